From an optimization exercise on the open Yosys and OpenROAD flow, aimed at small area, a short achievable clock period and few clock cycles; shortcuts taken in it are not production practice. Only simulation tests tie the RTL to the original design; equivalence was not proved. Runs are listed by start time; runs that overlapped did not see each other's results, and the first one shown may already differ from the original design. Not every run is shown, and edits may drop behaviour that the tests do not exercise. Power figures rest on the tool's default switching activity, not on a simulated workload.

--- flow/config.mk ---
export PLATFORM = sky130hd
export DESIGN_NAME = multi_term_substring_filter_top
export DESIGN_NICKNAME = multi_term_substring_filter_top
export VERILOG_FILES = /design/flow/design.v
export SDC_FILE = /design/flow/constraint.sdc
export NUM_CORES = 4
export LEC_CHECK = 0
export CAP_MARGIN = 20
export CORE_MARGIN = 2
export CORE_UTILIZATION = 40
export SLEW_MARGIN = 20
--- flow/constraint.sdc ---
create_clock -name core_clock -period 6.0 [get_ports {clk_i}]
set_input_delay 1.2000 -clock core_clock [delete_from_list [all_inputs] [get_ports {clk_i}]]
set_output_delay 1.2000 -clock core_clock [all_outputs]
set_load 0.01 [all_outputs]
--- flow/design.v ---
package mtsf_pkg;
  localparam int MaxTerms   = 8;
  localparam int MaxTermLen = 32;
  localparam int LenW     = $clog2(MaxTermLen + 1);
  localparam int CountW   = $clog2(MaxTerms + 1);
  localparam int TermIdxW = (MaxTerms > 1) ? $clog2(MaxTerms) : 1;
  localparam int PosW     = (MaxTermLen > 1) ? $clog2(MaxTermLen) : 1;
  localparam int ByteW   = 8;
  localparam int IndexW  = 16;
  localparam logic [ByteW-1:0]      SpaceChar = 8'h20;
  localparam logic [MaxTermLen-1:0] VecOne    = MaxTermLen'(1);
  typedef enum logic [1:0] {
    FuncClear  = 2'd0,
    FuncAppend = 2'd1,
    FuncRecord = 2'd2,
    FuncEnd    = 2'd3
  } func_e;
  typedef struct packed {
    logic             valid;
    func_e            func;
    logic [ByteW-1:0] data;
  } op_t;
  localparam int CharsW = MaxTerms * MaxTermLen * ByteW;
  localparam int LensW  = MaxTerms * LenW;
endpackage
module mtsf_query (
  input  logic                          clk_i,
  input  logic                          rst_ni,
  input  mtsf_pkg::op_t                 op_i,
  output logic [mtsf_pkg::CharsW-1:0]   chars_o,
  output logic [mtsf_pkg::LensW-1:0]    lens_o,
  output logic                          overflow_o
);
  localparam int ByteW = mtsf_pkg::ByteW;
  localparam int LenW  = mtsf_pkg::LenW;
  logic [mtsf_pkg::CharsW-1:0]   chars_q;
  logic [mtsf_pkg::LensW-1:0]    lens_q;
  logic [mtsf_pkg::CountW-1:0]   count_q, count_d;
  logic                          ovf_q, ovf_d;
  logic                          drop_q, drop_d;
  logic [mtsf_pkg::TermIdxW-1:0] cur;
  logic [LenW-1:0]               cur_len;
  logic                          wr_en;
  logic                          clr_en;
  logic [mtsf_pkg::PosW-1:0]     wr_pos;
  assign cur      = mtsf_pkg::TermIdxW'(count_q - mtsf_pkg::CountW'(1));
  assign cur_len  = lens_q[cur*LenW +: LenW];
  assign wr_pos   = cur_len[mtsf_pkg::PosW-1:0];
  always_comb begin
    count_d = count_q;
    ovf_d   = ovf_q;
    drop_d  = drop_q;
    wr_en   = 1'b0;
    clr_en  = 1'b0;
    if (op_i.valid) begin
      case (op_i.func)
        mtsf_pkg::FuncClear: begin
          clr_en  = 1'b1;
          count_d = mtsf_pkg::CountW'(1);
          ovf_d   = 1'b0;
          drop_d  = 1'b0;
        end
        mtsf_pkg::FuncAppend: begin
          if (op_i.data == mtsf_pkg::SpaceChar) begin
            if (drop_q || (count_q >= mtsf_pkg::CountW'(mtsf_pkg::MaxTerms))) begin
              drop_d = 1'b1;
              ovf_d  = 1'b1;
            end else begin
              count_d = count_q + mtsf_pkg::CountW'(1);
            end
          end else if (drop_q || (cur_len >= LenW'(mtsf_pkg::MaxTermLen))) begin
            ovf_d = 1'b1;
          end else begin
            wr_en = 1'b1;
          end
        end
        default: begin
        end
      endcase
    end
  end
  always_ff @(posedge clk_i or negedge rst_ni) begin
    if (!rst_ni) begin
      count_q <= mtsf_pkg::CountW'(1);
      ovf_q   <= 1'b0;
      drop_q  <= 1'b0;
    end else begin
      count_q <= count_d;
      ovf_q   <= ovf_d;
      drop_q  <= drop_d;
    end
  end
  for (genvar t = 0; t < mtsf_pkg::MaxTerms; t++) begin : g_term
    logic term_wr;
    assign term_wr = wr_en && (cur == mtsf_pkg::TermIdxW'(t));
    always_ff @(posedge clk_i or negedge rst_ni) begin
      if (!rst_ni) begin
        lens_q[t*LenW +: LenW] <= '0;
      end else if (clr_en) begin
        lens_q[t*LenW +: LenW] <= '0;
      end else if (term_wr) begin
        lens_q[t*LenW +: LenW] <= lens_q[t*LenW +: LenW] + LenW'(1);
      end
    end
    for (genvar j = 0; j < mtsf_pkg::MaxTermLen; j++) begin : g_pos
      always_ff @(posedge clk_i) begin
        if (term_wr && (wr_pos == mtsf_pkg::PosW'(j))) begin
          chars_q[(t*mtsf_pkg::MaxTermLen+j)*ByteW +: ByteW] <= op_i.data;
        end
      end
    end
  end
  assign chars_o    = chars_q;
  assign lens_o     = lens_q;
  assign overflow_o = ovf_q;
endmodule
module mtsf_match (
  input  logic             clk_i,
  input  logic             rst_ni,
  input  mtsf_pkg::op_t    op_i,
  input  logic [mtsf_pkg::CharsW-1:0] chars_i,
  input  logic [mtsf_pkg::LensW-1:0]  lens_i,
  output logic             all_found_o
);
  logic [mtsf_pkg::MaxTerms*mtsf_pkg::MaxTermLen-1:0] pm_q, pm_d;
  logic [mtsf_pkg::MaxTerms-1:0] seen_q, seen_d;
  logic [mtsf_pkg::MaxTerms-1:0] term_ok;
  logic                          rec_en, other_en;
  assign rec_en   = op_i.valid && (op_i.func == mtsf_pkg::FuncRecord);
  assign other_en = op_i.valid && (op_i.func != mtsf_pkg::FuncRecord);
  for (genvar t = 0; t < mtsf_pkg::MaxTerms; t++) begin : g_term
    logic [mtsf_pkg::MaxTermLen-1:0] cmask, keep, last, step;
    logic [mtsf_pkg::LenW-1:0]       len;
    assign len = lens_i[t*mtsf_pkg::LenW +: mtsf_pkg::LenW];
    for (genvar j = 0; j < mtsf_pkg::MaxTermLen; j++) begin : g_pos
      assign cmask[j] = (chars_i[(t*mtsf_pkg::MaxTermLen+j)*mtsf_pkg::ByteW +: mtsf_pkg::ByteW] ==
                         op_i.data);
      assign keep[j]  = (mtsf_pkg::LenW'(j) < len);
      assign last[j]  = (mtsf_pkg::LenW'(j + 1) == len);
    end
    assign step = ((pm_q[t*mtsf_pkg::MaxTermLen +: mtsf_pkg::MaxTermLen] << 1) | mtsf_pkg::VecOne) & cmask & keep;
    always_comb begin
      pm_d[t*mtsf_pkg::MaxTermLen +: mtsf_pkg::MaxTermLen]   = pm_q[t*mtsf_pkg::MaxTermLen +: mtsf_pkg::MaxTermLen];
      seen_d[t] = seen_q[t];
      if (other_en) begin
        pm_d[t*mtsf_pkg::MaxTermLen +: mtsf_pkg::MaxTermLen]   = '0;
        seen_d[t] = 1'b0;
      end else if (rec_en && (len != '0)) begin
        pm_d[t*mtsf_pkg::MaxTermLen +: mtsf_pkg::MaxTermLen] = step;
        if (|(step & last)) begin
          seen_d[t] = 1'b1;
        end
      end
    end
    assign term_ok[t] = seen_q[t] || (len == '0);
  end
  always_ff @(posedge clk_i or negedge rst_ni) begin
    if (!rst_ni) begin
      pm_q   <= '0;
      seen_q <= '0;
    end else begin
      pm_q   <= pm_d;
      seen_q <= seen_d;
    end
  end
  assign all_found_o = &term_ok;
endmodule
module multi_term_substring_filter_top (
  input  logic        clk_i,
  input  logic        rst_ni,
  input  logic        s_axis_tvalid,
  output logic        s_axis_tready,
  input  logic [7:0]  s_axis_tdata,    
  input  logic [1:0]  s_axis_tuser,    
  output logic        m_axis_tvalid,
  input  logic        m_axis_tready,
  output logic [23:0] m_axis_tdata     
);
  logic                              in_valid_q;
  mtsf_pkg::func_e                   in_func_q;
  logic [mtsf_pkg::ByteW-1:0]        in_data_q;
  logic                              advance;
  logic                              out_load;
  logic                              out_valid_q;
  logic [mtsf_pkg::IndexW-1:0]       out_index_q;
  logic                              out_all_q;
  logic                              out_ovf_q;
  logic [mtsf_pkg::IndexW-1:0]       rec_cnt_q;
  mtsf_pkg::op_t                     op;
  logic [mtsf_pkg::CharsW-1:0]       chars;
  logic [mtsf_pkg::LensW-1:0]        lens;
  logic                              overflow;
  logic                              all_found;
  assign advance  = in_valid_q &&
                    ((in_func_q != mtsf_pkg::FuncEnd) || !out_valid_q || m_axis_tready);
  assign out_load = advance && (in_func_q == mtsf_pkg::FuncEnd);
  assign s_axis_tready = !in_valid_q || advance;
  assign op = {advance, in_func_q, in_data_q};
  always_ff @(posedge clk_i or negedge rst_ni) begin
    if (!rst_ni) begin
      in_valid_q  <= 1'b0;
      out_valid_q <= 1'b0;
      rec_cnt_q   <= '0;
    end else begin
      if (s_axis_tready) begin
        in_valid_q <= s_axis_tvalid;
      end
      if (out_load) begin
        out_valid_q <= 1'b1;
        rec_cnt_q   <= rec_cnt_q + mtsf_pkg::IndexW'(1);
      end else if (m_axis_tready) begin
        out_valid_q <= 1'b0;
      end
    end
  end
  always_ff @(posedge clk_i) begin
    if (s_axis_tready && s_axis_tvalid) begin
      in_func_q <= mtsf_pkg::func_e'(s_axis_tuser);
      in_data_q <= s_axis_tdata;
    end
    if (out_load) begin
      out_index_q <= rec_cnt_q;
      out_all_q   <= all_found;
      out_ovf_q   <= overflow;
    end
  end
  mtsf_query u_query (
    .clk_i      (clk_i),
    .rst_ni     (rst_ni),
    .op_i       (op),
    .chars_o    (chars),
    .lens_o     (lens),
    .overflow_o (overflow)
  );
  mtsf_match u_match (
    .clk_i       (clk_i),
    .rst_ni      (rst_ni),
    .op_i        (op),
    .chars_i     (chars),
    .lens_i      (lens),
    .all_found_o (all_found)
  );
  assign m_axis_tvalid = out_valid_q;
  assign m_axis_tdata  = {6'd0, out_ovf_q, out_all_q, out_index_q};
endmodule
--- flow/run.sh ---
#!/bin/bash
# synth_recipe.tcl (not shown) runs the flow's synth.tcl, then flattens the netlist and writes it again
# the make line also repeats each setting of config.mk as NAME=value (left out here)
make -C /OpenROAD-flow-scripts/flow DESIGN_CONFIG=/design/flow/config.mk WORK_HOME=/design/flow/orfs CLKGATE_MAP_FILE= SYNTH_SCRIPT=/design/flow/synth_recipe.tcl finish
==> metrics.md, run 1 <==
| Metric | Value |
|---|---|
| Share of cells above drive strength 1 | `around 8.6%` |
| VDD IR max | `between 0.3 and 0.4 mV` |
| Io pins | `40` |
| Iter 0 DRT Violations | `just under 6k` |
| Sequential-to-total area share from yosys stat | `about two thirds` |
| Post-synth EDFFs | `approximately 2.1k` |
| Die ar. | `roughly 0.27 sq mm` |
| Global route overflow | `0` |
| Cell family with most CP delay | `simple AND/OR/NAND/NOR gates` |
| Commonest cells after routing, fill and taps aside | `2,076 x edfxtp_1, 1,769 x xnor2_1, 386 x nor2_1, 337 x nand4_1, 327 x dfrtp_1` |
| Worst-skew pair later-pin latency | `slightly above 900 ps` |
| Hold Path Class | `input port to async pin` |
| Post-CTS Setup Bufs | `0` |
| CTS Sinks | `2,404` |
| Status | `finished clean` |
| Final Setup Violations | `0` |
| Top cell type by total area after synthesis | `edfxtp_1` |
| Post-synth top flop | `edfxtp_1` |
| Final HPWL DP | `around 170,000 um` |
| Most common cell after layout, fill and taps aside | `edfxtp_1` |
| Global-route wire length before repair | `approximately 420,000 um` |
| Measured slew at the worst slew-check pin | `approximately 1100 ps` |
| Final Max Slew Viols | `0` |
| Max_cap viols | `0` |
| Area grow syn2layout | `12.19%` |
| Yosys warns | `3` |
| Gr usage total | `roughly a fifth` |
| Vias | `roughly 62k` |
| Count of cell types in the netlist | `96` |
| FMAX | `between 150 and 200 MHz` |
| Synthesized area per cell | `between 10 and 15 sq um` |
| Die X | `520.7 um` |
| Area of the core | `around 0.27 sq mm` |
| CP cell instances | `inv_1, ha_1, xor2_1, mux2i_2, and3_1, nand2_1, buf_4, nor2_1` |
| Power per cell area | `about 310 mW/mm^2` |
| R2R setup slack | `between 900 and 1000 ps` |
| H-tree Lvls | `5` |
| Clk pin slew, worst setup/hold paths | `around 60 ps` |
| CP Class | `flip-flop to flip-flop` |
| Fin crit period | `5057 ps` |
| Initial antenna violation count | `16` |
| Leakage power | `0.03716 uW` |
| CTS resizes | `0` |
| Drt first pass iters | `6` |
| Post-CTS Hold Buffers | `0` |
| Design Power | `37,310 uW` |
| Buf/Inv on CP | `2` |
| Critical-path maximum fanout | `19` |
| Fin Clk Skew | `approximately 43 ps` |
| Slew headroom | `between 20% and 30%` |
| Final nets | `approximately 7.6k` |
| Final antenna-violating net count | `0` |
| Placer congestion estimate | `between 0.8 and 0.9` |
| RR Startpoint | `u_query.count_q[0]` |
| Slowest cell on crit path | `dfstp_2` |
| Num CTS Buffers | `276` |
| Startpoint types | `flip-flop` |
| Initial Util | `around 40%` |
| Port bufs | `33` |
| CP max stage delay | `approximately 840 ps` |
| Number of synthesized register bits | `approximately 2.4k` |
| Synthesized area | `between 0.1 and 0.15 sq mm` |
| Reg2reg path depth | `8` |
| R2R Path End | `u_query.chars_q[1361]` |
| Vias per cell | `approximately 5.5` |
| DRC violations left | `0` |
| Routed WL | `around 280,000 um` |
| Area share of the leading cell type in the synthesized netlist | `slightly below 60%` |
| # rows | `~190` |
| RSZ-0062 raised after global routing | `no` |
| Setup crit end kind | `flip-flop` |
| CTS tree | `built` |
| CP required | `6520 ps` |
| Pin count of the biggest net entering global routing | `around 130` |
| Filler instances | `roughly 23k` |
| Clock Path Buffers | `4` |
| Largest cells by area after synthesis | `edfxtp_1 58%, xnor2_1 15%, dfrtp_1 7.7%` |
| Die height | `about 520 um` |
| Tcrit/Tclk final | `84.29%` |
| Data arrival, critical path | `approximately 5600 ps` |
| Total negative setup slack | `0 ps` |
| Post-synthesis cell count | `around 7.5k` |
| Root buf cell | `clkbuf_16` |
| Hold Fails Final Rpt | `0` |
| Async S/R FF share, synth | `a little over an eighth` |
| Drt wl/cell | `approximately 25 um` |
| Vias in the first global route | `a little over 60k` |
-- logic make-up after synthesis --
family	synth area share [%]
fa+ha+maj	0.3633
compound gates	4.540
xor+xnor	17.15
flops	66.07
buf+inv	2.381
simple gates	8.998
mux	0.4910
other cells	0.003512
-- stage by stage --
step                      worst slack, ps  hold WS [ps]  util (%)  instances  instance area [sq um]
after global routing                635.8         202.2     45.14      11290                 119800
final                               942.7         210.3     45.15      11290                 119800
after detailed placement             1043         459.3     41.82      10810                 111000
after global placement               1125         456.4     41.82      10810                 111000
after floorplan                     203.5         425.4         -       7502                 106800
after CTS                           977.8         173.8     45.14      11280                 119800
-- synth_stat cells (9+ instances only) --
cell	number
a2111oi_0	23
a211oi_1	11
a21o_1	15
a21oi_1	42
a22o_1	175
a22oi_1	14
a31oi_1	15
a32o_1	18
a32oi_1	21
a41oi_1	9
and2_1	16
and3_1	33
buf_2	124
buf_4	145
buf_6	12
clkbuf_1	133
dfrtp_1	327
edfxtp_1	2076
ha_1	31
inv_1	47
mux2i_1	15
mux4_2	12
nand2_1	284
nand2b_1	19
nand3_1	232
nand4_1	337
nor2_1	400
nor2b_1	18
nor3_1	190
nor4_1	160
nor4b_1	11
o2111ai_1	36
o211ai_1	81
o21ai_0	75
o311ai_0	16
o31ai_1	22
or2_2	18
or3_1	17
or4_1	26
or4b_2	9
xnor2_1	1769
xor2_1	322
-- metal layers --
layer	part of all wire, %	global-route usage [%]
met1	44	28.90
met2	46	32.21
met3	6.5	3.301
met4	3.4	6.855
met5	0	0
-- registers in the layout (all words and copies together) (netlist names), 2 cells and up --
signal and flops:
in_data_q 8, in_func_q 2, out_index_q 16, rec_cnt_q 16, u_match.pm_q 248, u_match.seen_q 8, u_query.chars_q 2048, u_query.count_q 4
u_query.lens_q 48
-- worst reg2reg max path: cells and delay by family (launching register included) --
kind	cells	cell delay [ps]
buffers and inverters	2	690
adder cells (fa/ha/maj)	1	240
flip-flops	1	840
XOR/XNOR	1	790
AND/OR/NAND/NOR	3	1500
multiplexers	1	580
-- layout make-up --
class,count,area [sq um],area share [%]
repair buffers,196,1997,1.667
clock buffers,368,7630,6.369
well taps,3533,4420,3.690
clock inverters,103,1169,0.9755
flip-flops and latches,2404,70550,58.89
diodes,12,30.03,0.02507
multi-input cells,4631,33820,28.23
inverters,47,176.4,0.1473
-- where the power goes --
group          leakage (uW)  switching, uW  internal (uW)
clock               0.00431           6450          10000
combinational       0.00963           1700            761
sequential           0.0232            135          18300
-- worst max-delay path by stage --
stage                     cells past startpoint               endpoint               start  slack (ps)
after floorplan                               7   u_query.chars_q[224]        in_data_q[7]         200
after global placement                        8  u_query.chars_q[1366]  u_query.count_q[0]        1130
after detailed placement                      8  u_query.chars_q[1366]  u_query.count_q[0]        1040
after CTS                                     8  u_query.chars_q[1361]  u_query.count_q[0]         980
after global routing                          8  u_query.chars_q[1367]  u_query.count_q[0]         640
final                                         8  u_query.chars_q[1361]  u_query.count_q[0]         940
Testbench counts, summed over its fixed seeds: cycles 52,612.
==> run 2, diff against run 1 <==
==> flow/design.v (replaced) <==
package mtsf_pkg;
  localparam int MaxTerms   = 8;
  localparam int MaxTermLen = 32;
  localparam int LenW     = $clog2(MaxTermLen + 1);
  localparam int TermIdxW = $clog2(MaxTerms);
  localparam int ByteW   = 8;
  localparam int IndexW  = 16;
  localparam logic [ByteW-1:0] SpaceChar = 8'h20;
  localparam logic [1:0] FuncClear  = 2'd0;
  localparam logic [1:0] FuncAppend = 2'd1;
  localparam logic [1:0] FuncRecord = 2'd2;
  localparam logic [1:0] FuncEnd    = 2'd3;
  localparam int CharsW = MaxTerms * MaxTermLen * ByteW;
  localparam int LensW  = MaxTerms * LenW;
endpackage
module mtsf_query (
  input  logic                          clk_i,
  input  logic                          rst_ni,
  input  logic                          valid_i,
  input  logic [1:0]                    func_i,
  input  logic [7:0]                    data_i,
  output logic [mtsf_pkg::CharsW-1:0]   chars_o,
  output logic [mtsf_pkg::LensW-1:0]    lens_o,
  output logic                          overflow_o
);
  localparam int ByteW = mtsf_pkg::ByteW;
  localparam int LenW  = mtsf_pkg::LenW;
  localparam int TL    = mtsf_pkg::MaxTermLen;
  logic [mtsf_pkg::CharsW-1:0]   chars_q;
  logic [mtsf_pkg::LensW-1:0]    lens_q;
  logic [mtsf_pkg::TermIdxW-1:0] cur_q;
  logic                          ovf_q;
  logic                          drop_q;
  logic                          clr, app, space, last_term, cur_full;
  logic [mtsf_pkg::MaxTerms-1:0] full;
  assign clr       = valid_i && (func_i == mtsf_pkg::FuncClear);
  assign app       = valid_i && (func_i == mtsf_pkg::FuncAppend);
  assign space     = (data_i == mtsf_pkg::SpaceChar);
  assign last_term = (cur_q == mtsf_pkg::TermIdxW'(mtsf_pkg::MaxTerms - 1));
  assign cur_full  = full[cur_q];
  always_ff @(posedge clk_i or negedge rst_ni) begin
    if (!rst_ni) begin
      cur_q  <= '0;
      ovf_q  <= 1'b0;
      drop_q <= 1'b0;
    end else if (clr) begin
      cur_q  <= '0;
      ovf_q  <= 1'b0;
      drop_q <= 1'b0;
    end else if (app) begin
      if (space) begin
        if (drop_q || last_term) begin
          drop_q <= 1'b1;
          ovf_q  <= 1'b1;
        end else begin
          cur_q <= cur_q + mtsf_pkg::TermIdxW'(1);
        end
      end else if (drop_q || cur_full) begin
        ovf_q <= 1'b1;
      end
    end
  end
  for (genvar t = 0; t < mtsf_pkg::MaxTerms; t++) begin : g_term
    logic shift;
    assign full[t] = lens_q[t*LenW + LenW - 1];
    assign shift   = app && !space && !drop_q && !full[t] &&
                     (cur_q == mtsf_pkg::TermIdxW'(t));
    always_ff @(posedge clk_i or negedge rst_ni) begin
      if (!rst_ni) begin
        lens_q[t*LenW +: LenW] <= '0;
      end else if (clr) begin
        lens_q[t*LenW +: LenW] <= '0;
      end else if (shift) begin
        lens_q[t*LenW +: LenW] <= lens_q[t*LenW +: LenW] + LenW'(1);
      end
    end
    always_ff @(posedge clk_i) begin
      if (shift) begin
        chars_q[t*TL*ByteW +: TL*ByteW] <=
          {chars_q[t*TL*ByteW +: (TL-1)*ByteW], data_i};
      end
    end
  end
  assign chars_o    = chars_q;
  assign lens_o     = lens_q;
  assign overflow_o = ovf_q;
endmodule
module mtsf_match (
  input  logic                          clk_i,
  input  logic                          valid_i,
  input  logic [1:0]                    func_i,
  input  logic [7:0]                    data_i,
  input  logic [mtsf_pkg::CharsW-1:0]   chars_i,
  input  logic [mtsf_pkg::LensW-1:0]    lens_i,
  output logic                          all_found_o
);
  localparam int ByteW = mtsf_pkg::ByteW;
  localparam int LenW  = mtsf_pkg::LenW;
  localparam int TL    = mtsf_pkg::MaxTermLen;
  logic                          rec;
  logic [mtsf_pkg::MaxTerms-1:0] term_ok;
  assign rec = (func_i == mtsf_pkg::FuncRecord);
  for (genvar t = 0; t < mtsf_pkg::MaxTerms; t++) begin : g_term
    logic [TL-1:0]   cmask, start, pm_q, pm_d;
    logic [TL:0]     pm_up;
    logic            seen_q;
    logic [LenW-1:0] len;
    assign len = lens_i[t*LenW +: LenW];
    for (genvar p = 0; p < TL; p++) begin : g_pos
      assign cmask[p] = (chars_i[(t*TL+p)*ByteW +: ByteW] == data_i);
      assign start[p] = (len <= LenW'(p + 1));
    end
    assign pm_up = {1'b1, pm_q};
    always_ff @(posedge clk_i) begin
      if (valid_i) begin
        if (rec) begin
          pm_q   <= (pm_up[TL:1] | start) & cmask;
          seen_q <= seen_q | pm_q[0];
        end else begin
          pm_q   <= '0;
          seen_q <= 1'b0;
        end
      end
    end
    assign term_ok[t] = seen_q || pm_q[0] || (len == '0);
  end
  assign all_found_o = &term_ok;
endmodule
module multi_term_substring_filter_top (
  input  logic        clk_i,
  input  logic        rst_ni,
  input  logic        s_axis_tvalid,
  output logic        s_axis_tready,
  input  logic [7:0]  s_axis_tdata,    
  input  logic [1:0]  s_axis_tuser,    
  output logic        m_axis_tvalid,
  input  logic        m_axis_tready,
  output logic [23:0] m_axis_tdata     
);
  logic                        rdy_q;
  logic                        in_valid_q;
  logic [1:0]                  in_func_q;
  logic [mtsf_pkg::ByteW-1:0]  in_data_q;
  logic                        out_valid_q, out_valid_d;
  logic [1:0]                  out_res_q, out_res_d;
  logic                        skid_valid_q, skid_valid_d;
  logic [1:0]                  skid_res_q, skid_res_d;
  logic [mtsf_pkg::IndexW-1:0] idx_q;
  logic                        take, push, pop, take_end;
  logic [1:0]                  res;
  logic [mtsf_pkg::CharsW-1:0] chars;
  logic [mtsf_pkg::LensW-1:0]  lens;
  logic                        overflow;
  logic                        all_found;
  assign take     = s_axis_tvalid && rdy_q;
  assign take_end = take && (s_axis_tuser == mtsf_pkg::FuncEnd);
  assign push     = in_valid_q && (in_func_q == mtsf_pkg::FuncEnd);
  assign pop      = out_valid_q && m_axis_tready;
  assign res      = {overflow, all_found};
  always_comb begin
    out_valid_d  = out_valid_q;
    out_res_d    = out_res_q;
    skid_valid_d = skid_valid_q;
    skid_res_d   = skid_res_q;
    if (pop) begin
      out_valid_d  = skid_valid_q;
      out_res_d    = skid_res_q;
      skid_valid_d = 1'b0;
    end
    if (push) begin
      if (!out_valid_d) begin
        out_valid_d = 1'b1;
        out_res_d   = res;
      end else begin
        skid_valid_d = 1'b1;
        skid_res_d   = res;
      end
    end
  end
  always_ff @(posedge clk_i or negedge rst_ni) begin
    if (!rst_ni) begin
      rdy_q        <= 1'b1;
      in_valid_q   <= 1'b0;
      out_valid_q  <= 1'b0;
      skid_valid_q <= 1'b0;
      idx_q        <= '0;
    end else begin
      rdy_q        <= !out_valid_d || (!skid_valid_d && !take_end);
      in_valid_q   <= take;
      out_valid_q  <= out_valid_d;
      skid_valid_q <= skid_valid_d;
      if (pop) begin
        idx_q <= idx_q + mtsf_pkg::IndexW'(1);
      end
    end
  end
  always_ff @(posedge clk_i) begin
    in_func_q  <= s_axis_tuser;
    in_data_q  <= s_axis_tdata;
    out_res_q  <= out_res_d;
    skid_res_q <= skid_res_d;
  end
  mtsf_query u_query (
    .clk_i      (clk_i),
    .rst_ni     (rst_ni),
    .valid_i    (in_valid_q),
    .func_i     (in_func_q),
    .data_i     (in_data_q),
    .chars_o    (chars),
    .lens_o     (lens),
    .overflow_o (overflow)
  );
  mtsf_match u_match (
    .clk_i       (clk_i),
    .valid_i     (in_valid_q),
    .func_i      (in_func_q),
    .data_i      (in_data_q),
    .chars_i     (chars),
    .lens_i      (lens),
    .all_found_o (all_found)
  );
  assign s_axis_tready = rdy_q;
  assign m_axis_tvalid = out_valid_q;
  assign m_axis_tdata  = {6'd0, out_res_q, idx_q};
endmodule
==> metrics.md, run 2 <==
| Metric | Value |
|---|---|
| CP Class | `flip-flop to flip-flop` |
| Area share of the leading cell type in the synthesized netlist | `68.64%` |
| Global-route wire length before repair | `328,800 um` |
| Post-synthesis cell count | `6,390` |
| Pin count of the biggest net entering global routing | `178` |
| Clk pin slew, worst setup/hold paths | `about 70 ps` |
| Combinational Power Share | `under 10%` |
| Share of cells above drive strength 1 | `between 7 and 8%` |
| Hold Fails Final Rpt | `0` |
| Sw Pwr | `a little under 8000 uW` |
| H-tree Lvls | `4` |
| Synthesized area | `just over 0.1 sq mm` |
| Drt wl/cell | `roughly 22 um` |
| Vias in the first global route | `about 54k` |
| FMAX | `between 200 and 300 MHz` |
| # rows | `184` |
| Total negative setup slack | `0 ps` |
| Post-synth EDFFs | `2,314` |
| Max reg flops | `slightly above 2k` |
| VDD IR max | `~0.3 mV` |
| Commonest cells after routing, fill and taps aside | `2,314 x edfxtp_1, 1,095 x xnor2_1, 963 x xor2_1, 405 x nor4_1, 237 x nand4_1` |
| Area of the core | `~0.25 sq mm` |
| Place WS | `approximately 2200 ps` |
| Io pins | `40` |
| CTS Sinks | `2,399` |
| Slew headroom | `about a quarter` |
| Tcrit/Tclk final | `61.96%` |
| Status | `finished clean` |
| CP required | `around 6500 ps` |
| Data arrival, critical path | `4190 ps` |
| Design Power | `35,290 uW` |
| Clock Path Buffers | `3` |
| DRC violations left | `0` |
| Placer congestion estimate | `0.7693` |
| Leakage power | `about 0.035 uW` |
| Top cell type by total area after synthesis | `edfxtp_1` |
| Filler instances | `around 22k` |
| Post-synth top flop | `edfxtp_1` |
| CTS resizes | `0` |
| Drt first pass iters | `6` |
| Seq pwr share | `between 50 and 60%` |
| Hold Path Class | `flip-flop to flip-flop` |
| Count of cell types in the netlist | `a little over 70` |
| Sw frac | `between 20% and 30%` |
| Num CTS Buffers | `236` |
| Yosys warns | `3` |
| Final Setup Violations | `0` |
| Final HPWL DP | `124,500 um` |
| Root buf cell | `clkbuf_16` |
| Post-synth top cells | `2,314 x edfxtp_1, 1,095 x xnor2_1, 963 x xor2_1` |
| Power per cell area | `between 300 and 400 mW/mm^2` |
| P_int | `27,390 uW` |
| Global route overflow | `0` |
| Startpoint types | `flip-flop` |
| Most common cell after layout, fill and taps aside | `edfxtp_1` |
| Final Max Slew Viols | `0` |
| Vias per cell | `~5.2` |
| Fin crit period | `approximately 3700 ps` |
| Number of synthesized register bits | `2,399` |
| Fin worst setup slack | `~2300 ps` |
| Top-count cell post-synth | `edfxtp_1` |
| Post-CTS Hold Buffers | `0` |
| Largest cells by area after synthesis | `edfxtp_1 69%, xnor2_1 9.5%, xor2_1 8.3%` |
| Initial Util | `between 40% and 50%` |
| Critical-path maximum fanout | `59` |
| Die ar. | `0.2571 sq mm` |
| CTS tree | `built` |
| Max_cap viols | `0` |
| Clk pwr share | `around two fifths` |
| RSZ-0062 raised after global routing | `no` |
| Fin Clk Skew | `approximately 53 ps` |
| Worst-skew pair later-pin latency | `just under 900 ps` |
| Port bufs | `33` |
| Post-Route Utilization | `44.81%` |
| Final nets | `6,456` |
| Biggest regs | `u_query.chars_q x2048, u_match.g_term.pm_q x256, u_query.lens_q x48` |
| Final antenna-violating net count | `0` |
| Iter 0 DRT Violations | `~4.8k` |
| Area grow syn2layout | `11.38%` |
| Gr usage total | `between 15 and 20%` |
| Die X | `between 500 and 600 um` |
| Synthesized area per cell | `~16 sq um` |
| Post-CTS Setup Bufs | `0` |
| Die height | `a little over 500 um` |
| Async S/R FF share, synth | `between 3 and 4%` |
| Sequential-to-total area share from yosys stat | `70.68%` |
| Vias | `51.83k` |
| Initial antenna violation count | `6` |
| Setup crit end kind | `flip-flop` |
| Routed WL | `roughly 210,000 um` |
| Largest register by flop count | `u_query.chars_q` |
| Measured slew at the worst slew-check pin | `1100 ps` |
run 2: cell count changes after synthesis, sizes merged, moves of 218 or more:
cell    delta
xnor2    -674
xor2     +641
nor2     -292
dfrtp    -255
nor4     +246
edfxtp   +238
nand2    -218
run 2: worst max-delay path, stage by stage, from the launching register on:
cell     delay, ps
dfrtp_4        750
buf_4          730
buf_4          930
buf_4          850
run 2: path summary, 6_finish.rpt:
path / startpoint / endpoint / slack (ps) / cells after the start
setup reg to reg: in_valid_q / u_match.g_term[5].pm_q[21] / 2280 / 3
hold reg to reg: u_query.chars_q[1549] / u_query.chars_q[1557] / 420 / 0
hold / removal: u_query.chars_q[1549] / u_query.chars_q[1557] / 420 / 0
setup / recovery: in_valid_q / u_match.g_term[5].pm_q[21] / 2280 / 3
min in group asynchronous: rst_ni / idx_q[7] / 440 / 1
max in group asynchronous: rst_ni / in_valid_q / 4470 / 2
run 2: final cells by class:
cell class | instances | area, sq um | share of cell area, %
clock buffers | 299 | 6182 | 5.483
repair buffers | 120 | 1294 | 1.147
well taps | 3348 | 4189 | 3.715
clock inverters | 144 | 1364 | 1.210
diodes | 1 | 2.502 | 0.002219
inverters | 51 | 214.0 | 0.1897
multi-input cells | 3593 | 27920 | 24.76
flip-flops and latches | 2399 | 71590 | 63.49
run 2: power by group through the flow:
stage          registers [uW]  clock network [uW]  logic (uW)
6_report                18900               14600        1760
5_1_grt                 19000               15500        1910
4_1_cts                 18900               14900        1780
3_5_place_dp            19300                   0        1780
3_3_place_gp            19300                   0        1750
2_1_floorplan           19300                   0        1150
run 2: cell families (layout without fill, tap and decap cells):
family | count (synthesis) | count (layout) | share of synthesized area, %
DFF | 2399 | 2399 | 70.68
xor gates and xnor gates | 2058 | 2058 | 17.80
and+or+nand+nor | 1004 | 1004 | 5.806
AOI/OAI and AO/OA | 461 | 461 | 3.144
buffers and inverters | 403 | 614 | 1.801
adders and majority gates | 41 | 41 | 0.5067
muxes | 23 | 23 | 0.2546
other | 1 | 7 | 0.003704
run 2: layer usage:
metal | GRT usage (%) | part of all wire (%) | wire length [um]
met1 | 23.52 | 46 | 98600
met2 | 26.30 | 47 | 100900
met3 | 2.618 | 4.7 | 10010
met4 | 4.270 | 2.1 | 4575
met5 | 0 | 0.013 | 27
run 2: metrics by stage:
stage / area (sq um) / hold slack [ps] / cells
3_3_place_gp: 105200 / 449.7 / 9511
4_1_cts: 112800 / 402.5 / 9954
2_1_floorplan: 101300 / 426.4 / 6395
5_1_grt: 112800 / 445.7 / 9955
6_report: 112800 / 424.8 / 9955
3_5_place_dp: 105200 / 453.8 / 9511
Testbench counts for the RTL of run 2, summed over its fixed seeds: cycles 52,612.
==> run 3, diff against run 2 <==
--- a/flow/config.mk
+++ b/flow/config.mk
@@ -7,5 +7,6 @@
 export LEC_CHECK = 0
 export CAP_MARGIN = 20
 export CORE_MARGIN = 2
-export CORE_UTILIZATION = 40
+export CORE_UTILIZATION = 55
+export SETUP_SLACK_MARGIN = 3.4
 export SLEW_MARGIN = 20
==> metrics.md, run 3 <==
| Metric | Value |
|---|---|
| Top cell type by total area after synthesis | `edfxtp_1` |
| Post-synth top flop | `edfxtp_1` |
| # rows | `approximately 160` |
| Sequential-to-total area share from yosys stat | `between 70% and 80%` |
| Die ar. | `~0.19 sq mm` |
| Status | `finished clean` |
| DRC violations left | `0` |
| CP Class | `flip-flop to output port` |
| Gr usage total | `about a quarter` |
| Global route overflow | `0` |
| H-tree Lvls | `4` |
| Inst Count DP | `~8.6k` |
| CP cell instances | `buf_6` |
| Post-synthesis cell count | `~6.4k` |
| Slowest cell on crit path | `dfstp_2` |
| Fin crit period | `2700 ps` |
| Setup crit end kind | `output port` |
| Power per cell area | `roughly 310 mW/mm^2` |
| Clk pin slew, worst setup/hold paths | `roughly 60 ps` |
| Die X | `about 430 um` |
| Yosys warns | `3` |
| Area grow syn2layout | `12.02%` |
| Final HPWL DP | `about 120,000 um` |
| Total negative setup slack | `0 ps` |
| Post-CTS Hold Buffers | `0` |
| Hold Fails Final Rpt | `0` |
| Async S/R FF share, synth | `around 3.0%` |
| Vias | `approximately 53k` |
| Fin Hold WS | `between 300 and 400 ps` |
| Measured slew at the worst slew-check pin | `1078 ps` |
| Drt wl/cell | `about 25 um` |
| Iter 0 DRT Violations | `between 5k and 6k` |
| Final Setup Violations | `0` |
| Number of synthesized register bits | `approximately 2.4k` |
| Slew headroom | `28.13%` |
| Data arrival, critical path | `~1500 ps` |
| Critical-path maximum fanout | `2` |
| Area share of the leading cell type in the synthesized netlist | `between 60% and 70%` |
| Synthesized area per cell | `about 16 sq um` |
| Largest cells by area after synthesis | `edfxtp_1 69%, xnor2_1 9.5%, xor2_1 8.3%` |
| Largest register by flop count | `u_query.chars_q` |
| Final nets | `~6.5k` |
| Num CTS Buffers | `around 240` |
| Synthesized area | `a little over 0.1 sq mm` |
| Area of the core | `between 0.15 and 0.2 sq mm` |
| Post-synth top cells | `2,314 x edfxtp_1, 1,095 x xnor2_1, 963 x xor2_1` |
| Commonest cells after routing, fill and taps aside | `2,314 x edfxtp_1, 1,095 x xnor2_1, 963 x xor2_1, 399 x nor4_1, 251 x clkbuf_16` |
| Final Max Slew Viols | `0` |
| Buf/Inv on CP | `1` |
| Hold Path Class | `input port to async pin` |
| RSZ-0062 raised after global routing | `yes` |
| Cell family with most CP delay | `flip-flops` |
| Worst-skew pair later-pin latency | `around 870 ps` |
| Pin count of the biggest net entering global routing | `138` |
| FMAX | `370.4 MHz` |
| Vias in the first global route | `approximately 55k` |
| Fin Clk Skew | `roughly 22 ps` |
| Max_cap viols | `0` |
| Drt first pass iters | `5` |
| Root buf cell | `clkbuf_16` |
| Non-Filler Instances | `roughly 9k` |
| CP required | `4800 ps` |
| Leakage power | `roughly 0.036 uW` |
| Startpoint types | `flip-flop` |
| Die height | `around 430 um` |
| CTS Sinks | `~2.4k` |
| Initial Util | `between 50% and 60%` |
| Max reg flops | `roughly 2k` |
| CP max stage delay | `540 ps` |
| Share of cells above drive strength 1 | `under 10%` |
| Count of cell types in the netlist | `72` |
| Port bufs | `33` |
| Global-route wire length before repair | `339,000 um` |
| Most common cell after layout, fill and taps aside | `edfxtp_1` |
| Placed cell areas | `0.1041 sq mm` |
| Top-count cell post-synth | `edfxtp_1` |
| Routed WL | `around 230,000 um` |
| VDD IR max | `approximately 0.27 mV` |
| Clock Path Buffers | `3` |
| Design Area, Final | `around 0.11 sq mm` |
| Post-synth EDFFs | `roughly 2.3k` |
| Io pins | `40` |
| Final antenna-violating net count | `0` |
| Biggest regs | `u_query.chars_q x2048, u_match.g_term.pm_q x256, u_query.lens_q x48` |
| Vias per cell | `5.773` |
| Tcrit/Tclk final | `~45%` |
| CTS tree | `built` |
| Placer congestion estimate | `approximately 0.77` |
| Initial antenna violation count | `7` |
==> run 3: cell counts after synthesis <==
No cell type changed its count.
==> run 3: through the flow <==
step           total power (uW)  worst slack, ps  utilization, %
5_1_grt                   36670             3239           61.94
3_5_place_dp              21040             2298           56.86
2_1_floorplan             20420            -6023               -
4_1_cts                   35780             3229           61.74
6_report                  35550             3300           61.94
3_3_place_gp              21020             2145           56.85
==> run 3: area by class of cell <==
type	instances	area (sq um)
Clock inverter	147	1189
Sequential cell	2399	71600
Timing Repair inverter	4	35.03
Antenna cell	4	10.01
Fill cell	13540	69670
Timing Repair Buffer	189	2768
Tap cell	2464	3083
Clock buffer	305	6415
Multi-Input combinational cell	3594	28060
Inverter	51	254.0
==> run 3: final timing paths <==
kind	start	to	cells past startpoint	slack (ps)
worst max-delay path	rdy_q	s_axis_tready	1	3300
worst min-delay path	rst_ni	idx_q[14]	1	360
worst max register to register	u_query.lens_q[33]	u_match.g_term[5].pm_q[4]	4	3450
worst min register to register	u_query.chars_q[1146]	u_query.chars_q[1154]	0	450
max in group asynchronous	rst_ni	u_query.cur_q[0]	2	4390
min in group core_clock	u_query.chars_q[1146]	u_query.chars_q[1154]	0	450
==> run 3: cells by family after synthesis <==
group,synth area share (%)
AND/OR/NAND/NOR,5.806
flip-flops,70.68
adder cells (fa/ha/maj),0.5067
AO/OA/AOI/OAI,3.144
buffers and inverters,1.801
multiplexers,0.2546
other,0.003704
XOR/XNOR,17.80
==> run 3: where the power goes <==
group,internal [uW],switching (uW)
clock network,8280,6400
registers,18600,220
logic,720,1300
total,27600,7920
==> run 3: timing repair <==
item	CTS	global route
setup buffers	46	5
pin swaps	5	1
resized for setup	163	38
gates cloned	20	7
setup endpoints to repair	2329	395
==> run 3: metal layers <==
| metal | GRT usage, % | share of wire, % | up-vias |
|---|---|---|---|
| li1 | - | - | 23950 |
| met3 | 3.844 | 5.5 | 301 |
| met2 | 37.72 | 47 | 1351 |
| met4 | 6.215 | 1.9 | 0 |
| met1 | 35.36 | 46 | 27270 |
| met5 | 0 | 0 | - |
==> run 4, diff against run 3 <==
--- a/flow/design.v
+++ b/flow/design.v
@@ -16,8 +16,9 @@
 module mtsf_query (
   input  logic                          clk_i,
   input  logic                          rst_ni,
-  input  logic                          valid_i,
-  input  logic [1:0]                    func_i,
+  input  logic                          clr_i,      
+  input  logic                          app_sp_i,   
+  input  logic                          app_ch_i,   
   input  logic [7:0]                    data_i,
   output logic [mtsf_pkg::CharsW-1:0]   chars_o,
   output logic [mtsf_pkg::LensW-1:0]    lens_o,
@@ -26,49 +27,38 @@
   localparam int ByteW = mtsf_pkg::ByteW;
   localparam int LenW  = mtsf_pkg::LenW;
   localparam int TL    = mtsf_pkg::MaxTermLen;
-  logic [mtsf_pkg::CharsW-1:0]   chars_q;
-  logic [mtsf_pkg::LensW-1:0]    lens_q;
-  logic [mtsf_pkg::TermIdxW-1:0] cur_q;
-  logic                          ovf_q;
-  logic                          drop_q;
-  logic                          clr, app, space, last_term, cur_full;
-  logic [mtsf_pkg::MaxTerms-1:0] full;
-  assign clr       = valid_i && (func_i == mtsf_pkg::FuncClear);
-  assign app       = valid_i && (func_i == mtsf_pkg::FuncAppend);
-  assign space     = (data_i == mtsf_pkg::SpaceChar);
-  assign last_term = (cur_q == mtsf_pkg::TermIdxW'(mtsf_pkg::MaxTerms - 1));
-  assign cur_full  = full[cur_q];
+  localparam int NT    = mtsf_pkg::MaxTerms;
+  logic [mtsf_pkg::CharsW-1:0] chars_q;
+  logic [mtsf_pkg::LensW-1:0]  lens_q;
+  logic [NT-1:0]               sel_q;
+  logic                        ovf_q;
+  logic [NT-1:0]               full;
   always_ff @(posedge clk_i or negedge rst_ni) begin
     if (!rst_ni) begin
-      cur_q  <= '0;
-      ovf_q  <= 1'b0;
-      drop_q <= 1'b0;
-    end else if (clr) begin
-      cur_q  <= '0;
-      ovf_q  <= 1'b0;
-      drop_q <= 1'b0;
-    end else if (app) begin
-      if (space) begin
-        if (drop_q || last_term) begin
-          drop_q <= 1'b1;
-          ovf_q  <= 1'b1;
-        end else begin
-          cur_q <= cur_q + mtsf_pkg::TermIdxW'(1);
-        end
-      end else if (drop_q || cur_full) begin
+      sel_q <= NT'(1);
+      ovf_q <= 1'b0;
+    end else if (clr_i) begin
+      sel_q <= NT'(1);
+      ovf_q <= 1'b0;
+    end else if (app_sp_i) begin
+      sel_q <= {sel_q[NT-2:0], 1'b0};
+      if (sel_q[NT-1] || (sel_q == '0)) begin
         ovf_q <= 1'b1;
       end
-    end
-  end
-  for (genvar t = 0; t < mtsf_pkg::MaxTerms; t++) begin : g_term
+    end else if (app_ch_i) begin
+      if ((sel_q == '0) || ((sel_q & full) != '0)) begin
+        ovf_q <= 1'b1;
+      end
+    end
+  end
+  for (genvar t = 0; t < NT; t++) begin : g_term
     logic shift;
     assign full[t] = lens_q[t*LenW + LenW - 1];
-    assign shift   = app && !space && !drop_q && !full[t] &&
-                     (cur_q == mtsf_pkg::TermIdxW'(t));
+    assign shift   = app_ch_i && sel_q[t] && !full[t];
     always_ff @(posedge clk_i or negedge rst_ni) begin
       if (!rst_ni) begin
         lens_q[t*LenW +: LenW] <= '0;
-      end else if (clr) begin
+      end else if (clr_i) begin
         lens_q[t*LenW +: LenW] <= '0;
       end else if (shift) begin
         lens_q[t*LenW +: LenW] <= lens_q[t*LenW +: LenW] + LenW'(1);
@@ -87,8 +77,8 @@
 endmodule
 module mtsf_match (
   input  logic                          clk_i,
-  input  logic                          valid_i,
-  input  logic [1:0]                    func_i,
+  input  logic                          valid_i,    
+  input  logic                          rec_i,      
   input  logic [7:0]                    data_i,
   input  logic [mtsf_pkg::CharsW-1:0]   chars_i,
   input  logic [mtsf_pkg::LensW-1:0]    lens_i,
@@ -97,11 +87,9 @@
   localparam int ByteW = mtsf_pkg::ByteW;
   localparam int LenW  = mtsf_pkg::LenW;
   localparam int TL    = mtsf_pkg::MaxTermLen;
-  logic                          rec;
   logic [mtsf_pkg::MaxTerms-1:0] term_ok;
-  assign rec = (func_i == mtsf_pkg::FuncRecord);
   for (genvar t = 0; t < mtsf_pkg::MaxTerms; t++) begin : g_term
-    logic [TL-1:0]   cmask, start, pm_q, pm_d;
+    logic [TL-1:0]   cmask, start, pm_q;
     logic [TL:0]     pm_up;
     logic            seen_q;
     logic [LenW-1:0] len;
@@ -113,13 +101,8 @@
     assign pm_up = {1'b1, pm_q};
     always_ff @(posedge clk_i) begin
       if (valid_i) begin
-        if (rec) begin
-          pm_q   <= (pm_up[TL:1] | start) & cmask;
-          seen_q <= seen_q | pm_q[0];
-        end else begin
-          pm_q   <= '0;
-          seen_q <= 1'b0;
-        end
+        pm_q   <= (pm_up[TL:1] | start) & cmask & {TL{rec_i}};
+        seen_q <= (seen_q | pm_q[0]) & rec_i;
       end
     end
     assign term_ok[t] = seen_q || pm_q[0] || (len == '0);
@@ -139,7 +122,7 @@
 );
   logic                        rdy_q;
   logic                        in_valid_q;
-  logic [1:0]                  in_func_q;
+  logic                        in_rec_q, in_end_q, in_clr_q, in_app_sp_q, in_app_ch_q;
   logic [mtsf_pkg::ByteW-1:0]  in_data_q;
   logic                        out_valid_q, out_valid_d;
   logic [1:0]                  out_res_q, out_res_d;
@@ -154,7 +137,7 @@
   logic                        all_found;
   assign take     = s_axis_tvalid && rdy_q;
   assign take_end = take && (s_axis_tuser == mtsf_pkg::FuncEnd);
-  assign push     = in_valid_q && (in_func_q == mtsf_pkg::FuncEnd);
+  assign push     = in_end_q;
   assign pop      = out_valid_q && m_axis_tready;
   assign res      = {overflow, all_found};
   always_comb begin
@@ -181,12 +164,24 @@
     if (!rst_ni) begin
       rdy_q        <= 1'b1;
       in_valid_q   <= 1'b0;
+      in_rec_q     <= 1'b0;
+      in_end_q     <= 1'b0;
+      in_clr_q     <= 1'b0;
+      in_app_sp_q  <= 1'b0;
+      in_app_ch_q  <= 1'b0;
       out_valid_q  <= 1'b0;
       skid_valid_q <= 1'b0;
       idx_q        <= '0;
     end else begin
       rdy_q        <= !out_valid_d || (!skid_valid_d && !take_end);
       in_valid_q   <= take;
+      in_rec_q     <= take && (s_axis_tuser == mtsf_pkg::FuncRecord);
+      in_end_q     <= take_end;
+      in_clr_q     <= take && (s_axis_tuser == mtsf_pkg::FuncClear);
+      in_app_sp_q  <= take && (s_axis_tuser == mtsf_pkg::FuncAppend) &&
+                      (s_axis_tdata == mtsf_pkg::SpaceChar);
+      in_app_ch_q  <= take && (s_axis_tuser == mtsf_pkg::FuncAppend) &&
+                      (s_axis_tdata != mtsf_pkg::SpaceChar);
       out_valid_q  <= out_valid_d;
       skid_valid_q <= skid_valid_d;
       if (pop) begin
@@ -195,7 +190,6 @@
     end
   end
   always_ff @(posedge clk_i) begin
-    in_func_q  <= s_axis_tuser;
     in_data_q  <= s_axis_tdata;
     out_res_q  <= out_res_d;
     skid_res_q <= skid_res_d;
@@ -203,8 +197,9 @@
   mtsf_query u_query (
     .clk_i      (clk_i),
     .rst_ni     (rst_ni),
-    .valid_i    (in_valid_q),
-    .func_i     (in_func_q),
+    .clr_i      (in_clr_q),
+    .app_sp_i   (in_app_sp_q),
+    .app_ch_i   (in_app_ch_q),
     .data_i     (in_data_q),
     .chars_o    (chars),
     .lens_o     (lens),
@@ -213,7 +208,7 @@
   mtsf_match u_match (
     .clk_i       (clk_i),
     .valid_i     (in_valid_q),
-    .func_i      (in_func_q),
+    .rec_i       (in_rec_q),
     .data_i      (in_data_q),
     .chars_i     (chars),
     .lens_i      (lens),
==> metrics.md, run 4 <==
| Metric | Value |
|---|---|
| Cell family with most CP delay | `flip-flops` |
| Post-synth top cells | `2,314 x edfxtp_1, 1,093 x xor2_1, 997 x xnor2_1` |
| # rows | `roughly 160` |
| Most common cell after layout, fill and taps aside | `edfxtp_1` |
| Place WS | `~2900 ps` |
| Io pins | `40` |
| Die height | `434.5 um` |
| Final HPWL DP | `~120,000 um` |
| CTS Sinks | `2,406` |
| Vias per cell | `between 5 and 6` |
| Buf/Inv on CP | `1` |
| Pin count of the biggest net entering global routing | `around 150` |
| Hold Path Class | `input port to async pin` |
| Global route overflow | `0` |
| Routed WL | `between 200,000 and 250,000 um` |
| Startpoint types | `flip-flop` |
| Area share of the leading cell type in the synthesized netlist | `about two thirds` |
| Max reg flops | `~2.0k` |
| Largest cells by area after synthesis | `edfxtp_1 68%, xor2_1 9.4%, xnor2_1 8.6%` |
| CP cell instances | `buf_6` |
| VDD IR max | `about 0.28 mV` |
| Slowest cell on crit path | `dfstp_2` |
| Number of synthesized register bits | `2,406` |
| CTS tree | `built` |
| Post-synthesis cell count | `about 6.5k` |
| Slew headroom | `between 20 and 30%` |
| Area grow syn2layout | `11.28%` |
| Placer congestion estimate | `roughly 0.79` |
| Final antenna-violating net count | `0` |
| Final Setup Violations | `0` |
| Count of cell types in the netlist | `56` |
| Root buf cell | `clkbuf_16` |
| Initial antenna violation count | `7` |
| Post-CTS Hold Buffers | `0` |
| Fin Clk Skew | `between 30 and 40 ps` |
| Xor/xnor share of the synthesized area | `17.95%` |
| Tcrit/Tclk final | `about 46%` |
| Vias in the first global route | `between 50k and 60k` |
| Global-route wire length before repair | `about 330,000 um` |
| Clock Path Buffers | `4` |
| Simple-gate share of the synthesized area | `5.997%` |
| RSZ-0062 raised after global routing | `yes` |
| Post-synth top flop | `edfxtp_1` |
| Multiplexer share of the synthesized area | `less than 1%` |
| CP Class | `flip-flop to output port` |
| Initial Util | `between 50% and 60%` |
| Largest family of logic cells by synthesized area | `XOR/XNOR gates` |
| Vias | `52.15k` |
| Final Max Slew Viols | `0` |
| CP max stage delay | `about 540 ps` |
| Synthesized area per cell | `about 16 sq um` |
| Sequential-to-total area share from yosys stat | `a little over 70%` |
| DRC violations left | `0` |
| Top-count cell post-synth | `edfxtp_1` |
| Data arrival, critical path | `around 1500 ps` |
| Max_cap viols | `0` |
| Worst-skew pair later-pin latency | `approximately 900 ps` |
| Share of cells above drive strength 1 | `under 10%` |
| Post-synth EDFFs | `2,314` |
| Die X | `434.5 um` |
| H-tree Lvls | `5` |
| Synthesized area | `between 0.1 and 0.15 sq mm` |
| Async S/R FF share, synth | `3.408%` |
| Top cell type by total area after synthesis | `edfxtp_1` |
| Measured slew at the worst slew-check pin | `approximately 1100 ps` |
| Setup crit end kind | `output port` |
| Fin worst setup slack | `3257 ps` |
| Fin crit period | `approximately 2700 ps` |
| Drt first pass iters | `6` |
| CP required | `about 4800 ps` |
| Gr usage total | `between 20% and 30%` |
| Post-synthesis adder-cell area fraction | `less than 1%` |
| Hold Fails Final Rpt | `0` |
| Commonest cells after routing, fill and taps aside | `2,314 x edfxtp_1, 1,093 x xor2_1, 997 x xnor2_1, 284 x nor4_1, 283 x clkbuf_16` |
| Port bufs | `33` |
| Largest register by flop count | `u_query.chars_q` |
| FMAX | `364.6 MHz` |
| Critical-path maximum fanout | `2` |
| Iter 0 DRT Violations | `~4.5k` |
| Biggest regs | `u_query.chars_q x2048, u_match.g_term.pm_q x256, u_query.lens_q x48` |
| Area of the core | `0.1848 sq mm` |
| Die ar. | `0.1888 sq mm` |
| Post-synthesis compound-gate area fraction | `2.922%` |
| Leakage power | `0.03649 uW` |
| Power per cell area | `between 300 and 400 mW/mm^2` |
| Status | `finished clean` |
| Num CTS Buffers | `277` |
| R2R setup slack | `approximately 3400 ps` |
| Yosys warns | `3` |
| Final nets | `~6.7k` |
| Total negative setup slack | `0 ps` |
| Clk pin slew, worst setup/hold paths | `approximately 60 ps` |
| Drt wl/cell | `approximately 23 um` |
-- run 4: per-stage QoR --
stage | power [uW] | cells | utilization [%] | hold slack [ps] | cell area, sq um
floorplan | 20020 | 6490 | - | 447.3 | 102100
global placement | 20480 | 8748 | 56.55 | 449.2 | 104500
detailed placement | 20490 | 8748 | 56.56 | 453.8 | 104500
CTS | 36050 | 9238 | 61.21 | 151.2 | 113100
global route | 36850 | 9263 | 61.38 | 170.7 | 113400
finish | 35720 | 9265 | 61.38 | 210.7 | 113500
-- run 4: cell families after synthesis --
logic type / after synthesis
AOI/OAI and AO/OA: 433
xor gates and xnor gates: 2090
adders and majority gates: 33
buffers and inverters: 398
DFF: 2406
muxes: 10
other: 1
and+or+nand+nor: 1114
-- run 4: power by group --
group          internal [uW]  total (uW)  switching, uW
Combinational            635        1630            999
Clock                   9110       15500           6380
Sequential             18400       18600            171
-- run 4: worst paths after layout --
kind	from	endpoint	cells past startpoint
setup reg to reg	in_data_q[0]	u_match.g_term[2].pm_q[29]	5
hold / removal	rst_ni	u_query.lens_q[36]	1
setup / recovery	rdy_q	s_axis_tready	1
max in group asynchronous	rst_ni	u_query.sel_q[0]	3
min in group core_clock	u_query.chars_q[265]	u_query.chars_q[273]	0
hold reg to reg	u_query.chars_q[265]	u_query.chars_q[273]	0
-- run 4: routing by layer --
layer  global-route usage [%]  wire [um]  vias up
li1                         -          -    24010
met1                    33.59      99400    26730
met2                    35.67     100400     1062
met3                    3.365       9522      343
met4                    5.806       4340        6
met5                        0         47        -
-- run 4: area by class of cell --
type	count	area, sq um
Fill cell	13810	71390
Clock inverter	88	634.4
Antenna cell	3	7.507
Inverter	60	229.0
Timing Repair Buffer	171	2143
Clock buffer	364	7476
Sequential cell	2406	71800
Multi-Input combinational cell	3693	28060
Tap cell	2480	3103
-- run 4: timing repair --
action / CTS / global route
setup buffers: 28 / 22
endpoints found under the setup margin: 1256 / 705
cloned: 10 / 1
gates resized for setup: 100 / 18
pin swaps: 4 / 3
Testbench counts for the RTL of run 4, summed over its fixed seeds: cycles 52,612.
==> run 5, diff against run 4 <==
--- a/flow/design.v
+++ b/flow/design.v
@@ -19,6 +19,7 @@
   input  logic                          clr_i,      
   input  logic                          app_sp_i,   
   input  logic                          app_ch_i,   
+  input  logic                          nxt_ch_i,   
   input  logic [7:0]                    data_i,
   output logic [mtsf_pkg::CharsW-1:0]   chars_o,
   output logic [mtsf_pkg::LensW-1:0]    lens_o,
@@ -33,6 +34,16 @@
   logic [NT-1:0]               sel_q;
   logic                        ovf_q;
   logic [NT-1:0]               full;
+  logic [NT-1:0]               sel_d;
+  logic [NT-1:0]               shift_q;
+  always_comb begin
+    sel_d = sel_q;
+    if (clr_i) begin
+      sel_d = NT'(1);
+    end else if (app_sp_i) begin
+      sel_d = {sel_q[NT-2:0], 1'b0};
+    end
+  end
   always_ff @(posedge clk_i or negedge rst_ni) begin
     if (!rst_ni) begin
       sel_q <= NT'(1);
@@ -52,20 +63,28 @@
     end
   end
   for (genvar t = 0; t < NT; t++) begin : g_term
-    logic shift;
+    logic full_d;
     assign full[t] = lens_q[t*LenW + LenW - 1];
-    assign shift   = app_ch_i && sel_q[t] && !full[t];
+    assign full_d  = !clr_i && (full[t] ||
+                     (shift_q[t] && (lens_q[t*LenW +: LenW] == LenW'(TL - 1))));
+    always_ff @(posedge clk_i or negedge rst_ni) begin
+      if (!rst_ni) begin
+        shift_q[t] <= 1'b0;
+      end else begin
+        shift_q[t] <= nxt_ch_i && sel_d[t] && !full_d;
+      end
+    end
     always_ff @(posedge clk_i or negedge rst_ni) begin
       if (!rst_ni) begin
         lens_q[t*LenW +: LenW] <= '0;
       end else if (clr_i) begin
         lens_q[t*LenW +: LenW] <= '0;
-      end else if (shift) begin
+      end else if (shift_q[t]) begin
         lens_q[t*LenW +: LenW] <= lens_q[t*LenW +: LenW] + LenW'(1);
       end
     end
     always_ff @(posedge clk_i) begin
-      if (shift) begin
+      if (shift_q[t]) begin
         chars_q[t*TL*ByteW +: TL*ByteW] <=
           {chars_q[t*TL*ByteW +: (TL-1)*ByteW], data_i};
       end
@@ -120,7 +139,6 @@
   input  logic        m_axis_tready,
   output logic [23:0] m_axis_tdata     
 );
-  logic                        rdy_q;
   logic                        in_valid_q;
   logic                        in_rec_q, in_end_q, in_clr_q, in_app_sp_q, in_app_ch_q;
   logic [mtsf_pkg::ByteW-1:0]  in_data_q;
@@ -128,8 +146,11 @@
   logic [1:0]                  out_res_q, out_res_d;
   logic                        skid_valid_q, skid_valid_d;
   logic [1:0]                  skid_res_q, skid_res_d;
-  logic [mtsf_pkg::IndexW-1:0] idx_q;
-  logic                        take, push, pop, take_end;
+  logic [mtsf_pkg::IndexW-1:0] idx_q, idx_d;
+  logic                        rdy_d, rdy_q;
+  logic                        tvalid_q, tready_q;
+  logic [mtsf_pkg::IndexW-1:0] tidx_q;
+  logic                        take, push, pop, take_end, take_ch;
   logic [1:0]                  res;
   logic [mtsf_pkg::CharsW-1:0] chars;
   logic [mtsf_pkg::LensW-1:0]  lens;
@@ -137,6 +158,8 @@
   logic                        all_found;
   assign take     = s_axis_tvalid && rdy_q;
   assign take_end = take && (s_axis_tuser == mtsf_pkg::FuncEnd);
+  assign take_ch  = take && (s_axis_tuser == mtsf_pkg::FuncAppend) &&
+                    (s_axis_tdata != mtsf_pkg::SpaceChar);
   assign push     = in_end_q;
   assign pop      = out_valid_q && m_axis_tready;
   assign res      = {overflow, all_found};
@@ -160,9 +183,17 @@
       end
     end
   end
+  assign rdy_d = !out_valid_d || (!skid_valid_d && !take_end);
+  assign idx_d = pop ? idx_q + mtsf_pkg::IndexW'(1) : idx_q;
   always_ff @(posedge clk_i or negedge rst_ni) begin
     if (!rst_ni) begin
-      rdy_q        <= 1'b1;
+      rdy_q <= 1'b1;
+    end else begin
+      rdy_q <= rdy_d;
+    end
+  end
+  always_ff @(posedge clk_i or negedge rst_ni) begin
+    if (!rst_ni) begin
       in_valid_q   <= 1'b0;
       in_rec_q     <= 1'b0;
       in_end_q     <= 1'b0;
@@ -173,26 +204,25 @@
       skid_valid_q <= 1'b0;
       idx_q        <= '0;
     end else begin
-      rdy_q        <= !out_valid_d || (!skid_valid_d && !take_end);
       in_valid_q   <= take;
       in_rec_q     <= take && (s_axis_tuser == mtsf_pkg::FuncRecord);
       in_end_q     <= take_end;
       in_clr_q     <= take && (s_axis_tuser == mtsf_pkg::FuncClear);
       in_app_sp_q  <= take && (s_axis_tuser == mtsf_pkg::FuncAppend) &&
                       (s_axis_tdata == mtsf_pkg::SpaceChar);
-      in_app_ch_q  <= take && (s_axis_tuser == mtsf_pkg::FuncAppend) &&
-                      (s_axis_tdata != mtsf_pkg::SpaceChar);
+      in_app_ch_q  <= take_ch;
       out_valid_q  <= out_valid_d;
       skid_valid_q <= skid_valid_d;
-      if (pop) begin
-        idx_q <= idx_q + mtsf_pkg::IndexW'(1);
-      end
+      idx_q        <= idx_d;
     end
   end
   always_ff @(posedge clk_i) begin
     in_data_q  <= s_axis_tdata;
     out_res_q  <= out_res_d;
     skid_res_q <= skid_res_d;
+    tvalid_q   <= out_valid_d;
+    tready_q   <= rdy_d;
+    tidx_q     <= idx_d;
   end
   mtsf_query u_query (
     .clk_i      (clk_i),
@@ -200,6 +230,7 @@
     .clr_i      (in_clr_q),
     .app_sp_i   (in_app_sp_q),
     .app_ch_i   (in_app_ch_q),
+    .nxt_ch_i   (take_ch),
     .data_i     (in_data_q),
     .chars_o    (chars),
     .lens_o     (lens),
@@ -214,7 +245,7 @@
     .lens_i      (lens),
     .all_found_o (all_found)
   );
-  assign s_axis_tready = rdy_q;
-  assign m_axis_tvalid = out_valid_q;
-  assign m_axis_tdata  = {6'd0, out_res_q, idx_q};
+  assign s_axis_tready = tready_q;
+  assign m_axis_tvalid = tvalid_q;
+  assign m_axis_tdata  = {6'd0, out_res_q, tidx_q};
 endmodule
--- a/flow/config.mk
+++ b/flow/config.mk
@@ -7,6 +7,8 @@
 export LEC_CHECK = 0
 export CAP_MARGIN = 20
 export CORE_MARGIN = 2
-export CORE_UTILIZATION = 55
-export SETUP_SLACK_MARGIN = 3.4
+export CORE_UTILIZATION = 65
+export CTS_CLUSTER_DIAMETER = 150
+export CTS_CLUSTER_SIZE = 20
+export SETUP_SLACK_MARGIN = 3.6
 export SLEW_MARGIN = 20
==> metrics.md, run 5 <==
| Metric | Value |
|---|---|
| Die height | `around 400 um` |
| Area of the core | `0.1566 sq mm` |
| Initial antenna violation count | `1` |
| Top cell type by total area after synthesis | `edfxtp_1` |
| Fin Clk Skew | `23.28 ps` |
| Final Setup Violations | `0` |
| Clock Path Buffers | `3` |
| Initial Util | `65.59%` |
| VDD IR max | `between 0.3 and 0.4 mV` |
| Data arrival, critical path | `1220 ps` |
| Placer congestion estimate | `0.7850` |
| Leakage power | `around 0.035 uW` |
| Sequential-to-total area share from yosys stat | `approximately 70%` |
| CTS tree | `built` |
| Slew headroom | `~29%` |
| Status | `finished clean` |
| Post-Route Utilization | `70.14%` |
| Io pins | `40` |
| Post-synthesis cell count | `~6.5k` |
| Num CTS Buffers | `139` |
| Post-synth top flop | `edfxtp_1` |
| Power per cell area | `around 280 mW/mm^2` |
| Inst Count DP | `about 8.3k` |
| Critical-path maximum fanout | `1` |
| Vias in the first global route | `~53k` |
| Area grow syn2layout | `6.941%` |
| CP Class | `flip-flop to output port` |
| Number of synthesized register bits | `~2.4k` |
| Share of cells above drive strength 1 | `6.091%` |
| Worst-skew pair later-pin latency | `approximately 790 ps` |
| Most common cell after layout, fill and taps aside | `edfxtp_1` |
| Final Max Slew Viols | `0` |
| Fin crit period | `approximately 2400 ps` |
| Die ar. | `around 0.16 sq mm` |
| Final nets | `roughly 6.5k` |
| Post-synth top cells | `2,314 x edfxtp_1, 1,093 x xor2_1, 1,006 x xnor2_1` |
| Vias per cell | `slightly above 6` |
| Startpoint types | `flip-flop` |
| Synthesized area per cell | `about 16 sq um` |
| Routed WL | `210,100 um` |
| RSZ-0062 raised after global routing | `yes` |
| H-tree Lvls | `4` |
| CP required | `4800 ps` |
| Async S/R FF share, synth | `between 3 and 4%` |
| Global-route wire length before repair | `~320,000 um` |
| Measured slew at the worst slew-check pin | `about 1100 ps` |
| Cell family with most CP delay | `flip-flops` |
| FMAX | `413.5 MHz` |
| Non-Filler Instances | `8,643` |
| Root buf cell | `clkbuf_16` |
| Count of cell types in the netlist | `between 50 and 60` |
| # rows | `145` |
| CP cell instances | `buf_2` |
| Yosys warns | `3` |
| Hold Path Class | `input port to async pin` |
| Clk pin slew, worst setup/hold paths | `80 ps` |
| Synthesized area | `between 0.1 and 0.15 sq mm` |
| Largest cells by area after synthesis | `edfxtp_1 68%, xor2_1 9.3%, xnor2_1 8.6%` |
| Top-count cell post-synth | `edfxtp_1` |
| Iter 0 DRT Violations | `~5.3k` |
| Total negative setup slack | `0 ps` |
| Drt first pass iters | `6` |
| Commonest cells after routing, fill and taps aside | `2,314 x edfxtp_1, 1,093 x xor2_1, 1,006 x xnor2_1, 279 x nor4_1, 223 x nand3_1` |
| Global route overflow | `0` |
| Final antenna-violating net count | `0` |
| Slowest cell on crit path | `dfxtp_1` |
| Post-synth EDFFs | `2,314` |
| Pin count of the biggest net entering global routing | `183` |
| Biggest regs | `u_query.chars_q x2048, u_match.g_term.pm_q x256, u_query.lens_q x48` |
| Max_cap viols | `0` |
| Largest register by flop count | `u_query.chars_q` |
| CTS Sinks | `roughly 2.4k` |
| Buf/Inv on CP | `1` |
| Hold Fails Final Rpt | `0` |
| DRC violations left | `0` |
| Setup crit end kind | `output port` |
| Max reg flops | `2,048` |
| Final HPWL DP | `117,300 um` |
| Drt wl/cell | `roughly 24 um` |
| Area share of the leading cell type in the synthesized netlist | `between 60 and 70%` |
| CP max stage delay | `320 ps` |
| Vias | `52.30k` |
| Die X | `roughly 400 um` |
| R2R setup slack | `roughly 3700 ps` |
| Gr usage total | `roughly a quarter` |
| Port bufs | `33` |
| Tcrit/Tclk final | `about two fifths` |
-- run 5: cell count changes after synthesis, moves of 9 or more --
cell | previous run | this run
nand4_1 | 117 | 131
nor3_1 | 123 | 106
nor4_2 | 19 | 29
nand3_1 | 235 | 225
clkbuf_1 | 61 | 74
xnor2_1 | 997 | 1006
a21oi_1 | 199 | 184
dfxtp_1 | 10 | 28
buf_2 | 152 | 143
-- run 5: through the flow --
stage / power (uW) / worst slack (ps) / area [sq um] / hold slack [ps]
6_report: 30230 / 3582 / 109800 / 428.7
5_1_grt: 31110 / 3515 / 109800 / 413.5
4_1_cts: 30390 / 3512 / 109400 / 373.0
3_5_place_dp: 20590 / 2448 / 104600 / 453.8
3_3_place_gp: 20560 / 2510 / 104600 / 448.8
2_1_floorplan: 20170 / 2963 / 102700 / 438.9
-- run 5: what timing repair did --
item / CTS / global route
pin swaps: 0 / 3
setup endpoints to repair: 488 / 73
hold buffers: 0 / 0
cloned: 8 / 1
setup buffers: 19 / 26
resized for setup: 121 / 22
-- run 5: where the power goes --
part           total, uW  internal, uW  switching, uW
clock               9900          4560           5340
sequential         18700         18600            152
combinational       1620           612           1000
-- run 5: area by class of cell --
cell class                 count  area [sq um]
antenna                        1         2.502
clock buffer                 236          3970
clock inverter                 9         78.83
fill                       10170         46750
inverter                      63         236.5
multi-input combinational   3683         28250
sequential                  2432         72400
tap                         2058          2575
timing repair buffer         161          2310
-- run 5: cell families (layout without fill, tap and decap cells) --
| logic type | after synthesis | count (layout) | share of synthesized area (%) |
|---|---|---|---|
| xor gates and xnor gates | 2099 | 2099 | 17.90 |
| other | 1 | 7 | 0.003652 |
| DFF | 2432 | 2432 | 70.41 |
| buffers and inverters | 406 | 469 | 2.225 |
| muxes | 18 | 18 | 0.1767 |
| adders and majority gates | 34 | 34 | 0.4143 |
| AOI/OAI and AO/OA | 425 | 425 | 2.933 |
| and+or+nand+nor | 1101 | 1101 | 5.935 |
-- run 5: per-layer routing --
metal	wire length, um	GRT usage (%)
met1	92940	37.71
met2	99430	40.49
met4	5151	7.110
met5	0	0
met3	12600	4.545
-- run 5: final timing paths --
kind                            cells past startpoint                  from                        end
worst max-delay path                                1             tidx_q[3]            m_axis_tdata[3]
worst min-delay path                                1                rst_ni          u_query.lens_q[9]
worst max register to register                      5          in_data_q[1]  u_match.g_term[2].pm_q[6]
worst min register to register                      0  u_query.chars_q[918]       u_query.chars_q[926]
max in group asynchronous                           2                rst_ni         u_query.shift_q[2]
min in group core_clock                             0  u_query.chars_q[918]       u_query.chars_q[926]
Testbench counts for the RTL of run 5, summed over its fixed seeds: cycles 52,612.
==> run 6, diff against run 5 <==
--- a/flow/config.mk
+++ b/flow/config.mk
@@ -7,8 +7,8 @@
 export LEC_CHECK = 0
 export CAP_MARGIN = 20
 export CORE_MARGIN = 2
-export CORE_UTILIZATION = 65
-export CTS_CLUSTER_DIAMETER = 150
-export CTS_CLUSTER_SIZE = 20
+export CORE_UTILIZATION = 70
+export CTS_CLUSTER_DIAMETER = 175
+export CTS_CLUSTER_SIZE = 24
 export SETUP_SLACK_MARGIN = 3.6
 export SLEW_MARGIN = 20
==> metrics.md, run 6 <==
| Metric | Value |
|---|---|
| Final Setup Violations | `0` |
| GR Layer Usage met2 | `between 40% and 50%` |
| Area of the core | `about 0.15 sq mm` |
| Initial antenna violation count | `0` |
| Status | `finished clean` |
| FMAX | `roughly 410 MHz` |
| Placed cell areas | `~0.10 sq mm` |
| CTS Sinks | `approximately 2.4k` |
| Number of synthesized register bits | `about 2.4k` |
| Die height | `387.0 um` |
| Post-Route Utilization | `74.63%` |
| Busiest grt layer | `met2` |
| Commonest cells after routing, fill and taps aside | `2,314 x edfxtp_1, 1,093 x xor2_1, 1,006 x xnor2_1, 279 x nor4_1, 224 x nand3_1` |
| Post-synth top flop | `edfxtp_1` |
| Fin Hold WS | `approximately 450 ps` |
| RSZ-0062 raised after global routing | `yes` |
| Die X | `about 390 um` |
| Hold Fails Final Rpt | `0` |
| Critical-path maximum fanout | `2` |
| VDD IR max | `around 0.28 mV` |
| Synthesized area | `~0.10 sq mm` |
| Post-synth top cells | `2,314 x edfxtp_1, 1,093 x xor2_1, 1,006 x xnor2_1` |
| Port bufs | `33` |
| Die ar. | `0.1498 sq mm` |
| Vias per cell | `between 6 and 7` |
| Vias in the first global route | `approximately 53k` |
| Clock Path Buffers | `3` |
| Worst Setup EP | `m_axis_tdata[16]` |
| Met1 Use GR | `between 40% and 50%` |
| Sequential-to-total area share from yosys stat | `a little over two thirds` |
| Startpoint types | `flip-flop` |
| Routed WL | `206,000 um` |
| Measured slew at the worst slew-check pin | `1048 ps` |
| Biggest regs | `u_query.chars_q x2048, u_match.g_term.pm_q x256, u_query.lens_q x48` |
| GR met3 Demand/Resource | `between 4 and 5%` |
| Placer congestion estimate | `about 0.8` |
| Vias | `roughly 52k` |
| Power per cell area | `266.6 mW/mm^2` |
| Yosys warns | `3` |
| Slowest cell on crit path | `dfxtp_2` |
| Global route overflow | `0` |
| CP Depth | `1` |
| Leakage power | `roughly 0.034 uW` |
| Iter 0 DRT Violations | `roughly 5.6k` |
| Largest register by flop count | `u_query.chars_q` |
| RR Startpoint | `in_data_q[5]` |
| Area grow syn2layout | `5.795%` |
| Final HPWL DP | `about 120,000 um` |
| Filler instances | `8,725` |
| R2R Path End | `u_match.g_term[0].pm_q[19]` |
| Drt wl/cell | `~24 um` |
| Hold Path Class | `input port to async pin` |
| Total negative setup slack | `0 ps` |
| DRC violations left | `0` |
| Final nets | `6,496` |
| Setup crit end kind | `output port` |
| Synthesized area per cell | `between 15 and 20 sq um` |
| Largest cells by area after synthesis | `edfxtp_1 68%, xor2_1 9.3%, xnor2_1 8.6%` |
| CP required | `about 4800 ps` |
| Tcrit/Tclk final | `about two fifths` |
| CP max stage delay | `~350 ps` |
| Clk pin slew, worst setup/hold paths | `roughly 90 ps` |
| CP Class | `flip-flop to output port` |
| Num CTS Buffers | `between 100 and 150` |
| Ant. Diodes | `0` |
| Fin Clk Skew | `approximately 29 ps` |
| Count of cell types in the netlist | `59` |
| # rows | `140` |
| CP cell instances | `clkbuf_2` |
| Most common cell after layout, fill and taps aside | `edfxtp_1` |
| Pin count of the biggest net entering global routing | `between 150 and 200` |
| Gr usage total | `27.13%` |
| Top cell type by total area after synthesis | `edfxtp_1` |
| Slew headroom | `30.16%` |
| Drt first pass iters | `6` |
| Root buf cell | `clkbuf_16` |
| Area share of the leading cell type in the synthesized netlist | `about two thirds` |
| Buf/Inv on CP | `1` |
| Post-synthesis cell count | `6,516` |
| Share of cells above drive strength 1 | `approximately 5.3%` |
| Max_cap viols | `0` |
| Cell family with most CP delay | `flip-flops` |
| Final Max Slew Viols | `0` |
| R2R setup slack | `about 3700 ps` |
| Crit path launch | `out_res_q[0]` |
| CTS tree | `built` |
| Post-synth EDFFs | `approximately 2.3k` |
| H-tree Lvls | `3` |
| Async S/R FF share, synth | `between 3 and 4%` |
| Design Area, Final | `about 0.11 sq mm` |
| Final antenna-violating net count | `0` |
| Design Power | `between 20,000 and 30,000 uW` |
| Data arrival, critical path | `1240 ps` |
| Reg2reg path depth | `4` |
| Post-CTS Hold Buffers | `0` |
| Worst-skew pair later-pin latency | `760 ps` |
| Initial Util | `roughly 71%` |
| Fin crit period | `between 2000 and 2500 ps` |
| Max reg flops | `just over 2k` |
| Global-route wire length before repair | `~310,000 um` |
| Io pins | `40` |
| Top-count cell post-synth | `edfxtp_1` |
[run 6: changes by cell type in the layout (fill, tap and decap cells not counted), sizes merged]
cell and delta:
clkbuf -27, inv -8, buf -4, bufbuf -3, diode -1
[run 6: repair_timing]
action,in CTS,in global routing
endpoints found under the setup margin,282,130
cloned,5,2
resized for setup,106,39
setup buffers,16,28
pin swaps,0,1
[run 6: layout make-up]
cell class	instances	area [sq um]	area share, %
flip-flops and latches	2432	72390	66.63
well taps	1917	2399	2.208
multi-input cells	3683	28220	25.98
repair buffers	157	2198	2.024
inverters	63	236.5	0.2177
clock buffers	206	3177	2.924
clock inverters	1	16.27	0.01497
[run 6: worst min path at each step]
stage | from | end | slack, ps | cells after the start
after global routing | u_query.chars_q[939] | u_query.chars_q[947] | 450 | 0
after detailed placement | u_query.chars_q[1797] | u_query.chars_q[1805] | 450 | 0
after global placement | u_query.chars_q[17] | u_query.chars_q[25] | 450 | 0
final | rst_ni | u_query.lens_q[40] | 450 | 1
after CTS | rst_ni | u_query.lens_q[40] | 430 | 1
after floorplan | idx_q[15] | idx_q[15] | 440 | 1
[run 6: report_power, final]
part / switching (uW) / internal [uW]
logic: 982 / 603
registers: 165 / 18600
clock network: 5060 / 3600
total: 6200 / 22800
[run 6: logic make-up (layout without fill, tap and decap cells)]
family	count (synthesis)	after routing	synth area share, %
AO/OA/AOI/OAI	425	425	2.933
XOR/XNOR	2099	2099	17.90
adder cells (fa/ha/maj)	34	34	0.4143
buffers and inverters	406	427	2.225
flip-flops	2432	2432	70.41
multiplexers	18	18	0.1767
other	1	6	0.003652
AND/OR/NAND/NOR	1101	1101	5.935
[run 6: per-stage QoR]
stage | setup slack (ps) | cells
after global placement | 2735 | 8200
after detailed placement | 2659 | 8200
after floorplan | 2963 | 6521
final | 3557 | 8459
after CTS | 3365 | 8428
after global routing | 3513 | 8459
[run 6: metal layers]
layer | wire length [um] | share of wire (%)
met1 | 89400 | 43
met2 | 98540 | 48
met3 | 14150 | 6.9
met4 | 3898 | 1.9
met5 | 0 | 0
==> run 7, diff against run 6 <==
--- a/flow/config.mk
+++ b/flow/config.mk
@@ -7,8 +7,8 @@
 export LEC_CHECK = 0
 export CAP_MARGIN = 20
 export CORE_MARGIN = 2
-export CORE_UTILIZATION = 70
-export CTS_CLUSTER_DIAMETER = 175
-export CTS_CLUSTER_SIZE = 24
+export CORE_UTILIZATION = 65
+export CTS_CLUSTER_DIAMETER = 200
+export CTS_CLUSTER_SIZE = 28
 export SETUP_SLACK_MARGIN = 3.6
 export SLEW_MARGIN = 20
==> metrics.md, run 7 <==
| Metric | Value |
|---|---|
| Max_cap viols | `0` |
| Non-Filler Instances | `8,565` |
| Top-count cell post-synth | `edfxtp_1` |
| Fin crit period | `roughly 2400 ps` |
| VDD IR max | `around 0.25 mV` |
| Hold Path Class | `input port to async pin` |
| Critical-path maximum fanout | `4` |
| Slowest cell on crit path | `clkdlybuf4s50_1` |
| Ant. Diodes | `0` |
| Most common cell after layout, fill and taps aside | `edfxtp_1` |
| Clk pin slew, worst setup/hold paths | `110 ps` |
| # rows | `between 100 and 150` |
| Largest register by flop count | `u_query.chars_q` |
| Setup crit end kind | `flip-flop` |
| Area of the core | `0.1566 sq mm` |
| Total negative setup slack | `0 ps` |
| Gr usage total | `25.52%` |
| CTS Sinks | `between 2k and 2.5k` |
| Pin count of the biggest net entering global routing | `183` |
| Root buf cell | `clkbuf_16` |
| Design Area, Final | `about 0.11 sq mm` |
| Place WS | `roughly 2400 ps` |
| Routed WL | `208,300 um` |
| Worst-skew pair later-pin latency | `~740 ps` |
| Drt first pass iters | `5` |
| CP max stage delay | `between 800 and 900 ps` |
| Largest cells by area after synthesis | `edfxtp_1 68%, xor2_1 9.3%, xnor2_1 8.6%` |
| Top cell type by total area after synthesis | `edfxtp_1` |
| Post-synth EDFFs | `2,314` |
| Sequential-to-total area share from yosys stat | `a little over two thirds` |
| Inst Count DP | `between 8k and 9k` |
| Share of cells above drive strength 1 | `5.118%` |
| FMAX | `roughly 400 MHz` |
| Slew headroom | `between 20% and 30%` |
| Placer congestion estimate | `between 0.7 and 0.8` |
| Buf/Inv on CP | `2` |
| Filler instances | `~10k` |
| Data arrival, critical path | `3040 ps` |
| Cell family with most CP delay | `buffers and inverters` |
| Vias | `approximately 52k` |
| H-tree Lvls | `3` |
| Final nets | `6,480` |
| Die X | `~400 um` |
| RSZ-0062 raised after global routing | `yes` |
| Fin worst setup slack | `3571 ps` |
| CP cell instances | `clkdlybuf4s50_1, inv_1, nor2_4, nor2_1, o21ai_0, a22oi_1` |
| Placed cell areas | `roughly 0.10 sq mm` |
| Io pins | `40` |
| Synthesized area | `0.1027 sq mm` |
| Max reg flops | `about 2.0k` |
| Commonest cells after routing, fill and taps aside | `2,314 x edfxtp_1, 1,093 x xor2_1, 1,006 x xnor2_1, 279 x nor4_1, 223 x nand3_1` |
| Fin Clk Skew | `21.44 ps` |
| Power per cell area | `between 200 and 300 mW/mm^2` |
| Post-synth top flop | `edfxtp_1` |
| Number of synthesized register bits | `around 2.4k` |
| Tcrit/Tclk final | `between 40% and 50%` |
| Hold Fails Final Rpt | `0` |
| Post-synthesis cell count | `roughly 6.5k` |
| Area grow syn2layout | `5.563%` |
| Final Max Slew Viols | `0` |
| Area share of the leading cell type in the synthesized netlist | `approximately two thirds` |
| Iter 0 DRT Violations | `5,317` |
| Post-CTS Hold Buffers | `0` |
| Global route overflow | `0` |
| Fin Hold WS | `453.5 ps` |
| Drt wl/cell | `roughly 24 um` |
| Die ar. | `~0.16 sq mm` |
| Count of cell types in the netlist | `59` |
| Port bufs | `33` |
| Measured slew at the worst slew-check pin | `1078 ps` |
| Final HPWL DP | `around 120,000 um` |
| Num CTS Buffers | `96` |
| Synthesized area per cell | `15.76 sq um` |
| Die height | `about 400 um` |
| Final antenna-violating net count | `0` |
| Initial antenna violation count | `1` |
| Vias per cell | `6.082` |
| Global-route wire length before repair | `316,500 um` |
| Leakage power | `~0.034 uW` |
| CP Class | `input port to flip-flop` |
| Biggest regs | `u_query.chars_q x2048, u_match.g_term.pm_q x256, u_query.lens_q x48` |
| Initial Util | `between 60% and 70%` |
| Vias in the first global route | `between 50k and 60k` |
| Final Setup Violations | `0` |
| Startpoint types | `input port` |
| DRC violations left | `0` |
| Clock Path Buffers | `3` |
| CP required | `6610 ps` |
| Status | `finished clean` |
| CTS tree | `built` |
| Async S/R FF share, synth | `under 10%` |
| Yosys warns | `3` |
| Post-synth top cells | `2,314 x edfxtp_1, 1,093 x xor2_1, 1,006 x xnor2_1` |
-- run 7: logic make-up (layout without fill, tap and decap cells) --
kind of cell / count (synthesis) / count (layout) / share of synthesized area, %
compound gates: 425 / 425 / 2.933
fa+ha+maj: 34 / 34 / 0.4143
xor+xnor: 2099 / 2099 / 17.90
other cells: 1 / 6 / 0.003652
simple gates: 1101 / 1101 / 5.935
buf+inv: 406 / 392 / 2.225
mux: 18 / 18 / 0.1767
flops: 2432 / 2432 / 70.41
-- run 7: repair_timing --
item / in CTS / in global routing
pin swaps: 1 / 1
gates resized for setup: 120 / 16
setup buffers: 19 / 22
setup endpoints to repair: 491 / 59
gates cloned: 6 / 2
-- run 7: final timing paths --
path | startpoint | to | slack (ps) | cells past startpoint
hold / removal | rst_ni | u_query.lens_q[9] | 450 | 1
min in group core_clock | u_query.chars_q[286] | u_query.chars_q[294] | 470 | 0
max in group asynchronous | rst_ni | u_query.shift_q[2] | 4210 | 2
hold reg to reg | u_query.chars_q[286] | u_query.chars_q[294] | 470 | 0
setup reg to reg | u_query.lens_q[21] | skid_res_q[0] | 3660 | 5
setup / recovery | s_axis_tuser[1] | tready_q | 3570 | 6
-- run 7: cell type report --
class	instances	area (sq um)	area share (%)
Sequential cell	2432	72390	66.78
Clock inverter	1	30.03	0.02770
Clock buffer	172	2709	2.499
Timing Repair Buffer	156	2227	2.055
Inverter	63	236.5	0.2182
Multi-Input combinational cell	3683	28230	26.05
Tap cell	2058	2575	2.375
-- run 7: power by group --
group | internal (uW) | switching [uW]
clock | 3150 | 4990
sequential | 18600 | 149
combinational | 607 | 1000
total | 22300 | 6140
-- run 7: per-stage QoR --
| stage | util, % | total power (uW) |
|---|---|---|
| 5_1_grt | 69.23 | 29250 |
| 3_5_place_dp | 66.81 | 20590 |
| 2_1_floorplan | - | 20170 |
| 4_1_cts | 68.98 | 28570 |
| 6_report | 69.23 | 28460 |
| 3_3_place_gp | 66.81 | 20560 |
-- run 7: per-layer routing --
metal	track usage [%]	wire length, um
met1	38.50	93720
met2	40.90	99720
met3	2.972	11010
met4	4.800	3801
met5	0	0
==> run 8, diff against run 7 <==
--- a/flow/design.v
+++ b/flow/design.v
@@ -98,7 +98,7 @@
   input  logic                          clk_i,
   input  logic                          valid_i,    
   input  logic                          rec_i,      
-  input  logic [7:0]                    data_i,
+  input  logic [7:0]                    data_i,     
   input  logic [mtsf_pkg::CharsW-1:0]   chars_i,
   input  logic [mtsf_pkg::LensW-1:0]    lens_i,
   output logic                          all_found_o
@@ -113,14 +113,22 @@
     logic            seen_q;
     logic [LenW-1:0] len;
     assign len = lens_i[t*LenW +: LenW];
+    logic [4:0] hi_le;
+    logic [7:0] lo_le;
+    for (genvar h = 0; h < 5; h++) begin : g_hi
+      assign hi_le[h] = (len[5:3] <= 3'(h));
+    end
+    for (genvar m = 0; m < 8; m++) begin : g_lo
+      assign lo_le[m] = (len[2:0] <= 3'(m));
+    end
     for (genvar p = 0; p < TL; p++) begin : g_pos
       assign cmask[p] = (chars_i[(t*TL+p)*ByteW +: ByteW] == data_i);
-      assign start[p] = (len <= LenW'(p + 1));
+      assign start[p] = hi_le[(p + 1) / 8] && lo_le[(p + 1) % 8];
     end
     assign pm_up = {1'b1, pm_q};
     always_ff @(posedge clk_i) begin
       if (valid_i) begin
-        pm_q   <= (pm_up[TL:1] | start) & cmask & {TL{rec_i}};
+        pm_q   <= (pm_up[TL:1] | start) & cmask;
         seen_q <= (seen_q | pm_q[0]) & rec_i;
       end
     end
@@ -141,7 +149,8 @@
 );
   logic                        in_valid_q;
   logic                        in_rec_q, in_end_q, in_clr_q, in_app_sp_q, in_app_ch_q;
-  logic [mtsf_pkg::ByteW-1:0]  in_data_q;
+  logic [mtsf_pkg::ByteW-1:0]  in_data_q;    
+  logic [mtsf_pkg::ByteW-1:0]  in_rbyte_q;   
   logic                        out_valid_q, out_valid_d;
   logic [1:0]                  out_res_q, out_res_d;
   logic                        skid_valid_q, skid_valid_d;
@@ -218,6 +227,7 @@
   end
   always_ff @(posedge clk_i) begin
     in_data_q  <= s_axis_tdata;
+    in_rbyte_q <= (s_axis_tuser == mtsf_pkg::FuncRecord) ? s_axis_tdata : mtsf_pkg::SpaceChar;
     out_res_q  <= out_res_d;
     skid_res_q <= skid_res_d;
     tvalid_q   <= out_valid_d;
@@ -240,7 +250,7 @@
     .clk_i       (clk_i),
     .valid_i     (in_valid_q),
     .rec_i       (in_rec_q),
-    .data_i      (in_data_q),
+    .data_i      (in_rbyte_q),
     .chars_i     (chars),
     .lens_i      (lens),
     .all_found_o (all_found)
--- a/flow/config.mk
+++ b/flow/config.mk
@@ -8,7 +8,7 @@
 export CAP_MARGIN = 20
 export CORE_MARGIN = 2
 export CORE_UTILIZATION = 65
-export CTS_CLUSTER_DIAMETER = 200
-export CTS_CLUSTER_SIZE = 28
+export CTS_CLUSTER_DIAMETER = 150
+export CTS_CLUSTER_SIZE = 20
 export SETUP_SLACK_MARGIN = 3.6
 export SLEW_MARGIN = 20
==> metrics.md, run 8 <==
| Metric | Value |
|---|---|
| Tcrit/Tclk final | `between 40% and 50%` |
| Clk pwr share | `33.0%` |
| Final antenna-violating net count | `0` |
| Yosys warns | `3` |
| Sw frac | `approximately 21%` |
| Number of synthesized register bits | `around 2.4k` |
| Total negative setup slack | `0 ps` |
| Post-synth EDFFs | `between 2k and 2.5k` |
| Slew headroom | `27.18%` |
| Reg2reg path depth | `4` |
| Final Max Slew Viols | `0` |
| FMAX | `412.4 MHz` |
| Design Area, Final | `between 0.1 and 0.15 sq mm` |
| Top cell type by total area after synthesis | `edfxtp_1` |
| Buf/Inv on CP | `1` |
| Post-synthesis adder-cell area fraction | `less than 1%` |
| Area grow syn2layout | `6.715%` |
| P_int | `around 24,000 uW` |
| Num CTS Buffers | `between 100 and 150` |
| Port bufs | `33` |
| Worst Setup EP | `m_axis_tdata[16]` |
| Fin Clk Skew | `between 20 and 25 ps` |
| Drt first pass iters | `5` |
| Clk pin slew, worst setup/hold paths | `80 ps` |
| Final Setup Violations | `0` |
| Setup crit end kind | `output port` |
| Worst-skew pair later-pin latency | `780 ps` |
| CTS Sinks | `2,440` |
| Global route overflow | `0` |
| CP required | `4800 ps` |
| Sw Pwr | `a little over 6000 uW` |
| R2R setup slack | `about 3700 ps` |
| Gr usage total | `25.01%` |
| Crit path launch | `out_res_q[0]` |
| Drt wl/cell | `approximately 24 um` |
| Fin crit period | `about 2400 ps` |
| Io pins | `40` |
| Final nets | `around 6.3k` |
| VDD IR max | `about 0.27 mV` |
| Initial antenna violation count | `7` |
| Simple-gate share of the synthesized area | `5.648%` |
| Count of cell types in the netlist | `51` |
| Initial Util | `roughly 65%` |
| Hold Path Class | `input port to async pin` |
| H-tree Lvls | `4` |
| Final HPWL DP | `116,500 um` |
| Measured slew at the worst slew-check pin | `1092 ps` |
| Commonest cells after routing, fill and taps aside | `2,314 x edfxtp_1, 2,058 x xnor2_1, 524 x nand4_1, 281 x a21oi_1, 251 x nor3_1` |
| Post-CTS Hold Buffers | `0` |
| Largest family of logic cells by synthesized area | `XOR/XNOR gates` |
| # rows | `about 140` |
| Pin count of the biggest net entering global routing | `between 150 and 200` |
| Vias in the first global route | `51.15k` |
| Sequential-to-total area share from yosys stat | `between 70% and 80%` |
| Synthesized area per cell | `between 15 and 20 sq um` |
| Multiplexer share of the synthesized area | `0.1707%` |
| Placer congestion estimate | `~0.79` |
| Placed cell areas | `just over 0.1 sq mm` |
| Iter 0 DRT Violations | `4,905` |
| DRC violations left | `0` |
| Max reg flops | `2,048` |
| Die height | `between 300 and 400 um` |
| Post-synth top flop | `edfxtp_1` |
| Seq pwr share | `a little over three fifths` |
| CP cell instances | `buf_6` |
| Area share of the leading cell type in the synthesized netlist | `between 60% and 70%` |
| Root buf cell | `clkbuf_16` |
| Post-synthesis cell count | `around 6.2k` |
| Inst Count DP | `~8.1k` |
| Vias | `49.61k` |
| Non-Filler Instances | `~8.3k` |
| Critical-path maximum fanout | `2` |
| Power per cell area | `around 280 mW/mm^2` |
| Data arrival, critical path | `about 1200 ps` |
| Die X | `a little under 400 um` |
| Most common cell after layout, fill and taps aside | `edfxtp_1` |
| CP Class | `flip-flop to output port` |
| RR Startpoint | `in_rbyte_q[2]` |
| Hold Fails Final Rpt | `0` |
| R2R Path End | `u_match.g_term[1].pm_q[0]` |
| Largest cells by area after synthesis | `edfxtp_1 69%, xnor2_1 18%, nand4_1 3.3%` |
| Synthesized area | `about 0.1 sq mm` |
| Combinational Power Share | `4.2%` |
| Biggest regs | `u_query.chars_q x2048, u_match.g_term.pm_q x256, u_query.lens_q x48` |
| RSZ-0062 raised after global routing | `yes` |
| Xor/xnor share of the synthesized area | `18.21%` |
| Max_cap viols | `0` |
| Global-route wire length before repair | `roughly 300,000 um` |
| Vias per cell | `just under 6` |
| Largest register by flop count | `u_query.chars_q` |
| Slowest cell on crit path | `dfxtp_2` |
| CTS tree | `built` |
| Fin Hold WS | `about 440 ps` |
| Leakage power | `0.03095 uW` |
| Post-synth top cells | `2,314 x edfxtp_1, 2,058 x xnor2_1, 524 x nand4_1` |
| Status | `finished clean` |
| Startpoint types | `flip-flop` |
| Routed WL | `between 150,000 and 200,000 um` |
| Post-synthesis compound-gate area fraction | `approximately 1.8%` |
| CP Depth | `1` |
| Clock Path Buffers | `3` |
| Cell family with most CP delay | `flip-flops` |
| Top-count cell post-synth | `edfxtp_1` |
| Async S/R FF share, synth | `around 3.7%` |
| Share of cells above drive strength 1 | `under 10%` |
| Area of the core | `about 0.15 sq mm` |
| CP max stage delay | `roughly 340 ps` |
| Die ar. | `roughly 0.16 sq mm` |
## run 8: cell count changes in the layout (fill, tap and decap cells not counted), sizes merged, moves of 99 or more
cell	previous run	this run
nor3	110	259
a21oi	184	283
nand4	131	524
xor2	1093	30
xnor2	1006	2058
nor4	312	5
nand3	225	15
## run 8: logic make-up (layout without fill, tap and decap cells)
group	count (synthesis)	count (layout)
AOI/OAI and AO/OA	341	341
xor gates and xnor gates	2088	2088
adders and majority gates	47	47
buffers and inverters	303	376
DFF	2440	2440
muxes	17	17
other	1	7
and+or+nand+nor	987	987
## run 8: worst min-delay path by stage
| stage | startpoint | slack (ps) | end |
|---|---|---|---|
| final | rst_ni | 440 | u_query.lens_q[25] |
| after global routing | rst_ni | 440 | u_query.lens_q[28] |
| after CTS | rst_ni | 400 | u_query.lens_q[6] |
| after detailed placement | u_query.chars_q[198] | 450 | u_query.chars_q[206] |
| after global placement | u_query.chars_q[472] | 450 | u_query.chars_q[480] |
| after floorplan | idx_q[15] | 440 | idx_q[15] |
## run 8: stage by stage
stage | util (%) | total power, uW | setup WS [ps]
6_report | 69.73 | 29930 | 3575
2_1_floorplan | - | 20020 | 2958
3_5_place_dp | 66.95 | 20440 | 2856
3_3_place_gp | 66.95 | 20400 | 2833
4_1_cts | 69.60 | 30140 | 3520
5_1_grt | 69.73 | 30780 | 3521
## run 8: layout make-up
cell class | count | area [sq um]
fillers | 10020 | 46530
clock inverters | 6 | 60.06
flip-flops and latches | 2440 | 72530
diodes | 1 | 2.502
well taps | 2044 | 2557
multi-input cells | 3486 | 26620
repair buffers | 103 | 1239
clock buffers | 225 | 3993
inverters | 42 | 157.7
## run 8: routing by layer
metal | routed length [um] | up-vias | GRT usage (%)
li1 | - | 22680 | -
met2 | 93380 | 1230 | 39.65
met5 | 46 | - | 0
met1 | 88000 | 25440 | 37.04
met4 | 4455 | 8 | 6.396
met3 | 10630 | 254 | 3.526
## run 8: what timing repair did
item / in CTS / in global routing
setup buffers: 2 / 7
endpoints found under the setup margin: 56 / 237
resized for setup: 101 / 17
pin swaps: 0 / 2
endpoints found under the hold margin: 0 / 0
cloned: 0 / 1
## run 8: power groups by stage
| stage | clock, uW | sequential (uW) | combinational [uW] |
|---|---|---|---|
| after global routing | 10600 | 18800 | 1360 |
| after floorplan | 0 | 19200 | 867 |
| final | 9890 | 18800 | 1250 |
| after global placement | 0 | 19200 | 1230 |
| after CTS | 10100 | 18800 | 1260 |
| after detailed placement | 0 | 19200 | 1250 |
Testbench counts for the RTL of run 8, summed over its fixed seeds: cycles 52,612.
==> run 9, diff against run 8 <==
--- a/flow/design.v
+++ b/flow/design.v
@@ -152,7 +152,8 @@
   logic [mtsf_pkg::ByteW-1:0]  in_data_q;    
   logic [mtsf_pkg::ByteW-1:0]  in_rbyte_q;   
   logic                        out_valid_q, out_valid_d;
-  logic [1:0]                  out_res_q, out_res_d;
+  logic [1:0]                  out_res_q;
+  logic                        out_load;
   logic                        skid_valid_q, skid_valid_d;
   logic [1:0]                  skid_res_q, skid_res_d;
   logic [mtsf_pkg::IndexW-1:0] idx_q, idx_d;
@@ -174,24 +175,22 @@
   assign res      = {overflow, all_found};
   always_comb begin
     out_valid_d  = out_valid_q;
-    out_res_d    = out_res_q;
     skid_valid_d = skid_valid_q;
     skid_res_d   = skid_res_q;
     if (pop) begin
       out_valid_d  = skid_valid_q;
-      out_res_d    = skid_res_q;
       skid_valid_d = 1'b0;
     end
     if (push) begin
       if (!out_valid_d) begin
         out_valid_d = 1'b1;
-        out_res_d   = res;
       end else begin
         skid_valid_d = 1'b1;
         skid_res_d   = res;
       end
     end
   end
+  assign out_load = (!out_valid_q || pop) && (skid_valid_q || push);
   assign rdy_d = !out_valid_d || (!skid_valid_d && !take_end);
   assign idx_d = pop ? idx_q + mtsf_pkg::IndexW'(1) : idx_q;
   always_ff @(posedge clk_i or negedge rst_ni) begin
@@ -228,7 +227,9 @@
   always_ff @(posedge clk_i) begin
     in_data_q  <= s_axis_tdata;
     in_rbyte_q <= (s_axis_tuser == mtsf_pkg::FuncRecord) ? s_axis_tdata : mtsf_pkg::SpaceChar;
-    out_res_q  <= out_res_d;
+    if (out_load) begin
+      out_res_q <= skid_valid_q ? skid_res_q : res;
+    end
     skid_res_q <= skid_res_d;
     tvalid_q   <= out_valid_d;
     tready_q   <= rdy_d;
--- a/flow/config.mk
+++ b/flow/config.mk
@@ -7,8 +7,8 @@
 export LEC_CHECK = 0
 export CAP_MARGIN = 20
 export CORE_MARGIN = 2
-export CORE_UTILIZATION = 65
-export CTS_CLUSTER_DIAMETER = 150
-export CTS_CLUSTER_SIZE = 20
+export CORE_UTILIZATION = 70
+export CTS_CLUSTER_DIAMETER = 175
+export CTS_CLUSTER_SIZE = 24
 export SETUP_SLACK_MARGIN = 3.6
 export SLEW_MARGIN = 20
==> metrics.md, run 9 <==
| Metric | Value |
|---|---|
| Setup crit end kind | `output port` |
| Combinational Power Share | `under 10%` |
| Drt first pass iters | `6` |
| Design Area, Final | `between 0.1 and 0.15 sq mm` |
| Post-synthesis compound-gate area fraction | `around 1.8%` |
| Commonest cells after routing, fill and taps aside | `2,316 x edfxtp_1, 2,057 x xnor2_1, 525 x nand4_1, 282 x a21oi_1, 252 x nor3_1` |
| Port bufs | `33` |
| Sw frac | `21.42%` |
| Global-route wire length before repair | `~300,000 um` |
| Initial antenna violation count | `4` |
| Yosys warns | `3` |
| Initial Util | `a little over two thirds` |
| Root buf cell | `clkbuf_16` |
| DRC violations left | `0` |
| Seq pwr share | `roughly two thirds` |
| Iter 0 DRT Violations | `a little over 5k` |
| Simple-gate share of the synthesized area | `around 5.6%` |
| R2R Path End | `u_query.chars_q[1784]` |
| Post-synthesis cell count | `~6.2k` |
| Tcrit/Tclk final | `between 40 and 50%` |
| Vias | `about 50k` |
| Gr usage total | `around 27%` |
| Sequential-to-total area share from yosys stat | `about 72%` |
| Most common cell after layout, fill and taps aside | `edfxtp_1` |
| Post-synthesis adder-cell area fraction | `0.5857%` |
| Placed cell areas | `around 0.10 sq mm` |
| Io pins | `40` |
| Place WS | `2860 ps` |
| Global route overflow | `0` |
| Drt wl/cell | `between 20 and 25 um` |
| Multiplexer share of the synthesized area | `0.1608%` |
| Slowest cell on crit path | `edfxtp_1` |
| Largest register by flop count | `u_query.chars_q` |
| Worst-skew pair later-pin latency | `between 700 and 800 ps` |
| Top cell type by total area after synthesis | `edfxtp_1` |
| VDD IR max | `approximately 0.31 mV` |
| Top-count cell post-synth | `edfxtp_1` |
| FMAX | `385.5 MHz` |
| Area grow syn2layout | `5.910%` |
| Biggest regs | `u_query.chars_q x2048, u_match.g_term.pm_q x256, u_query.lens_q x48` |
| Synthesized area per cell | `between 15 and 20 sq um` |
| Startpoint types | `flip-flop` |
| Final nets | `~6.2k` |
| CP max stage delay | `roughly 480 ps` |
| Final HPWL DP | `approximately 120,000 um` |
| Post-synth EDFFs | `about 2.3k` |
| Clk pin slew, worst setup/hold paths | `roughly 90 ps` |
| Measured slew at the worst slew-check pin | `between 1000 and 1500 ps` |
| Die ar. | `about 0.15 sq mm` |
| Clk pwr share | `29.2%` |
| Fin Clk Skew | `between 15 and 20 ps` |
| Post-synth top cells | `2,316 x edfxtp_1, 2,057 x xnor2_1, 525 x nand4_1` |
| Ant. Diodes | `0` |
| CP Class | `flip-flop to output port` |
| H-tree Lvls | `3` |
| Vias in the first global route | `just over 50k` |
| Synthesized area | `around 0.1 sq mm` |
| CTS Sinks | `around 2.4k` |
| # rows | `roughly 140` |
| Buf/Inv on CP | `1` |
| P_int | `23,080 uW` |
| Share of cells above drive strength 1 | `around 4.8%` |
| Data arrival, critical path | `1390 ps` |
| Final Max Slew Viols | `0` |
| Area of the core | `0.1419 sq mm` |
| R2R setup slack | `between 3000 and 4000 ps` |
| RR Startpoint | `u_query.shift_q[6]` |
| Fin crit period | `2594 ps` |
| Pin count of the biggest net entering global routing | `about 210` |
| Total negative setup slack | `0 ps` |
| Post-synth top flop | `edfxtp_1` |
| Clock Path Buffers | `3` |
| Largest family of logic cells by synthesized area | `XOR/XNOR gates` |
| Xor/xnor share of the synthesized area | `a little under a fifth` |
| Power per cell area | `between 200 and 300 mW/mm^2` |
| Final antenna-violating net count | `0` |
| Hold Path Class | `flip-flop to flip-flop` |
| Number of synthesized register bits | `~2.4k` |
| Num CTS Buffers | `111` |
| CTS tree | `built` |
| Die height | `between 300 and 400 um` |
| Final Setup Violations | `0` |
| Vias per cell | `between 6 and 7` |
| Count of cell types in the netlist | `between 50 and 60` |
| Hold Fails Final Rpt | `0` |
| CP cell instances | `buf_6` |
| Die X | `~380 um` |
| Leakage power | `between 0.03 and 0.04 uW` |
| Fin worst setup slack | `~3400 ps` |
| Critical-path maximum fanout | `1` |
| Status | `finished clean` |
| CP Depth | `1` |
| Reg2reg path depth | `1` |
| Slew headroom | `between 10% and 20%` |
| Routed WL | `197,400 um` |
| Largest cells by area after synthesis | `edfxtp_1 69%, xnor2_1 18%, nand4_1 3.3%` |
| Sw Pwr | `6292 uW` |
| CP required | `about 4800 ps` |
| Worst Setup EP | `m_axis_tdata[16]` |
| Placer congestion estimate | `0.7939` |
| Area share of the leading cell type in the synthesized netlist | `approximately 70%` |
| Max reg flops | `around 2k` |
| Max_cap viols | `0` |
| Crit path launch | `out_res_q[0]` |
| Async S/R FF share, synth | `under 10%` |
| Cell family with most CP delay | `flip-flops` |
| RSZ-0062 raised after global routing | `yes` |
-- run 9: cell count changes in the layout (fill, tap and decap cells not counted), moves of 8 or more --
cell and delta:
buf_12 +8, buf_2 -11, buf_6 +8, clkbuf_16 -35, dfxtp_1 -12, dfxtp_2 +9, or2_1 -15, or2_2 +13
-- run 9: worst min path at each step --
stage | start | endpoint | slack [ps] | cells past startpoint
floorplan | u_query.ovf_q | skid_res_q[1] | 420 | 0
global placement | u_query.ovf_q | skid_res_q[1] | 430 | 0
detailed placement | u_query.ovf_q | skid_res_q[1] | 440 | 0
CTS | rst_ni | u_query.lens_q[2] | 460 | 1
global route | u_query.ovf_q | skid_res_q[1] | 470 | 0
finish | u_query.ovf_q | skid_res_q[1] | 470 | 0
-- run 9: kinds of logic (layout without fill, tap and decap cells) --
kind of cell,after synthesis,in the layout
AO/OA/AOI/OAI,340,340
buffers and inverters,302,351
other,1,6
AND/OR/NAND/NOR,982,982
adder cells (fa/ha/maj),47,47
multiplexers,16,16
flip-flops,2440,2440
XOR/XNOR,2089,2089
-- run 9: repair_timing --
item	CTS	global route
setup buffers	5	16
pin swaps	0	1
cloned	0	1
setup endpoints to repair	101	544
hold buffers	0	0
resized for setup	119	18
-- run 9: power by group through the flow --
stage / sequential (uW) / clock (uW) / combinational (uW)
finish: 19300 / 8580 / 1540
global placement: 19600 / 0 / 1440
floorplan: 19600 / 0 / 957
CTS: 19300 / 8720 / 1500
global route: 19300 / 9210 / 1660
detailed placement: 19600 / 0 / 1490
-- run 9: per-stage QoR --
stage               utilization (%)  hold WS (ps)  total power, uW  instances
floorplan                         -         424.9            20560       6222
global placement              72.38         427.2            21070       7943
detailed placement            72.38         440.4            21130       7943
CTS                           74.70         462.6            29480       8144
global route                  74.92         472.7            30160       8161
finish                        74.92         468.4            29370       8161
-- run 9: final cells by class --
| class | count | area [sq um] |
|---|---|---|
| Timing Repair Buffer | 113 | 1526 |
| Sequential cell | 2440 | 72570 |
| Clock buffer | 195 | 3136 |
| Tap cell | 1890 | 2365 |
| Fill cell | 8454 | 35590 |
| Clock inverter | 1 | 8.758 |
| Multi-Input combinational cell | 3480 | 26580 |
| Inverter | 42 | 157.7 |
-- run 9: metal layers --
layer	vias up	share of wire (%)	global-route usage (%)
met4	0	2.0	5.833
met3	253	5.5	2.805
li1	22600	-	-
met1	25860	44	40.65
met5	-	0	0
met2	1395	48	43.13
Testbench counts for the RTL of run 9, summed over its fixed seeds: cycles 52,612.
==> run 10, diff against run 9 <==
--- a/flow/design.v
+++ b/flow/design.v
@@ -152,13 +152,14 @@
   logic [mtsf_pkg::ByteW-1:0]  in_data_q;    
   logic [mtsf_pkg::ByteW-1:0]  in_rbyte_q;   
   logic                        out_valid_q, out_valid_d;
-  logic [1:0]                  out_res_q;
+  logic [1:0]                  out_res_q, out_res_d;
   logic                        out_load;
   logic                        skid_valid_q, skid_valid_d;
   logic [1:0]                  skid_res_q, skid_res_d;
   logic [mtsf_pkg::IndexW-1:0] idx_q, idx_d;
   logic                        rdy_d, rdy_q;
   logic                        tvalid_q, tready_q;
+  logic [1:0]                  tres_q;
   logic [mtsf_pkg::IndexW-1:0] tidx_q;
   logic                        take, push, pop, take_end, take_ch;
   logic [1:0]                  res;
@@ -190,7 +191,8 @@
       end
     end
   end
-  assign out_load = (!out_valid_q || pop) && (skid_valid_q || push);
+  assign out_load  = (!out_valid_q || pop) && (skid_valid_q || push);
+  assign out_res_d = out_load ? (skid_valid_q ? skid_res_q : res) : out_res_q;
   assign rdy_d = !out_valid_d || (!skid_valid_d && !take_end);
   assign idx_d = pop ? idx_q + mtsf_pkg::IndexW'(1) : idx_q;
   always_ff @(posedge clk_i or negedge rst_ni) begin
@@ -228,8 +230,9 @@
     in_data_q  <= s_axis_tdata;
     in_rbyte_q <= (s_axis_tuser == mtsf_pkg::FuncRecord) ? s_axis_tdata : mtsf_pkg::SpaceChar;
     if (out_load) begin
-      out_res_q <= skid_valid_q ? skid_res_q : res;
-    end
+      out_res_q <= out_res_d;
+    end
+    tres_q     <= out_res_d;
     skid_res_q <= skid_res_d;
     tvalid_q   <= out_valid_d;
     tready_q   <= rdy_d;
@@ -258,5 +261,5 @@
   );
   assign s_axis_tready = tready_q;
   assign m_axis_tvalid = tvalid_q;
-  assign m_axis_tdata  = {6'd0, out_res_q, tidx_q};
+  assign m_axis_tdata  = {6'd0, tres_q, tidx_q};
 endmodule
--- a/flow/config.mk
+++ b/flow/config.mk
@@ -7,8 +7,8 @@
 export LEC_CHECK = 0
 export CAP_MARGIN = 20
 export CORE_MARGIN = 2
-export CORE_UTILIZATION = 70
-export CTS_CLUSTER_DIAMETER = 175
-export CTS_CLUSTER_SIZE = 24
+export CORE_UTILIZATION = 65
+export CTS_CLUSTER_DIAMETER = 150
+export CTS_CLUSTER_SIZE = 20
 export SETUP_SLACK_MARGIN = 3.6
 export SLEW_MARGIN = 20
==> metrics.md, run 10 <==
| Metric | Value |
|---|---|
| Synthesized area per cell | `approximately 16 sq um` |
| Measured slew at the worst slew-check pin | `around 1100 ps` |
| Synthesized area | `0.1005 sq mm` |
| Pin count of the biggest net entering global routing | `181` |
| Die X | `between 300 and 400 um` |
| Global-route wire length before repair | `between 300,000 and 400,000 um` |
| Area of the core | `0.1539 sq mm` |
| Die ar. | `0.1578 sq mm` |
| Slew headroom | `between 20% and 30%` |
| CTS Sinks | `~2.4k` |
| WHS Path Cells | `0` |
| Power per cell area | `286.3 mW/mm^2` |
| Final antenna-violating net count | `0` |
| RR Startpoint | `u_query.lens_q[25]` |
| Final nets | `approximately 6.3k` |
| Count of cell types in the netlist | `54` |
| Hold endpoint | `u_query.chars_q[419]` |
| Global route overflow | `0` |
| Most common cell after layout, fill and taps aside | `edfxtp_1` |
| Final Max Slew Viols | `0` |
| Initial Util | `65.31%` |
| RSZ-0062 raised after global routing | `yes` |
| Combinational Power Share | `around 5.1%` |
| Max reg flops | `just over 2k` |
| CP Class | `flip-flop to output port` |
| Area grow syn2layout | `7.105%` |
| Data arrival, critical path | `1260 ps` |
| Critical-path maximum fanout | `1` |
| Root buf cell | `clkbuf_16` |
| CP cell instances | `buf_6` |
| Max_cap viols | `0` |
| Final HPWL DP | `115,000 um` |
| DRC violations left | `0` |
| Iter 0 DRT Violations | `between 5k and 6k` |
| Post-synthesis cell count | `slightly above 6k` |
| Post-CTS Hold Buffers | `0` |
| Cell family with most CP delay | `flip-flops` |
| Vias | `roughly 50k` |
| Fin Clk Skew | `30.75 ps` |
| Commonest cells after routing, fill and taps aside | `2,316 x edfxtp_1, 2,058 x xnor2_1, 526 x nand4_1, 282 x a21oi_1, 250 x nor3_1` |
| Fin crit period | `~2500 ps` |
| Drt first pass iters | `5` |
| Leakage power | `between 0.03 and 0.04 uW` |
| H-tree Lvls | `4` |
| HP Start | `u_query.chars_q[411]` |
| Total negative setup slack | `0 ps` |
| CTS tree | `built` |
| Placer congestion estimate | `~0.77` |
| Post-synth EDFFs | `between 2k and 2.5k` |
| # rows | `roughly 140` |
| Num CTS Buffers | `140` |
| Drt wl/cell | `around 24 um` |
| Tcrit/Tclk final | `between 40 and 50%` |
| Sequential-to-total area share from yosys stat | `72.17%` |
| Largest register by flop count | `u_query.chars_q` |
| Reg2reg path depth | `7` |
| Vias in the first global route | `51.25k` |
| Buf/Inv on CP | `1` |
| Startpoint types | `flip-flop` |
| Largest cells by area after synthesis | `edfxtp_1 69%, xnor2_1 18%, nand4_1 3.3%` |
| Routed WL | `202,000 um` |
| Async S/R FF share, synth | `between 3 and 4%` |
| Clk pin slew, worst setup/hold paths | `around 90 ps` |
| R2R Path End | `out_res_q[0]` |
| FMAX | `406.0 MHz` |
| Setup crit end kind | `output port` |
| Clock Path Buffers | `3` |
| Share of cells above drive strength 1 | `about 5.5%` |
| Hold Fails Final Rpt | `0` |
| CP required | `~4800 ps` |
| Die height | `just under 400 um` |
| CP max stage delay | `370 ps` |
| Clk pwr share | `roughly a third` |
| Sw frac | `21.55%` |
| Post-synth top flop | `edfxtp_1` |
| Io pins | `40` |
| Sw Pwr | `6639 uW` |
| Biggest regs | `u_query.chars_q x2048, u_match.g_term.pm_q x256, u_query.lens_q x48` |
| Top-count cell post-synth | `edfxtp_1` |
| VDD IR max | `between 0.3 and 0.4 mV` |
| Slowest cell on crit path | `dfxtp_2` |
| R2R setup slack | `3680 ps` |
| Top cell type by total area after synthesis | `edfxtp_1` |
| Gr usage total | `about a quarter` |
| Initial antenna violation count | `4` |
| Worst-skew pair later-pin latency | `790 ps` |
| Area share of the leading cell type in the synthesized netlist | `around 69%` |
| Number of synthesized register bits | `around 2.4k` |
| Yosys warns | `3` |
| Final Setup Violations | `0` |
| Vias per cell | `roughly 6.0` |
| Post-synth top cells | `2,316 x edfxtp_1, 2,058 x xnor2_1, 526 x nand4_1` |
| Port bufs | `33` |
| Hold Path Class | `flip-flop to flip-flop` |
| Seq pwr share | `a little over three fifths` |
| Status | `finished clean` |
| P_int | `24,170 uW` |
| Post-Route Utilization | `69.95%` |
-- run 10: cells by family (layout without fill, tap and decap cells) --
logic type               Yosys count  in the layout  share of synthesized area, %
multiplexers                      17             17                        0.1706
flip-flops                      2442           2442                         72.17
buffers and inverters            308            401                         1.422
XOR/XNOR                        2088           2088                         18.20
AND/OR/NAND/NOR                  980            980                         5.633
adder cells (fa/ha/maj)           47             47                        0.5852
AO/OA/AOI/OAI                    342            342                         1.818
other                              1              7                      0.003732
-- run 10: worst max-delay path by stage --
stage / startpoint / cells after the start / slack [ps] / to
5_1_grt: tready_q / 1 / 3490 / s_axis_tready
2_1_floorplan: u_query.shift_q[4] / 4 / 2960 / u_query.lens_q[29]
4_1_cts: tvalid_q / 1 / 3460 / m_axis_tvalid
3_3_place_gp: m_axis_tready / 5 / 2830 / idx_q[15]
6_report: tvalid_q / 1 / 3540 / m_axis_tvalid
3_5_place_dp: m_axis_tready / 5 / 2730 / idx_q[15]
-- run 10: timing repair --
action / in CTS / in global routing
setup buffers: 6 / 6
gates resized for setup: 135 / 17
setup endpoints to repair: 457 / 188
pin swaps: 2 / 0
cloned: 0 / 6
-- run 10: power by group through the flow --
stage,clock network (uW),logic (uW),registers (uW)
CTS,10100,1530,19300
global route,10700,1690,19300
floorplan,0,970,19600
global placement,0,1480,19700
detailed placement,0,1510,19700
finish,9970,1560,19300
-- run 10: cell type report --
type / instances / area, sq um
inverters: 45 / 168.9
clock buffers: 233 / 4023
clock inverters: 7 / 80.08
multi-input cells: 3480 / 26630
fillers: 10050 / 46240
well taps: 2044 / 2557
diodes: 1 / 2.502
repair buffers: 116 / 1553
flip-flops and latches: 2442 / 72610
-- run 10: per-stage QoR --
stage / std cells / cell area, sq um / hold WS, ps / setup slack, ps / total power [uW]
after floorplan: 6230 / 100500 / 438.5 / 2965 / 20600
after global placement: 8108 / 103000 / 449.4 / 2832 / 21130
after detailed placement: 8108 / 103000 / 455.6 / 2727 / 21170
after CTS: 8354 / 107300 / 456.7 / 3463 / 30940
after global routing: 8367 / 107600 / 474.0 / 3487 / 31720
final: 8368 / 107600 / 458.4 / 3537 / 30810
-- run 10: routing by layer --
| metal | GRT usage [%] | routed length, um | vias to the layer above |
|---|---|---|---|
| met5 | 0 | 0 | - |
| met2 | 40.06 | 96250 | 1383 |
| met4 | 5.770 | 3980 | 0 |
| li1 | - | - | 22730 |
| met3 | 3.506 | 12110 | 241 |
| met1 | 37.34 | 89630 | 25590 |
Testbench counts for the RTL of run 10, summed over its fixed seeds: cycles 52,612.
==> run 11, diff against run 10 <==
--- a/flow/config.mk
+++ b/flow/config.mk
@@ -7,8 +7,8 @@
 export LEC_CHECK = 0
 export CAP_MARGIN = 20
 export CORE_MARGIN = 2
-export CORE_UTILIZATION = 65
-export CTS_CLUSTER_DIAMETER = 150
-export CTS_CLUSTER_SIZE = 20
+export CORE_UTILIZATION = 70
+export CTS_CLUSTER_DIAMETER = 175
+export CTS_CLUSTER_SIZE = 24
 export SETUP_SLACK_MARGIN = 3.6
 export SLEW_MARGIN = 20
==> metrics.md, run 11 <==
| Metric | Value |
|---|---|
| Status | `finished clean` |
| Filler instances | `about 8.5k` |
| Share of cells above drive strength 1 | `4.916%` |
| Initial antenna violation count | `4` |
| Die X | `about 380 um` |
| Reg2reg path depth | `7` |
| Slowest cell on crit path | `dfxtp_4` |
| Yosys warns | `3` |
| Post-Route Utilization | `around three quarters` |
| P_int | `about 23,000 uW` |
| Sequential-to-total area share from yosys stat | `~72%` |
| Seq pwr share | `65.6%` |
| Root buf cell | `clkbuf_16` |
| Worst-skew pair later-pin latency | `~750 ps` |
| Tcrit/Tclk final | `roughly two fifths` |
| Final HPWL DP | `between 100,000 and 150,000 um` |
| Combinational Power Share | `around 5.3%` |
| Num CTS Buffers | `roughly 110` |
| Total negative setup slack | `0 ps` |
| Final antenna-violating net count | `0` |
| Post-synth EDFFs | `between 2k and 2.5k` |
| Post-synth top cells | `2,316 x edfxtp_1, 2,058 x xnor2_1, 526 x nand4_1` |
| HP Start | `u_query.chars_q[872]` |
| CP Class | `flip-flop to output port` |
| VDD IR max | `around 0.34 mV` |
| Clock Path Buffers | `3` |
| Max reg flops | `between 2k and 2.5k` |
| Hold Fails Final Rpt | `0` |
| Gr usage total | `27.01%` |
| Global-route wire length before repair | `301,700 um` |
| Post-CTS Hold Buffers | `0` |
| Biggest regs | `u_query.chars_q x2048, u_match.g_term.pm_q x256, u_query.lens_q x48` |
| Top-count cell post-synth | `edfxtp_1` |
| Area grow syn2layout | `6.037%` |
| WHS Path Cells | `0` |
| Cell family with most CP delay | `flip-flops` |
| Leakage power | `between 0.03 and 0.04 uW` |
| Vias per cell | `between 6 and 7` |
| Post-synthesis cell count | `around 6.2k` |
| Most common cell after layout, fill and taps aside | `edfxtp_1` |
| Measured slew at the worst slew-check pin | `around 1200 ps` |
| Post-synth top flop | `edfxtp_1` |
| Hold Path Class | `flip-flop to flip-flop` |
| Slew headroom | `between 20% and 30%` |
| R2R setup slack | `3680 ps` |
| Hold endpoint | `u_query.chars_q[880]` |
| FMAX | `approximately 410 MHz` |
| Area share of the leading cell type in the synthesized netlist | `roughly 69%` |
| # rows | `139` |
| Synthesized area per cell | `16.14 sq um` |
| Global route overflow | `0` |
| Final Max Slew Viols | `0` |
| Iter 0 DRT Violations | `~5.2k` |
| Commonest cells after routing, fill and taps aside | `2,316 x edfxtp_1, 2,058 x xnor2_1, 526 x nand4_1, 282 x a21oi_1, 250 x nor3_1` |
| R2R Path End | `out_res_q[0]` |
| CP max stage delay | `roughly 400 ps` |
| CP cell instances | `buf_6` |
| Largest register by flop count | `u_query.chars_q` |
| Count of cell types in the netlist | `54` |
| Vias | `~50k` |
| Sw Pwr | `approximately 6300 uW` |
| Die height | `~380 um` |
| Startpoint types | `flip-flop` |
| Largest cells by area after synthesis | `edfxtp_1 69%, xnor2_1 18%, nand4_1 3.3%` |
| Async S/R FF share, synth | `between 3 and 4%` |
| Initial Util | `between 70% and 80%` |
| Drt wl/cell | `~24 um` |
| Setup crit end kind | `output port` |
| RR Startpoint | `u_query.lens_q[30]` |
| Data arrival, critical path | `roughly 1300 ps` |
| Number of synthesized register bits | `around 2.4k` |
| Buf/Inv on CP | `1` |
| CTS Sinks | `2,442` |
| Max_cap viols | `0` |
| RSZ-0062 raised after global routing | `yes` |
| CTS tree | `built` |
| Power per cell area | `between 200 and 300 mW/mm^2` |
| Die ar. | `0.1466 sq mm` |
| CP required | `4800 ps` |
| Fin Clk Skew | `26.10 ps` |
| Vias in the first global route | `51.41k` |
| Routed WL | `197,300 um` |
| H-tree Lvls | `3` |
| Port bufs | `33` |
| Area of the core | `0.1431 sq mm` |
| Pin count of the biggest net entering global routing | `between 150 and 200` |
| Sw frac | `between 20% and 30%` |
| Top cell type by total area after synthesis | `edfxtp_1` |
| Drt first pass iters | `5` |
| DRC violations left | `0` |
| Fin crit period | `2460 ps` |
| Critical-path maximum fanout | `1` |
| Io pins | `40` |
| Placer congestion estimate | `a little under 0.8` |
| Clk pin slew, worst setup/hold paths | `90 ps` |
| Final Setup Violations | `0` |
| Synthesized area | `about 0.1 sq mm` |
| Final nets | `between 6k and 7k` |
| Clk pwr share | `slightly below 30%` |
[run 11: cell counts after synthesis]
No cell type changed its count.
[run 11: metal layers]
metal  vias up  routed length, um  GRT usage (%)
met2      1528              95600          43.70
met4         0               3847          5.599
met5         -                  0              0
met3       235              11860          3.118
li1      22630                  -              -
met1     25920              85990          40.43
[run 11: layout make-up]
| class | instances | area, sq um | area share [%] |
|---|---|---|---|
| clock buffers | 194 | 3132 | 2.939 |
| diodes | 1 | 2.502 | 0.002348 |
| well taps | 1903 | 2381 | 2.235 |
| inverters | 45 | 168.9 | 0.1585 |
| flip-flops and latches | 2442 | 72610 | 68.14 |
| repair buffers | 124 | 1620 | 1.521 |
| multi-input cells | 3480 | 26630 | 24.99 |
| clock inverters | 1 | 8.758 | 0.008220 |
[run 11: logic make-up after synthesis]
kind of cell,synth area share [%]
AOI/OAI and AO/OA,1.818
xor gates and xnor gates,18.20
adders and majority gates,0.5852
buffers and inverters,1.422
DFF,72.17
muxes,0.1706
other,0.003732
and+or+nand+nor,5.633
[run 11: worst max path at each step]
stage                                  start            endpoint  slack [ps]  depth (start not counted)
final                               tready_q       s_axis_tready        3540                          1
after global routing                tready_q       s_axis_tready        3500                          1
after CTS                           tready_q       s_axis_tready        3390                          1
after detailed placement       m_axis_tready           idx_q[15]        2600                          5
after global placement         m_axis_tready           idx_q[15]        2680                          5
after floorplan           u_query.shift_q[4]  u_query.lens_q[29]        2960                          4
[run 11: power groups by stage]
| stage | registers [uW] | logic (uW) | clock network, uW |
|---|---|---|---|
| 2_1_floorplan | 19600 | 970 | 0 |
| 3_3_place_gp | 19700 | 1460 | 0 |
| 3_5_place_dp | 19700 | 1510 | 0 |
| 4_1_cts | 19300 | 1550 | 8670 |
| 5_1_grt | 19300 | 1690 | 9230 |
| 6_report | 19300 | 1560 | 8550 |
[run 11: repair_timing]
action	4_1_cts	5_1_grt
setup buffers	8	15
setup endpoints to repair	321	64
resized for setup	123	25
cloned	1	1
endpoints found under the hold margin	0	0
[run 11: metrics by stage]
step	setup WS, ps	hold WS [ps]	std cells	instance area (sq um)	power, uW
2_1_floorplan	2965	438.5	6230	100500	20600
3_3_place_gp	2684	449.5	7968	102800	21130
3_5_place_dp	2604	455.6	7968	102800	21180
4_1_cts	3391	465.4	8172	106200	29520
5_1_grt	3499	481.6	8189	106600	30250
6_report	3540	463.3	8190	106600	29400
==> run 12, diff against run 11 <==
--- a/flow/design.v
+++ b/flow/design.v
@@ -153,13 +153,11 @@
   logic [mtsf_pkg::ByteW-1:0]  in_rbyte_q;   
   logic                        out_valid_q, out_valid_d;
   logic [1:0]                  out_res_q, out_res_d;
-  logic                        out_load;
   logic                        skid_valid_q, skid_valid_d;
   logic [1:0]                  skid_res_q, skid_res_d;
   logic [mtsf_pkg::IndexW-1:0] idx_q, idx_d;
   logic                        rdy_d, rdy_q;
   logic                        tvalid_q, tready_q;
-  logic [1:0]                  tres_q;
   logic [mtsf_pkg::IndexW-1:0] tidx_q;
   logic                        take, push, pop, take_end, take_ch;
   logic [1:0]                  res;
@@ -176,23 +174,24 @@
   assign res      = {overflow, all_found};
   always_comb begin
     out_valid_d  = out_valid_q;
+    out_res_d    = out_res_q;
     skid_valid_d = skid_valid_q;
     skid_res_d   = skid_res_q;
     if (pop) begin
       out_valid_d  = skid_valid_q;
+      out_res_d    = skid_res_q;
       skid_valid_d = 1'b0;
     end
     if (push) begin
       if (!out_valid_d) begin
         out_valid_d = 1'b1;
+        out_res_d   = res;
       end else begin
         skid_valid_d = 1'b1;
         skid_res_d   = res;
       end
     end
   end
-  assign out_load  = (!out_valid_q || pop) && (skid_valid_q || push);
-  assign out_res_d = out_load ? (skid_valid_q ? skid_res_q : res) : out_res_q;
   assign rdy_d = !out_valid_d || (!skid_valid_d && !take_end);
   assign idx_d = pop ? idx_q + mtsf_pkg::IndexW'(1) : idx_q;
   always_ff @(posedge clk_i or negedge rst_ni) begin
@@ -229,10 +228,7 @@
   always_ff @(posedge clk_i) begin
     in_data_q  <= s_axis_tdata;
     in_rbyte_q <= (s_axis_tuser == mtsf_pkg::FuncRecord) ? s_axis_tdata : mtsf_pkg::SpaceChar;
-    if (out_load) begin
-      out_res_q <= out_res_d;
-    end
-    tres_q     <= out_res_d;
+    out_res_q  <= out_res_d;
     skid_res_q <= skid_res_d;
     tvalid_q   <= out_valid_d;
     tready_q   <= rdy_d;
@@ -261,5 +257,5 @@
   );
   assign s_axis_tready = tready_q;
   assign m_axis_tvalid = tvalid_q;
-  assign m_axis_tdata  = {6'd0, tres_q, tidx_q};
+  assign m_axis_tdata  = {6'd0, out_res_q, tidx_q};
 endmodule
==> metrics.md, run 12 <==
| Metric | Value |
|---|---|
| Critical-path maximum fanout | `2` |
| Post-synthesis cell count | `around 6.2k` |
| Initial Util | `between 70% and 80%` |
| Clk pin slew, worst setup/hold paths | `~100 ps` |
| Die ar. | `around 0.15 sq mm` |
| CP Class | `flip-flop to output port` |
| Measured slew at the worst slew-check pin | `around 1100 ps` |
| FMAX | `416.4 MHz` |
| CP required | `4800 ps` |
| Gr usage total | `roughly a quarter` |
| Biggest regs | `u_query.chars_q x2048, u_match.g_term.pm_q x256, u_query.lens_q x48` |
| CP cell instances | `buf_6` |
| Async S/R FF share, synth | `~3.7%` |
| Clock Path Buffers | `3` |
| Fin crit period | `2401 ps` |
| Number of synthesized register bits | `between 2k and 2.5k` |
| Pin count of the biggest net entering global routing | `208` |
| Count of cell types in the netlist | `a little over 50` |
| Combinational Power Share | `between 4 and 5%` |
| Synthesized area | `around 0.10 sq mm` |
| Global-route wire length before repair | `around 300,000 um` |
| Final Max Slew Viols | `0` |
| Hold Path Class | `input port to async pin` |
| Vias | `approximately 50k` |
| Die height | `around 380 um` |
| Max reg flops | `~2k` |
| Seq pwr share | `between 60 and 70%` |
| Tcrit/Tclk final | `40.02%` |
| CTS Sinks | `~2.4k` |
| Routed WL | `195,200 um` |
| # rows | `about 140` |
| Sw Pwr | `~5900 uW` |
| Final Setup Violations | `0` |
| Data arrival, critical path | `between 1000 and 1500 ps` |
| Startpoint types | `flip-flop` |
| Share of cells above drive strength 1 | `4.369%` |
| Port bufs | `33` |
| Die X | `between 300 and 400 um` |
| CP max stage delay | `340 ps` |
| Root buf cell | `clkbuf_16` |
| Setup crit end kind | `output port` |
| H-tree Lvls | `3` |
| Leakage power | `around 0.03 uW` |
| Iter 0 DRT Violations | `just under 5k` |
| RSZ-0062 raised after global routing | `yes` |
| Post-synth top flop | `edfxtp_1` |
| Top cell type by total area after synthesis | `edfxtp_1` |
| Hold Fails Final Rpt | `0` |
| Vias in the first global route | `50.93k` |
| Status | `finished clean` |
| Area of the multi-input gates | `between 0.02 and 0.03 sq mm` |
| Most common cell after layout, fill and taps aside | `edfxtp_1` |
| Inst Count DP | `slightly below 8k` |
| Sw frac | `roughly 21%` |
| Crit path launch | `out_res_q[0]` |
| Worst-skew pair later-pin latency | `between 700 and 800 ps` |
| Area grow syn2layout | `5.731%` |
| Num CTS Buffers | `111` |
| Non-Filler Instances | `around 8.1k` |
| Total negative setup slack | `0 ps` |
| Area of the core | `between 0.1 and 0.15 sq mm` |
| Clk pwr share | `between 20% and 30%` |
| P_int | `22,660 uW` |
| Largest cells by area after synthesis | `edfxtp_1 69%, xnor2_1 18%, nand4_1 3.3%` |
| Buf/Inv on CP | `1` |
| Register area | `approximately 0.073 sq mm` |
| Synthesized area per cell | `between 15 and 20 sq um` |
| Drt wl/cell | `between 20 and 25 um` |
| Sequential-to-total area share from yosys stat | `72.16%` |
| Drt first pass iters | `6` |
| Filler instances | `approximately 8.5k` |
| Global route overflow | `0` |
| Final HPWL DP | `112,600 um` |
| Vias per cell | `6.134` |
| Initial antenna violation count | `5` |
| Post-synth EDFFs | `about 2.3k` |
| Final antenna-violating net count | `0` |
| Largest register by flop count | `u_query.chars_q` |
| Io pins | `40` |
| Post-CTS Hold Buffers | `0` |
| Post-synth top cells | `2,314 x edfxtp_1, 2,058 x xnor2_1, 524 x nand4_1` |
| Slowest cell on crit path | `dfxtp_2` |
| Power per cell area | `269.2 mW/mm^2` |
| Fin Clk Skew | `roughly 22 ps` |
| Yosys warns | `3` |
| DRC violations left | `0` |
| RR Startpoint | `in_rbyte_q[6]` |
| Final nets | `around 6.2k` |
| Commonest cells after routing, fill and taps aside | `2,314 x edfxtp_1, 2,058 x xnor2_1, 524 x nand4_1, 282 x a21oi_1, 251 x nor3_1` |
| CTS tree | `built` |
| Top-count cell post-synth | `edfxtp_1` |
| Slew headroom | `between 20% and 30%` |
| VDD IR max | `~0.3 mV` |
| Area share of the leading cell type in the synthesized netlist | `69.20%` |
| Cell family with most CP delay | `flip-flops` |
| Placer congestion estimate | `around 0.79` |
| Max_cap viols | `0` |
## run 12: cell count changes after synthesis, sizes merged, moves of 3 or more
| cell | change |
|---|---|
| and4 | +4 |
| nand3 | -3 |
| nor2 | +4 |
| inv | -4 |
| nand2 | +10 |
## run 12: repair_timing
item                                    in CTS  in global routing
endpoints found under the setup margin     256                322
resized for setup                          100                 31
setup buffers                                5                  8
pin swaps                                    0                  3
cloned                                       1                  1
## run 12: layout make-up
class	instances	share of cell area [%]
flip-flops and latches	2440	68.32
clock inverters	1	0.008249
diodes	2	0.004714
clock buffers	181	2.904
multi-input cells	3486	25.10
well taps	1890	2.227
repair buffers	99	1.292
inverters	42	0.1485
## run 12: final timing paths
kind / slack [ps] / cells past startpoint / to
worst min register to register: 470 / 0 / u_query.chars_q[913]
min in group core_clock: 470 / 0 / u_query.chars_q[913]
worst min-delay path: 380 / 1 / out_valid_q
worst max-delay path: 3600 / 1 / m_axis_tdata[16]
max in group asynchronous: 4220 / 2 / u_query.shift_q[0]
worst max register to register: 3660 / 4 / u_match.g_term[6].pm_q[22]
## run 12: cells by family after synthesis
group                      share of synthesized area, %
muxes                                            0.1707
buffers and inverters                             1.422
other                                          0.003734
and+or+nand+nor                                   5.648
adders and majority gates                        0.5856
xor gates and xnor gates                          18.21
AOI/OAI and AO/OA                                 1.799
DFF                                               72.16
## run 12: power groups by stage
| stage | Sequential, uW | Combinational (uW) | Clock (uW) |
|---|---|---|---|
| floorplan | 19200 | 867 | 0 |
| global placement | 19200 | 1190 | 0 |
| detailed placement | 19200 | 1220 | 0 |
| CTS | 18800 | 1240 | 8650 |
| global route | 18800 | 1360 | 9200 |
| finish | 18800 | 1260 | 8520 |
## run 12: metrics by stage
step                area (sq um)  total power (uW)  util [%]  hold slack [ps]  setup WS [ps]
global placement          102600             20380     72.32            449.8           2678
CTS                       105800             28690     74.57            334.7           3532
finish                    106200             28580     74.81            375.6           3599
floorplan                 100500             20020         -            438.9           2958
detailed placement        102600             20420     72.32            454.9           2754
global route              106200             29390     74.80            371.8           3519
## run 12: metal layers
layer,part of all wire [%],wire length [um],global-route usage (%)
met1,43,84300,39.20
met2,49,96150,43.82
met3,5.7,11070,2.942
met4,1.9,3719,6.489
met5,0,0,0
Testbench counts for the RTL of run 12, summed over its fixed seeds: cycles 52,612.
==> run 13, diff against run 12 <==
--- a/flow/config.mk
+++ b/flow/config.mk
@@ -10,5 +10,5 @@
 export CORE_UTILIZATION = 70
 export CTS_CLUSTER_DIAMETER = 175
 export CTS_CLUSTER_SIZE = 24
-export SETUP_SLACK_MARGIN = 3.6
+export SETUP_SLACK_MARGIN = 3.7
 export SLEW_MARGIN = 20
==> metrics.md, run 13 <==
| Metric | Value |
|---|---|
| Status | `finished clean` |
| Final Max Slew Viols | `0` |
| Slew headroom | `~30%` |
| Largest family of logic cells by synthesized area | `XOR/XNOR gates` |
| CP Class | `flip-flop to output port` |
| CP required | `approximately 4800 ps` |
| Biggest regs | `u_query.chars_q x2048, u_match.g_term.pm_q x256, u_query.lens_q x48` |
| Startpoint types | `flip-flop` |
| Sw frac | `20.82%` |
| GR met3 Demand/Resource | `roughly 3%` |
| Area of the multi-input gates | `about 0.027 sq mm` |
| Final antenna-violating net count | `0` |
| R2R setup slack | `about 3800 ps` |
| Largest register by flop count | `u_query.chars_q` |
| RR Startpoint | `u_query.lens_q[17]` |
| Cell family with most CP delay | `flip-flops` |
| Commonest cells after routing, fill and taps aside | `2,314 x edfxtp_1, 2,058 x xnor2_1, 524 x nand4_1, 279 x a21oi_1, 250 x nor3_1` |
| Clk pwr share | `29.8%` |
| Synthesized area per cell | `around 16 sq um` |
| Synthesized area | `~0.1 sq mm` |
| Slowest cell on crit path | `dfxtp_2` |
| Register area | `a little over 0.07 sq mm` |
| Worst-skew pair later-pin latency | `roughly 760 ps` |
| Die ar. | `between 0.1 and 0.15 sq mm` |
| Simple-gate share of the synthesized area | `between 5 and 6%` |
| Clock Path Buffers | `3` |
| Yosys warns | `3` |
| Final nets | `6,259` |
| Final Setup Violations | `0` |
| Setup crit end kind | `output port` |
| Drt first pass iters | `5` |
| Max_cap viols | `0` |
| # rows | `between 100 and 150` |
| Post-synth top flop | `edfxtp_1` |
| Vias in the first global route | `51.08k` |
| Crit path launch | `out_res_q[0]` |
| Fin worst setup slack | `between 3000 and 4000 ps` |
| R2R Path End | `out_res_q[0]` |
| Top-count cell post-synth | `edfxtp_1` |
| Clk pin slew, worst setup/hold paths | `100 ps` |
| Total negative setup slack | `0 ps` |
| Async S/R FF share, synth | `3.689%` |
| Count of cell types in the netlist | `51` |
| Reg2reg path depth | `5` |
| Post-synthesis compound-gate area fraction | `~1.8%` |
| Num CTS Buffers | `111` |
| Top cell type by total area after synthesis | `edfxtp_1` |
| CP Depth | `1` |
| Post-synth top cells | `2,314 x edfxtp_1, 2,058 x xnor2_1, 524 x nand4_1` |
| Die X | `~380 um` |
| Io pins | `40` |
| Drt wl/cell | `24.65 um` |
| Worst Setup EP | `m_axis_tdata[16]` |
| Global-route wire length before repair | `between 300,000 and 400,000 um` |
| Buf/Inv on CP | `1` |
| Data arrival, critical path | `around 1200 ps` |
| Routed WL | `201,100 um` |
| Multiplexer share of the synthesized area | `0.1707%` |
| RSZ-0062 raised after global routing | `yes` |
| Met1 Use GR | `40.08%` |
| Post-synthesis cell count | `a little over 6k` |
| Post-synthesis adder-cell area fraction | `less than 1%` |
| CTS Sinks | `between 2k and 2.5k` |
| FMAX | `around 420 MHz` |
| Leakage power | `roughly 0.031 uW` |
| VDD IR max | `between 0.3 and 0.4 mV` |
| Seq pwr share | `65.6%` |
| Filler instances | `about 8.5k` |
| H-tree Lvls | `3` |
| Share of cells above drive strength 1 | `between 4 and 5%` |
| Most common cell after layout, fill and taps aside | `edfxtp_1` |
| DRC violations left | `0` |
| P_int | `22,680 uW` |
| Number of synthesized register bits | `between 2k and 2.5k` |
| Tcrit/Tclk final | `around two fifths` |
| Vias | `50.25k` |
| Power per cell area | `about 270 mW/mm^2` |
| Area of the core | `~0.14 sq mm` |
| Iter 0 DRT Violations | `5,199` |
| Hold Path Class | `input port to async pin` |
| Fin crit period | `between 2000 and 2500 ps` |
| Post-CTS Hold Buffers | `0` |
| CP max stage delay | `between 300 and 400 ps` |
| GR Layer Usage met2 | `about 45%` |
| Busiest grt layer | `met2` |
| Post-synth EDFFs | `about 2.3k` |
| Placer congestion estimate | `~0.79` |
| Xor/xnor share of the synthesized area | `18.21%` |
| Place WS | `between 2000 and 3000 ps` |
| Combinational Power Share | `around 4.5%` |
| Critical-path maximum fanout | `2` |
| Global route overflow | `0` |
| Largest cells by area after synthesis | `edfxtp_1 69%, xnor2_1 18%, nand4_1 3.3%` |
| Pin count of the biggest net entering global routing | `208` |
| Sw Pwr | `between 5000 and 6000 uW` |
| Vias per cell | `between 6 and 7` |
| Root buf cell | `clkbuf_16` |
| Initial antenna violation count | `4` |
| Area share of the leading cell type in the synthesized netlist | `69.20%` |
| Area grow syn2layout | `6.123%` |
| Final HPWL DP | `112,600 um` |
| Gr usage total | `27.21%` |
| Measured slew at the worst slew-check pin | `between 1000 and 1500 ps` |
| Fin Clk Skew | `between 20 and 25 ps` |
| Initial Util | `70.75%` |
| Die height | `between 300 and 400 um` |
| Hold Fails Final Rpt | `0` |
| CTS tree | `built` |
| Port bufs | `33` |
| Max reg flops | `about 2.0k` |
| CP cell instances | `buf_6` |
| Sequential-to-total area share from yosys stat | `between 70% and 80%` |
-- run 13: cell counts after synthesis --
Identical to the previous run, type by type.
-- run 13: cells by family (layout without fill, tap and decap cells) --
kind of cell | Yosys count | count (layout)
compound gates | 341 | 341
xor+xnor | 2088 | 2088
fa+ha+maj | 47 | 47
buf+inv | 303 | 341
flops | 2440 | 2440
mux | 17 | 17
other cells | 1 | 7
simple gates | 987 | 987
-- run 13: area by class of cell --
class / count / area share (%)
inverter: 42 / 0.1479
clock inverter: 1 / 0.008219
sequential: 2440 / 68.08
clock buffer: 181 / 2.893
multi-input combinational: 3486 / 25.04
timing repair buffer: 117 / 1.613
antenna: 1 / 0.002348
tap: 1890 / 2.219
-- run 13: worst min-delay path by stage --
stage / from / endpoint / slack (ps) / depth (start not counted)
floorplan: idx_q[15] / idx_q[15] / 440 / 1
global placement: u_query.chars_q[205] / u_query.chars_q[213] / 450 / 0
detailed placement: u_query.chars_q[199] / u_query.chars_q[207] / 450 / 0
CTS: rst_ni / u_query.lens_q[39] / 330 / 1
global route: rst_ni / out_valid_q / 370 / 1
finish: rst_ni / skid_valid_q / 380 / 1
-- run 13: power groups by stage --
| stage | Sequential (uW) | Clock (uW) | Combinational [uW] |
|---|---|---|---|
| 5_1_grt | 18800 | 9190 | 1400 |
| 3_3_place_gp | 19200 | 0 | 1190 |
| 4_1_cts | 18800 | 8650 | 1270 |
| 6_report | 18800 | 8540 | 1300 |
| 3_5_place_dp | 19200 | 0 | 1220 |
| 2_1_floorplan | 19200 | 0 | 867 |
-- run 13: routing by layer --
layer / vias to the layer above / routed length [um]
met3: 247 / 12450
met2: 1573 / 98810
met5: - / 0
met4: 0 / 4165
li1: 22640 / -
met1: 25790 / 85640
-- run 13: timing repair --
item | in CTS | in global routing
setup buffers | 10 | 16
setup endpoints to repair | 369 | 256
resized for setup | 119 | 32
cloned | 4 | 3
pin swaps | 3 | 1
-- run 13: through the flow --
step | util, % | total power (uW) | hold slack (ps) | cell area [sq um] | cells
CTS | 74.77 | 28720 | 334.7 | 106100 | 8137
global route | 75.08 | 29420 | 371.6 | 106600 | 8157
global placement | 72.32 | 20380 | 449.8 | 102600 | 7941
detailed placement | 72.32 | 20420 | 454.9 | 102600 | 7941
floorplan | - | 20020 | 438.9 | 100500 | 6229
finish | 75.08 | 28640 | 375.8 | 106600 | 8158

-- afterwards: timing with drivers on the ports --
The flow's constraints put no driver on any port. The routed layouts listed below were extracted and timed again, unchanged, in two steps.
Step 1 assumes that a clkbuf_16 drives the clock port and a buf_2 every other input.
Step 2 also shifts input and output timing later by t, the mid clock arrival at the registers, as if the neighbouring blocks saw the same clock.
Three values: ideal ports, drivers, drivers and shift; two values: the first two.
run	t, ns	setup slack, ns	clock arrival spread, ns	worst slew at a driven data input, ns
run 1	1.004	0.943 / 0.943 / 0.943	0.047 / 0.046	0.06
run 2	0.957	2.282 / 2.282 / 2.282	0.056 / 0.055	0.04
run 3	0.947	3.300 / 3.216 / 2.798	0.025 / 0.025	0.11
run 4	0.973	3.257 / 3.173 / 2.999	0.042 / 0.042	0.06
run 5	0.858	3.582 / 3.502 / 2.805	0.030 / 0.030	0.11
run 6	0.820	3.557 / 3.482 / 2.895	0.031 / 0.032	0.04
run 7	0.813	3.571 / 3.535 / 2.782	0.023 / 0.022	0.10
run 8	0.847	3.575 / 3.495 / 2.934	0.028 / 0.028	0.04
run 9	0.831	3.406 / 3.320 / 3.129	0.025 / 0.025	0.05
run 10	0.851	3.537 / 3.457 / 3.040	0.038 / 0.037	0.04
run 11	0.823	3.540 / 3.456 / 2.811	0.035 / 0.035	0.04
run 12	0.825	3.599 / 3.521 / 2.941	0.024 / 0.024	0.05
run 13	0.830	3.594 / 3.515 / 2.988	0.022 / 0.022	0.05
After both steps setup and hold are still met in every run listed. The setup slack of run 7, which loses most, moves by -0.036 ns with the drivers and by -0.789 ns with both steps.
